Background: an optimization exercise with open tools, aiming at small area. Do not read the settings as production practice. Where RTL was checked, it was by simulation tests only, not by an equivalence proof against the original. Runs are listed by start time; runs that overlapped did not see each other's results, and the first one shown may already differ from the original design. Not every run is shown, and edits may drop behaviour that the tests do not exercise. Only the layout flow was run in runs 7 to 9; the RTL was not checked for function there. Power and IR drop assume default switching activity.

File: flow/run.sh
#!/bin/bash
# synth_recipe.tcl (not shown) runs the flow's synth.tcl, then flattens the netlist and writes it again
# the make line also repeats each setting of config.mk as NAME=value (left out here)
make -C /OpenROAD-flow-scripts/flow DESIGN_CONFIG=/design/flow/config.mk WORK_HOME=/design/flow/orfs CLKGATE_MAP_FILE= SYNTH_SCRIPT=/design/flow/synth_recipe.tcl finish
File: flow/design.v
package flpc_pkg;
  localparam logic [7:0]  RST_STOP_COUNT  = 8'd20;
  localparam logic [7:0]  RST_START_COUNT = 8'd60;
  localparam logic [6:0]  RST_RUN_PCT     = 7'd40;
  localparam logic [6:0]  RST_BOOST_PCT   = 7'd60;
  localparam logic [15:0] RST_BOOST_TICKS = 16'd80;
  localparam logic [15:0] RST_PWM_TOP     = 16'd249;
endpackage
import flpc_pkg::*;
module float_level_pump_controller (
  input  logic        clk,
  input  logic        rst_n,
  input  logic        in_tvalid,
  output logic        in_tready,
  input  logic [7:0]  in_tdata,
  output logic        out_tvalid,
  input  logic        out_tready,
  output logic [23:0] out_tdata,
  input  logic        cfg_valid,
  output logic        cfg_ready,
  input  logic [2:0]  cfg_index,
  input  logic [15:0] cfg_data
);
  logic [7:0]  stop_c, start_c;
  logic [6:0]  run_p, bst_p;
  logic [15:0] bticks, top;
  logic [7:0]  cnt;       
  logic        lw;        
  logic [1:0]  lv;        
  logic [15:0] xc;        
  logic        sm;        
  logic [15:0] cmp;
  logic        ov;
  logic [5:0]  k;         
  logic [7:0]  acc;
  logic        cy;
  logic        xnz, pump, acc_in, w, hit, start_pump, stop_pump, need_calc, busy;
  logic [7:0]  cb, lim, nc;
  logic [8:0]  inc;
  logic [1:0]  lvc, lvl;
  assign cfg_ready  = 1'b1;
  assign busy       = (k != 6'd0);
  assign in_tready  = !busy && !ov && !cfg_valid;
  assign acc_in     = in_tvalid && in_tready;
  assign out_tvalid = ov;
  assign xnz  = (xc != 16'd0);
  assign pump = (lv == 2'd3);
  assign w    = in_tdata[0];
  always_comb begin
    cb   = (w == lw) ? cnt : 8'd0;
    inc  = {1'b0, cb} + 9'd1;
    lim  = w ? start_c : stop_c;
    hit  = (inc >= {1'b0, lim});
    nc   = hit ? lim : inc[7:0];
    lvc  = pump ? 2'd1 : lv;
    if (w ? (stop_c == 8'd0) : hit)       lvl = 2'd2;
    else if (w ? hit : (start_c == 8'd0)) lvl = 2'd1;
    else                                  lvl = lvc;
    start_pump = !xnz && (lvl == 2'd1) && !pump;
    stop_pump  = !xnz && (lvl == 2'd2);
    need_calc  = start_pump || (xnz && !sm && (xc == 16'd1));
  end
  assign out_tdata = {3'b000, sm, xnz && !sm, pump, lvc, cmp};
  always_ff @(posedge clk) begin
    if (!rst_n) begin
      stop_c  <= RST_STOP_COUNT;
      start_c <= RST_START_COUNT;
      run_p   <= RST_RUN_PCT;
      bst_p   <= RST_BOOST_PCT;
      bticks  <= RST_BOOST_TICKS;
      top     <= RST_PWM_TOP;
    end else if (cfg_valid) begin
      case (cfg_index)
        3'd0: stop_c  <= cfg_data[7:0];
        3'd1: start_c <= cfg_data[7:0];
        3'd2: run_p   <= cfg_data[6:0];
        3'd3: bst_p   <= cfg_data[6:0];
        3'd4: bticks  <= cfg_data;
        3'd5: top     <= cfg_data;
        default: ;
      endcase
    end
  end
  logic [6:0]  pr, p;
  logic        pgt, tb_raw, tbit;
  logic [8:0]  sum;
  logic [5:0]  rp;
  logic [5:0]  rs;
  logic        ge;
  logic [4:0]  ti;
  always_comb begin
    pr  = xnz ? bst_p : run_p;
    pgt = (pr > 7'd100);
    p   = pgt ? 7'd100 : pr;
    ti  = 5'(k - 6'd1);
    tb_raw = (k <= 6'd16) ? top[ti[3:0]] : 1'b0;
    tbit   = tb_raw ^ cy;
    sum = {acc[7], acc} + {2'b00, tbit ? p : 7'd0};
    rp  = {acc[4:0], cmp[15]};
    rs  = rp - 6'd25;
    ge  = !rs[5] && !acc[7];
  end
  always_ff @(posedge clk) begin
    if (!rst_n) begin
      cnt <= 8'd0;
      lw  <= 1'b0;
      lv  <= 2'd0;
      xc  <= {8'd0, RST_START_COUNT};
      sm  <= 1'b1;
      cmp <= 16'd0;
      ov  <= 1'b0;
      k   <= 6'd0;
    end else begin
      if (ov && out_tready) ov <= 1'b0;
      if (cfg_valid && cfg_index == 3'd1 && sm && xnz) xc <= {8'd0, cfg_data[7:0]};
      if (acc_in) begin
        if (xnz) xc <= xc - 16'd1;
        else if (start_pump) xc <= bticks;
        if (!xnz) sm <= 1'b0;
        if (!(xnz && !sm)) begin
          cnt <= nc;
          lw  <= w;
          lv  <= (lvl == 2'd1 && !xnz) ? 2'd3 : lvl;
        end
        if (stop_pump) cmp <= 16'd0;
        if (need_calc) k <= 6'd1;
        else ov <= 1'b1;
      end
      if (busy) begin
        if (k <= 6'd18) cmp <= {sum[0], cmp[15:1]};
        else cmp <= {cmp[14:0], ge};
        if (k == 6'd34) begin
          k  <= 6'd0;
          ov <= 1'b1;
        end else begin
          k <= k + 6'd1;
        end
      end
    end
  end
  always_ff @(posedge clk) begin
    if (!busy) begin
      acc <= 8'h9C;    
      cy  <= 1'b1;
    end else if (k <= 6'd18) begin
      acc <= sum[8:1];
      cy  <= tb_raw & cy;
    end else begin
      acc[4:0] <= ge ? rs[4:0] : rp[4:0];
    end
  end
endmodule
File: flow/constraint.sdc
create_clock -name core_clock -period 10.0 [get_ports {clk}]
set_input_delay 2.0000 -clock core_clock [delete_from_list [all_inputs] [get_ports {clk}]]
set_output_delay 2.0000 -clock core_clock [all_outputs]
set_load 0.01 [all_outputs]
File: flow/config.mk
export PLATFORM = sky130hd
export DESIGN_NAME = float_level_pump_controller
export DESIGN_NICKNAME = float_level_pump_controller
export VERILOG_FILES = /design/flow/design.v
export SDC_FILE = /design/flow/constraint.sdc
export NUM_CORES = 4
export LEC_CHECK = 0
export CAP_MARGIN = 20
export CORE_MARGIN = 2
export CORE_UTILIZATION = 40
export SLEW_MARGIN = 20
==> results of run 1 <==
-- stage by stage --
step	utilization (%)	hold slack, ps	area [um^2]	power, mW	setup WS (ps)
after floorplan	-	435	6680	0.844	4580
after global placement	43.8	452	7210	0.922	2950
after detailed placement	43.8	455	7210	0.924	2890
after CTS	47.4	464	7800	1.55	3330
after global routing	47.4	482	7800	1.62	2990
final	47.4	463	7800	1.53	3350
-- power breakdown --
| part | total (mW) | switching (mW) | internal (mW) |
|---|---|---|---|
| sequential | 0.548 | 0.0319 | 0.516 |
| combinational | 0.367 | 0.203 | 0.164 |
| clock | 0.620 | 0.217 | 0.403 |
-- cell usage after synthesis (9+ instances only) --
master | n | area, um^2
nor4_1 | 9 | 56.3
dfxtp_1 | 122 | 2440
o21ai_0 | 19 | 95.1
buf_2 | 9 | 45.0
clkbuf_1 | 32 | 120
a21boi_0 | 51 | 383
nand3_1 | 43 | 215
xor2_1 | 11 | 96.3
mux2i_1 | 30 | 300
a21oi_1 | 32 | 160
o211ai_1 | 10 | 75.1
xnor2_1 | 17 | 149
nor2_1 | 28 | 105
o2bb2ai_1 | 15 | 131
ha_1 | 23 | 288
nor3_1 | 20 | 100
nand2_1 | 191 | 717
inv_1 | 17 | 63.8
-- registers in the layout, indices dropped and copies added (netlist names), 7 cells and up --
signal and flops:
bticks 16, top 16, cmp 16, start_c 8, cnt 8, stop_c 8
run_p 7, acc 8, bst_p 7, xc 16
-- area by class of cell --
type | count | area [um^2]
Clock inverter | 7 | 116
Timing Repair Buffer | 49 | 480
Sequential cell | 122 | 2440
Tap cell | 220 | 275
Multi-Input combinational cell | 622 | 3950
Inverter | 17 | 63.8
Clock buffer | 24 | 472
Fill cell | 1647 | 8670
-- cells by family (layout without fill, tap and decap cells) --
group                    after synthesis  in the layout  synth area share [%]
AO/OA/AOI/OAI                        183            183                  19.7
XOR/XNOR                              29             29                  3.92
adder cells (fa/ha/maj)               24             24                  4.61
buffers and inverters                 68             97                  4.67
flip-flops                           122            122                  36.6
multiplexers                          39             39                  6.69
other                                  2              4                 0.113
AND/OR/NAND/NOR                      343            343                  23.7
-- placed cells by master, fill, tap and decap left out, drive strengths merged, types with 3 or more instances in the layout --
master,synthesis,routed
nor2,31,31
nor3b,7,7
ha,23,23
and2,8,8
xor2,12,12
nor2b,6,6
a21o,7,7
nor4,10,10
clkinv,0,3
a31oi,8,8
conb,2,4
or2,4,4
mux2i,30,30
clkbuf,32,24
mux4,4,4
a311oi,4,4
inv,17,17
clkdlybuf4s50,0,46
a41oi,4,4
buf,19,3
nand2,191,191
mux2,5,5
o22ai,4,4
dfxtp,122,122
o2bb2ai,15,15
xnor2,17,17
o211ai,10,10
a211oi,5,5
o21ai,19,19
a21oi,33,33
bufinv,0,3
a21boi,51,51
nand3,45,45
and3,8,8
nor3,21,21
o21a,3,3
-- worst max-delay path, cell delays in order --
cell	delay [ps]
clkdlybuf4s50_1	770
xnor2_1	630
and2_1	270
ha_1	200
nand3_1	100
nor2_2	210
nand3_1	120
xor2_1	150
nor2_1	130
ha_1	260
a21o_1	150
a221o_1	370
a41oi_4	300
a31o_4	230
a21oi_2	90
nor2_1	800
o2bb2ai_1	190
-- final timing paths --
| path | slack [ps] | end |
|---|---|---|
| worst max register to register | 5510 | cmp[14] |
| worst min register to register | 460 | top[0] |
| worst max-delay path | 3350 | cmp[14] |
| worst min-delay path | 460 | top[0] |
-- metal layers --
metal  vias up  GRT usage [%]
li1       2894              -
met1      2656           28.0
met2        93           30.0
met3        15           4.11
met4         0           5.08
met5         -              0
==> results.py, run 1 <==
metrics = {
    "clock_tree": {
        "clk_latency_ps": 420,
        "htreeDepth": 4,
        "clock_sinks": 122,
        "cts_root_buf": "clkbuf_16",
        "path_clk_slew_ps": 50,
        "hold_buffers": 0,
        "postCtsSetupBuffers": 0,
        "numCtsBuffers": 17,
        "cts_resized": 0,
        "cts_tree": "built",
        "clockBufferDepth": 2,
    },
    "synth": {
        "synth_ff_type": "dfxtp_1",
        "ys_types": 71,
        "ys_async_sr_fraction_pct": 0,
        "syn_area_um2": 6670,
        "synth_cells": 810,
        "yosys_warnings": 1,
        "ys_seq_area_share_pct": 36.6,
        "synth.ff_latch_count": 122,
        "synth_area_per_cell_um2": 8.24,
        "synth-edff-count": 0,
    },
    "outcome": {
        "status": "complete, no violations",
    },
    "global_route": {
        "gr-usage-all-layers_pct": 19.5,
        "grt_pass1_wl_um": 27900,
        "grt_pass1_vias": 5451,
        "antenna_found_initial": 0,
        "grt_max_degree": 95,
        "grt_overflow": 0,
    },
    "cells_and_area": {
        "syn_to_final_growth_pct": 16.9,
        "diodes": 0,
        "fin_cells": 1061,
        "drive_above_1_share_pct": 7.02,
        "nets": 885,
    },
    "place": {
        "dp_cells": 1030,
        "io_buffer_count": 47,
        "gp_congestion": 0.780,
        "dpl.hpwl_um": 11200,
    },
    "floorplanning": {
        "die_w_um": 133,
        "fp.dieH_um": 133,
        "initial_core_util_pct": 40.5,
        "coreArea_um2": 16500,
        "rows": 47,
        "io-pin-count": 59,
        "dieArea_um2": 17700,
    },
    "hold_path": {
        "whs_path_depth": 2,
        "hp-class": "reg2reg",
        "min_from": "top[0]",
    },
    "timing": {
        "slew_viol_final": 0,
        "finClkSkew_ps": 7.46,
        "worstMarginPinSlew_ps": 1060,
        "relSlewSlack_pct": 29.1,
        "rsz0062_at_grt": "false",
        "setup_viol": 0,
        "setup_tns_ps": 0,
        "fin_crit_ps": 6650,
        "final_hold_viol_count": 0,
        "max_freq_mhz": 150,
        "fin_crit_sh_pct": 66.5,
    },
    "drt": {
        "first_pass_iters": 5,
        "routedWlPerCell_um": 15.7,
        "met3_length_um": 457,
        "highest_layer": "met4",
        "wl_met2_um": 7440,
        "drt_iter0_drc": 390,
        "vias": 5658,
        "drc": 0,
        "viasPerCell": 5.33,
        "drtAntennaViolNets": 0,
        "wl_um": 16600,
        "wirelength_met1_um": 8600,
    },
    "worst_setup_path": {
        "crit_path_end_kind": "flop",
        "start_kind": "input pin",
        "cp.required_ps": 10340,
        "startpoint": "in_tdata[0]",
        "reg2reg_depth": 16,
        "cp.arrival_ps": 6990,
        "cp_max_fo": 15,
        "crit_type": "in2reg",
        "r2r_start": "lw",
    },
    "power_and_ir_drop": {
        "p_leak_nw": 2.99,
        "peakVddDrop_mv": 0.120,
        "powerDensity_nw_per_um2": 197,
    },
    "job": {
        "drv_cap": 0,
    },
}
==> inputs of run 2 (changes only) <==
--- a/flow/config.mk
+++ b/flow/config.mk
@@ -9,3 +9,5 @@
 export CORE_MARGIN = 2
 export CORE_UTILIZATION = 40
+export CTS_BUF_LIST = sky130_fd_sc_hd__clkbuf_4
+export CTS_CLUSTER_SIZE = 30
 export SLEW_MARGIN = 20
==> results.py, run 2 <==
metrics = {
    "synth": {
        "ys_types": 71,
        "ys_async_sr_fraction_pct": 0,
        "synth_common_cells": "nand2_1 (191), dfxtp_1 (122), a21boi_0 (51)",
        "synth_cells": 810,
        "synth.ff_latch_count": 122,
        "ys_seq_area_share_pct": 36.6,
        "synth_area_per_cell_um2": 8.24,
        "post-synth-top-area-cell": "dfxtp_1",
        "synth_ff_type": "dfxtp_1",
        "synth-edff-count": 0,
        "synthTopCellsByArea": "dfxtp_1 (37%), nand2_1 (11%), a21boi_0 (5.7%)",
        "yosys_warnings": 1,
        "synth_most_common_cell": "nand2_1",
        "syn_area_um2": 6670,
        "synth_largest_type_area_fraction_pct": 36.6,
    },
    "cells_and_area": {
        "syn_to_final_growth_pct": 12.4,
        "multi_input_area_um2": 3950,
        "regArea_um2": 2440,
        "final_cell_mix": "nand2_1 (191), dfxtp_1 (122), a21boi_0 (51)",
        "final.fill_count": 1691,
        "drive_above_1_share_pct": 7.37,
        "nets": 885,
        "final_common_cell": "nand2_1",
    },
    "job": {
        "drv_cap": 0,
    },
    "power_and_ir_drop": {
        "p_leak_nw": 2.86,
        "p_seq_share_pct": 42.7,
        "power_switching_uw": 415,
        "p_comb_share_pct": 28.5,
        "swShare_pct": 32.5,
        "powerDensity_nw_per_um2": 170,
        "peakVddDrop_mv": 0.0859,
        "p_int_uw": 863,
        "clkPwrFrac_pct": 28.7,
    },
    "timing": {
        "worst_hold_slack_ps": 472,
        "fin_crit_sh_pct": 65.8,
        "setup_tns_ps": 0,
        "worstMarginPinSlew_ps": 1070,
        "relSlewSlack_pct": 28.2,
        "max_freq_mhz": 152,
        "final_hold_viol_count": 0,
        "slew_viol_final": 0,
        "setup_viol": 0,
        "fin_crit_ps": 6580,
        "rsz0062_at_grt": "false",
        "finClkSkew_ps": 16.1,
    },
    "clock_tree": {
        "clk_latency_ps": 530,
        "numCtsBuffers": 17,
        "path_clk_slew_ps": 100,
        "postCtsSetupBuffers": 0,
        "cts_tree": "built",
        "cts_resized": 0,
        "cts_root_buf": "clkbuf_4",
        "htreeDepth": 4,
        "hold_buffers": 0,
        "clock_sinks": 122,
        "clockBufferDepth": 2,
    },
    "worst_setup_path": {
        "start_kind": "input pin",
        "reg2reg_depth": 16,
        "r2r_slack_ps": 5460,
        "cp_max_fo": 15,
        "crit_type": "in2reg",
        "cp.required_ps": 10450,
        "cp.arrival_ps": 7030,
        "r2r_start": "lw",
        "startpoint": "in_tdata[0]",
        "crit_path_end_kind": "flop",
    },
    "global_route": {
        "antenna_found_initial": 1,
        "gr-usage-all-layers_pct": 19.1,
        "grt_overflow": 0,
        "grt_pass1_vias": 5419,
        "grt_pass1_wl_um": 27400,
        "grt_max_degree": 95,
    },
    "hold_path": {
        "whs_path_depth": 2,
        "hp-class": "reg2reg",
        "min_from": "top[1]",
    },
    "drt": {
        "drtAntennaViolNets": 0,
        "vias": 5608,
        "wl_met2_um": 7260,
        "met3_length_um": 558,
        "wirelength_met1_um": 8440,
        "first_pass_iters": 4,
        "highest_layer": "met4",
        "viasPerCell": 5.28,
        "routedWlPerCell_um": 15.4,
        "drc": 0,
        "drt_iter0_drc": 386,
        "wl_um": 16400,
    },
    "floorplanning": {
        "die_w_um": 133,
        "fp.dieH_um": 133,
        "coreArea_um2": 16500,
        "io-pin-count": 59,
        "dieArea_um2": 17700,
        "rows": 47,
        "initial_core_util_pct": 40.5,
    },
    "place": {
        "gp_congestion": 0.780,
        "dpl.hpwl_um": 11200,
        "io_buffer_count": 47,
    },
    "outcome": {
        "status": "complete, no violations",
    },
}
[run 2: cell types whose count changed in the layout (fill, tap and decap cells not counted), sizes merged]
cell	delta
clkbuf	-2
clkinv	+2
diode	+1
[run 2: cells by family (layout without fill, tap and decap cells)]
logic type,Yosys count,after routing,synth area share (%)
multiplexers,39,39,6.69
AO/OA/AOI/OAI,183,183,19.7
buffers and inverters,68,97,4.67
other,2,5,0.113
XOR/XNOR,29,29,3.92
adder cells (fa/ha/maj),24,24,4.61
flip-flops,122,122,36.6
AND/OR/NAND/NOR,343,343,23.7
[run 2: per-stage QoR]
| step | setup slack [ps] | instance area (um^2) | instances | power (mW) | util [%] |
|---|---|---|---|---|---|
| floorplan | 4580 | 6680 | 812 | 0.844 | - |
| detailed placement | 2890 | 7210 | 1030 | 0.924 | 43.8 |
| global placement | 2950 | 7210 | 1030 | 0.922 | 43.8 |
| CTS | 3480 | 7500 | 1061 | 1.29 | 45.5 |
| global route | 3130 | 7500 | 1062 | 1.36 | 45.6 |
| finish | 3420 | 7500 | 1062 | 1.28 | 45.6 |
[run 2: critical path: stages]
cell and delay, ps:
clkdlybuf4s50_1 770, xnor2_1 630, and2_1 270, ha_1 200, nand3_1 100, nor2_2 210
nand3_1 120, xor2_1 150, nor2_1 130, ha_1 260, a21o_1 150, a221o_1 370
a41oi_4 300, a31o_4 230, a21oi_2 90, nor2_1 830, o2bb2ai_1 180
[run 2: layout make-up]
class	instances	area share, %
diodes	1	0.0334
flip-flops and latches	122	32.6
inverters	17	0.851
clock inverters	9	1.65
clock buffers	22	2.20
multi-input cells	622	52.6
well taps	220	3.67
repair buffers	49	6.40
[run 2: worst paths after layout]
path                  to
hold / removal    top[1]
hold reg to reg   top[1]
setup reg to reg  cmp[6]
setup / recovery  cmp[6]
[run 2: power by group through the flow]
stage | logic (mW) | clock network (mW) | registers, mW
final | 0.364 | 0.367 | 0.546
after global routing | 0.414 | 0.399 | 0.551
after CTS | 0.369 | 0.378 | 0.546
after detailed placement | 0.367 | 0 | 0.558
after global placement | 0.365 | 0 | 0.558
after floorplan | 0.299 | 0 | 0.546
[run 2: routing by layer]
layer,vias up,track usage (%)
met1,2629,27.4
met5,-,0
met2,88,29.5
met4,0,4.55
met3,8,3.77
li1,2883,-
==> inputs of run 3 (changes only) <==
--- a/flow/design.v
+++ b/flow/design.v
@@ -31,14 +31,12 @@
   logic        sm;        
   logic [15:0] cmp;
-  logic        ov;
-  logic [5:0]  k;         
-  logic [7:0]  acc;
-  logic        cy;
-  logic        xnz, pump, acc_in, w, hit, start_pump, stop_pump, need_calc, busy;
+  logic        ov;        
+  logic        busy;      
+  logic        xnz, pump, acc_in, w, hit, start_pump, stop_pump, need_calc;
   logic [7:0]  cb, lim, nc;
   logic [8:0]  inc;
   logic [1:0]  lvc, lvl;
+  logic [15:0] xdec;
   assign cfg_ready  = 1'b1;
-  assign busy       = (k != 6'd0);
   assign in_tready  = !busy && !ov && !cfg_valid;
   assign acc_in     = in_tvalid && in_tready;
@@ -47,4 +45,5 @@
   assign pump = (lv == 2'd3);
   assign w    = in_tdata[0];
+  assign xdec = xc - 16'd1;
   always_comb begin
     cb   = (w == lw) ? cnt : 8'd0;
@@ -82,17 +81,23 @@
     end
   end
+  logic [5:0]  n;
+  logic [7:0]  acc;
+  logic        cy, sel, mul;
   logic [6:0]  pr, p;
-  logic        pgt, tb_raw, tbit;
+  logic        tb_raw, tbit, ge;
   logic [8:0]  sum;
-  logic [5:0]  rp;
-  logic [5:0]  rs;
-  logic        ge;
-  logic [4:0]  ti;
+  logic [5:0]  rp, rs;
+  logic [3:0]  ti;
+  logic [15:0] xcalc;
+  assign n   = xc[5:0];
+  assign acc = xc[13:6];
+  assign cy  = xc[14];
+  assign sel = xc[15];
+  assign mul = n[5] | n[4];
   always_comb begin
-    pr  = xnz ? bst_p : run_p;
-    pgt = (pr > 7'd100);
-    p   = pgt ? 7'd100 : pr;
-    ti  = 5'(k - 6'd1);
-    tb_raw = (k <= 6'd16) ? top[ti[3:0]] : 1'b0;
+    pr  = sel ? bst_p : run_p;
+    p   = (pr > 7'd100) ? 7'd100 : pr;
+    ti  = 4'd1 - n[3:0];
+    tb_raw = (n[5:1] != 5'b01000) ? top[ti] : 1'b0;
     tbit   = tb_raw ^ cy;
     sum = {acc[7], acc} + {2'b00, tbit ? p : 7'd0};
@@ -100,21 +105,23 @@
     rs  = rp - 6'd25;
     ge  = !rs[5] && !acc[7];
+    if (mul) xcalc = {sel, tb_raw & cy, sum[8:1], xdec[5:0]};
+    else     xcalc = {sel, cy, acc[7:5], ge ? rs[4:0] : rp[4:0], xdec[5:0]};
   end
   always_ff @(posedge clk) begin
     if (!rst_n) begin
-      cnt <= 8'd0;
-      lw  <= 1'b0;
-      lv  <= 2'd0;
-      xc  <= {8'd0, RST_START_COUNT};
-      sm  <= 1'b1;
-      cmp <= 16'd0;
-      ov  <= 1'b0;
-      k   <= 6'd0;
+      cnt  <= 8'd0;
+      lw   <= 1'b0;
+      lv   <= 2'd0;
+      xc   <= {8'd0, RST_START_COUNT};
+      sm   <= 1'b1;
+      cmp  <= 16'd0;
+      ov   <= 1'b0;
+      busy <= 1'b0;
     end else begin
       if (ov && out_tready) ov <= 1'b0;
       if (cfg_valid && cfg_index == 3'd1 && sm && xnz) xc <= {8'd0, cfg_data[7:0]};
       if (acc_in) begin
-        if (xnz) xc <= xc - 16'd1;
-        else if (start_pump) xc <= bticks;
+        if (need_calc) xc <= {start_pump && (bticks != 16'd0), 1'b1, 8'h9C, 6'd33};
+        else if (xnz) xc <= xdec;
         if (!xnz) sm <= 1'b0;
         if (!(xnz && !sm)) begin
@@ -124,29 +131,19 @@
         end
         if (stop_pump) cmp <= 16'd0;
-        if (need_calc) k <= 6'd1;
+        if (need_calc) busy <= 1'b1;
         else ov <= 1'b1;
       end
       if (busy) begin
-        if (k <= 6'd18) cmp <= {sum[0], cmp[15:1]};
-        else cmp <= {cmp[14:0], ge};
-        if (k == 6'd34) begin
-          k  <= 6'd0;
-          ov <= 1'b1;
+        if (mul) cmp <= {sum[0], cmp[15:1]};
+        else     cmp <= {cmp[14:0], ge};
+        if (n == 6'd0) begin
+          busy <= 1'b0;
+          ov   <= 1'b1;
+          xc   <= sel ? bticks : 16'd0;
         end else begin
-          k <= k + 6'd1;
+          xc   <= xcalc;
         end
       end
     end
   end
-  always_ff @(posedge clk) begin
-    if (!busy) begin
-      acc <= 8'h9C;    
-      cy  <= 1'b1;
-    end else if (k <= 6'd18) begin
-      acc <= sum[8:1];
-      cy  <= tb_raw & cy;
-    end else begin
-      acc[4:0] <= ge ? rs[4:0] : rp[4:0];
-    end
-  end
 endmodule
==> flow/flow/run.sh (new file) <==
#!/bin/bash
# The standard layout (standard.sh runs ORFS's make) with two changes:
#  - the port buffers are the smallest buffer, buf_1;
#  - clock tree synthesis uses clkbuf_8 in larger clusters and no dummy loads.
set -euo pipefail
bash standard.sh \
  BUFFER_PORTS_ARGS="-buffer_cell sky130_fd_sc_hd__buf_1" \
  CTS_ARGS="-sink_clustering_enable -repair_clock_nets -dont_use_dummy_load -buf_list sky130_fd_sc_hd__clkbuf_8 -sink_clustering_size 60 -sink_clustering_max_diameter 300" \
  finish > orfs_make.log 2>&1
==> flow/standard.sh (new file) <==
#!/bin/bash
# synth_recipe.tcl (not shown) runs the flow's synth.tcl, then flattens the netlist and writes it again
# the make line also repeats each setting of config.mk as NAME=value (left out here)
make -C /OpenROAD-flow-scripts/flow DESIGN_CONFIG=/design/flow/config.mk WORK_HOME=/design/flow/orfs CLKGATE_MAP_FILE= SYNTH_SCRIPT=/design/flow/synth_recipe.tcl "${@:-finish}"
--- a/flow/config.mk
+++ b/flow/config.mk
@@ -6,8 +6,7 @@
 export NUM_CORES = 4
 export LEC_CHECK = 0
+export ABC_AREA = 1
 export CAP_MARGIN = 20
 export CORE_MARGIN = 2
 export CORE_UTILIZATION = 40
-export CTS_BUF_LIST = sky130_fd_sc_hd__clkbuf_4
-export CTS_CLUSTER_SIZE = 30
 export SLEW_MARGIN = 20
removed: flow/run.sh
==> results.py, run 3 <==
metrics = {
    "outcome": {
        "status": "complete, no violations",
    },
    "synth": {
        "synth-adder-area-share_pct": 4.54,
        "synthTopCellsByArea": "dfxtp_1 (35%), o21ai_0 (9.4%), a21oi_1 (8.0%)",
        "synth_comb_area_leader": "compound AO/OA/AOI/OAI gates",
        "synth_cells": 902,
        "synth-edff-count": 0,
        "ys_types": 44,
        "syn_area_um2": 6220,
        "synth_area_per_cell_um2": 6.90,
        "post-synth-top-area-cell": "dfxtp_1",
        "synth_ff_type": "dfxtp_1",
        "synthSimpleGateAreaFrac_pct": 22.0,
        "synth.ff_latch_count": 108,
        "synth_common_cells": "nand2_1 (131), o21ai_0 (117), dfxtp_1 (108)",
        "yosys_warnings": 1,
        "synth-compound-area-share_pct": 25.3,
        "ys_async_sr_fraction_pct": 0,
        "synth_largest_type_area_fraction_pct": 34.7,
        "synth_xor_area_share_pct": 1.83,
        "muxShareOfSynthArea_pct": 1.61,
        "synth_most_common_cell": "nand2_1",
        "ys_seq_area_share_pct": 34.7,
    },
    "clock_tree": {
        "path_clk_slew_ps": 90,
        "hold_buffers": 0,
        "cts_tree": "built",
        "clk_latency_ps": 400,
        "postCtsSetupBuffers": 0,
        "cts_root_buf": "clkbuf_8",
        "numCtsBuffers": 9,
        "cts_resized": 0,
        "clockBufferDepth": 2,
        "htreeDepth": 3,
        "clock_sinks": 108,
    },
    "drt": {
        "routedWlPerCell_um": 15.4,
        "drtAntennaViolNets": 0,
        "drt_iter0_drc": 415,
        "first_pass_iters": 5,
        "vias": 5942,
        "wl_um": 17000,
        "viasPerCell": 5.38,
        "drc": 0,
    },
    "power_and_ir_drop": {
        "power_switching_uw": 245,
        "p_leak_nw": 2.83,
        "peakVddDrop_mv": 0.0743,
        "p_int_uw": 572,
        "clkPwrFrac_pct": 27.3,
        "p_comb_share_pct": 16.4,
        "powerDensity_nw_per_um2": 124,
        "p_seq_share_pct": 56.3,
        "swShare_pct": 30.0,
    },
    "global_route": {
        "grt_max_degree": 81,
        "gr-usage-all-layers_pct": 21.2,
        "grt_pass1_wl_um": 27800,
        "grt_pass1_vias": 5393,
        "grt_overflow": 0,
        "antenna_found_initial": 0,
    },
    "worst_setup_path": {
        "cp_max_fo": 16,
        "slowest_stage": "buf_1",
        "start_kind": "input pin",
        "crit_top_cell": "nand2_1",
        "path_cells": "buf_1 -> nand2_1 -> nand2_4 -> inv_1 -> nor2_1 -> ha_1 -> nand3_2 -> nor2_2 -> xor2_1 -> ha_1 -> nand2_1 -> inv_1 -> nand2_1 -> nand3_1 -> nand2_1 -> nand2_1 -> nand2_1 -> nand2_2 -> a21oi_2 -> nand2_1 -> nand3_2 -> nand3_1 -> a21oi_1",
        "cp.arrival_ps": 5860,
        "r2r_start": "xc[0]",
        "crit_family": "simple AND/OR/NAND/NOR gates",
        "cpPeakStageDelay_ps": 580,
        "crit_path_end_kind": "flop",
        "worst-path-buf-inv": 3,
        "cp.required_ps": 10280,
        "crit_type": "in2reg",
        "startpoint": "in_tdata[0]",
    },
    "cells_and_area": {
        "drive_above_1_share_pct": 4.37,
        "final_cell_mix": "nand2_1 (131), o21ai_0 (117), dfxtp_1 (108)",
        "final.fill_count": 1660,
        "nets": 972,
        "fin_cells": 1104,
        "syn_to_final_growth_pct": 5.63,
        "final_common_cell": "nand2_1",
        "diodes": 0,
    },
    "floorplanning": {
        "rows": 45,
        "initial_core_util_pct": 40.9,
        "die_w_um": 129,
        "io-pin-count": 59,
        "dieArea_um2": 16600,
        "fp.dieH_um": 129,
        "coreArea_um2": 15200,
    },
    "timing": {
        "fin_crit_ps": 5580,
        "slew_viol_final": 0,
        "setup_ws_ps": 4420,
        "relSlewSlack_pct": 32.5,
        "finClkSkew_ps": 32.4,
        "setup_tns_ps": 0,
        "max_freq_mhz": 179,
        "setup_viol": 0,
        "final_hold_viol_count": 0,
        "worstMarginPinSlew_ps": 1010,
        "fin_crit_sh_pct": 55.8,
        "rsz0062_at_grt": "false",
    },
    "place": {
        "gp_congestion": 0.919,
        "dp_cells": 1095,
        "dpl.hpwl_um": 11800,
        "place_ws_ps": 4010,
        "io_buffer_count": 47,
    },
    "hold_path": {
        "min_from": "bticks[14]",
        "hp-class": "reg2reg",
    },
    "job": {
        "drv_cap": 0,
    },
}
-- run 3: changes by cell type in the layout (fill, tap and decap cells not counted), sizes merged, moves of 20 or more --
cell,previous run,this run
a21boi,51,1
a21oi,33,101
buf,3,51
clkdlybuf4s50,46,0
inv,17,99
mux2i,30,10
nand2,191,138
nor2,31,108
o211ai,10,33
o21ai,19,126
-- run 3: cells by family (layout without fill, tap and decap cells) --
group                      after synthesis  after routing
and+or+nand+nor                        311            311
xor gates and xnor gates                13             13
buffers and inverters                  151            163
muxes                                   10             10
AOI/OAI and AO/OA                      285            285
adders and majority gates               22             22
DFF                                    108            108
other                                    2              4
-- run 3: area by class of cell --
class | instances | area [um^2] | share of cell area, %
clock buffers | 9 | 124 | 1.88
inverters | 102 | 383 | 5.83
multi-input cells | 645 | 3450 | 52.5
flip-flops and latches | 108 | 2160 | 32.9
well taps | 188 | 235 | 3.58
repair buffers | 52 | 215 | 3.27
-- run 3: worst reg2reg max path, delay by kind of cell, from the launching register on --
| family | cells | cell delay (ps) |
|---|---|---|
| compound gates | 11 | 1690 |
| buf+inv | 2 | 390 |
| fa+ha+maj | 2 | 680 |
| simple gates | 7 | 490 |
| flops | 1 | 590 |
-- run 3: power by group through the flow --
| stage | registers (mW) | clock network (mW) | logic, mW |
|---|---|---|---|
| 5_1_grt | 0.462 | 0.245 | 0.153 |
| 4_1_cts | 0.460 | 0.230 | 0.133 |
| 2_1_floorplan | 0.464 | 0 | 0.103 |
| 6_report | 0.460 | 0.223 | 0.134 |
| 3_3_place_gp | 0.470 | 0 | 0.132 |
| 3_5_place_dp | 0.470 | 0 | 0.133 |
-- run 3: final timing paths --
kind                              endpoint  slack [ps]  depth (start not counted)
worst max-delay path               cmp[10]        4420                         23
worst min-delay path            bticks[14]         480                          2
worst max register to register      xc[12]        6100                         22
worst min register to register  bticks[14]         480                          2
-- run 3: layer usage --
| layer | track usage (%) | vias up | part of all wire, % |
|---|---|---|---|
| met5 | 0 | - | 0 |
| met4 | 7.10 | 0 | 2.1 |
| met3 | 4.32 | 20 | 4.4 |
| met2 | 33.0 | 134 | 45 |
| met1 | 29.5 | 2726 | 49 |
| li1 | - | 3062 | - |
-- run 3: per-stage QoR --
step | utilization [%] | power (mW) | instance area, um^2 | hold WS [ps]
finish | 43.2 | 0.816 | 6570 | 478
global route | 43.2 | 0.861 | 6570 | 509
CTS | 43.2 | 0.824 | 6570 | 479
detailed placement | 42.4 | 0.603 | 6450 | 463
global placement | 42.4 | 0.601 | 6450 | 456
floorplan | - | 0.567 | 6230 | 434
==> inputs of run 4 (changes only) <==
==> flow/flow/run.sh (replaced) <==
#!/bin/bash
# Own layout flow: the standard layout (standard.sh, ORFS's make) with
#  - the standard synthesis, unchanged, whose combinational logic is then mapped
#    again by ABC with an area script (flow/remap.tcl, flow/remap.abc); every
#    register stays the same instance, with the same name and cell;
#  - the port buffers made with the smallest buffer, buf_1;
#  - clock tree synthesis with clkbuf_8 and no dummy loads.
# Each tool's output goes to a log file of its own in this folder.
set -euo pipefail
W=$PWD
R=$W/orfs/results/$FLOW_PLATFORM/float_level_pump_controller/base
LIB=$FLOW_HOME/platforms/$FLOW_PLATFORM/lib/sky130_fd_sc_hd__tt_025C_1v80.lib
KNOBS=(
  BUFFER_PORTS_ARGS="-buffer_cell sky130_fd_sc_hd__buf_1"
  CTS_ARGS="-sink_clustering_enable -repair_clock_nets -dont_use_dummy_load -buf_list sky130_fd_sc_hd__clkbuf_8"
)

bash standard.sh "${KNOBS[@]}" synth > make_synth.log 2>&1
cp "$R/1_2_yosys.v" std_synth.v

REMAP_LIB=$LIB REMAP_IN=std_synth.v REMAP_OUT=remap.v REMAP_ABC=$W/flow/remap.abc \
REMAP_STAT_IN=remap_stat_in.txt REMAP_STAT_OUT=remap_stat_out.txt \
REMAP_DONT_USE="sky130_fd_sc_hd__lpflow_* sky130_fd_sc_hd__probe_p_8 sky130_fd_sc_hd__probec_p_8" \
  yosys -c flow/remap.tcl > yosys_remap.log 2>&1
cp remap.v "$R/1_2_yosys.v"

bash standard.sh "${KNOBS[@]}" finish > make_finish.log 2>&1
==> flow/flow/remap.abc (new file) <==
strash
balance -l
resub -K 6 -l
rewrite -l
resub -K 6 -N 2 -l
refactor -l
resub -K 8 -l
balance -l
resub -K 8 -N 2 -l
rewrite -l
resub -K 10 -l
rewrite -z -l
resub -K 10 -N 2 -l
balance -l
resub -K 12 -l
refactor -z -l
resub -K 12 -N 2 -l
rewrite -z -l
balance -l
balance -l
resub -K 6 -l
rewrite -l
resub -K 6 -N 2 -l
refactor -l
resub -K 8 -l
balance -l
resub -K 8 -N 2 -l
rewrite -l
resub -K 10 -l
rewrite -z -l
resub -K 10 -N 2 -l
balance -l
resub -K 12 -l
refactor -z -l
resub -K 12 -N 2 -l
rewrite -z -l
balance -l
dch -f
amap
topo
==> flow/flow/remap.tcl (new file) <==
# Re-map the standard synthesis's logic for area. The registers (and any other
# sequential cell) are kept exactly as the standard synthesis made them: same
# instances, names and cell types. Only the combinational cells between them
# are flattened into logic and mapped again by ABC with an area script.
yosys -import
set lib $::env(REMAP_LIB)
set top $::env(FLOW_TOP)
read_liberty -ignore_miss_func $lib
read_verilog $::env(REMAP_IN)
hierarchy -top $top
foreach pat {df* edf* sdf* sedf* dl* sdl* dlclkp* sdlclkp*} {
  catch { setattr -mod -set keep_hierarchy 1 sky130_fd_sc_hd__$pat }
}
flatten
# the wires flatten names after cell pins would otherwise be kept as aliases of ports
setattr -unset capacitance w:*
setattr -unset hdlname w:*
yosys rename -hide w:*.*
opt_clean -purge
tee -o $::env(REMAP_STAT_IN) stat -liberty $lib
set du {}
foreach c $::env(REMAP_DONT_USE) { lappend du -dont_use $c }
abc -liberty $lib {*}$du -script $::env(REMAP_ABC)
splitnets
opt_clean -purge
hilomap -singleton -hicell sky130_fd_sc_hd__conb_1 HI -locell sky130_fd_sc_hd__conb_1 LO
insbuf -buf sky130_fd_sc_hd__buf_1 A X
opt_clean -purge
tee -o $::env(REMAP_STAT_OUT) stat -liberty $lib
select $top
write_verilog -noattr -nohex -nodec -selected $::env(REMAP_OUT)
==> results.py, run 4 <==
metrics = {
    "global_route": {
        "grt_max_degree": 58,
        "gr-usage-all-layers_pct": 23.5,
        "grt_overflow": 0,
        "grt_pass1_vias": 5127,
        "antenna_found_initial": 0,
        "grt_pass1_wl_um": 26700,
    },
    "worst_setup_path": {
        "crit_path_end_kind": "flop",
        "cp.required_ps": 10280,
        "cp_max_fo": 14,
        "start_kind": "input pin",
        "cp.arrival_ps": 7820,
        "crit_type": "in2reg",
    },
    "timing": {
        "fin_crit_sh_pct": 75.4,
        "max_freq_mhz": 133,
        "setup_tns_ps": 0,
        "worstMarginPinSlew_ps": 1070,
        "worst_hold_slack_ps": 466,
        "slew_viol_final": 0,
        "final_hold_viol_count": 0,
        "finClkSkew_ps": 14.4,
        "setup_viol": 0,
        "rsz0062_at_grt": "false",
        "relSlewSlack_pct": 27.9,
        "fin_crit_ps": 7540,
    },
    "cells_and_area": {
        "final_common_cell": "nor2_1",
        "syn_to_final_growth_pct": 11.1,
        "diodes": 0,
        "final_area_um2": 5840,
        "final_cell_mix": "nor2_1 (118), dfxtp_1 (108), clkinv_1 (87)",
        "drive_above_1_share_pct": 2.77,
        "nets": 793,
    },
    "drt": {
        "viasPerCell": 5.99,
        "met3_length_um": 923,
        "wirelength_met1_um": 7430,
        "drt_iter0_drc": 623,
        "wl_met2_um": 8020,
        "routedWlPerCell_um": 17.9,
        "highest_layer": "met4",
        "drtAntennaViolNets": 0,
        "wl_um": 16700,
        "drc": 0,
        "first_pass_iters": 6,
        "vias": 5578,
    },
    "place": {
        "gp_congestion": 0.873,
        "dpl.hpwl_um": 11700,
        "place_area_um2": 5720,
        "io_buffer_count": 47,
    },
    "synth": {
        "yosys_warnings": 1,
        "synth_area_per_cell_um2": 7.53,
        "syn_area_um2": 5260,
        "synth_cells": 699,
    },
    "floorplanning": {
        "fp.dieH_um": 119,
        "io-pin-count": 59,
        "dieArea_um2": 14100,
        "die_w_um": 119,
        "rows": 41,
        "coreArea_um2": 12700,
        "initial_core_util_pct": 41.3,
    },
    "clock_tree": {
        "postCtsSetupBuffers": 0,
        "htreeDepth": 3,
        "hold_buffers": 0,
        "clockBufferDepth": 2,
        "numCtsBuffers": 9,
        "cts_resized": 0,
        "cts_root_buf": "clkbuf_8",
        "cts_tree": "built",
        "clock_sinks": 108,
        "path_clk_slew_ps": 90,
        "clk_latency_ps": 380,
    },
    "hold_path": {
        "hp-class": "reg2reg",
    },
    "outcome": {
        "status": "complete, no violations",
    },
    "power_and_ir_drop": {
        "peakVddDrop_mv": 0.0838,
        "p_leak_nw": 1.91,
        "powerDensity_nw_per_um2": 146,
    },
    "job": {
        "drv_cap": 0,
    },
}
run 4: path summary, 6_finish.rpt:
| path | startpoint | depth (start not counted) | to | slack [ps] |
|---|---|---|---|---|
| worst min register to register | cnt[3] | 2 | cnt[3] | 470 |
| worst max register to register | lw | 24 | xc[11] | 4670 |
| worst min-delay path | cnt[3] | 2 | cnt[3] | 470 |
| worst max-delay path | in_tdata[0] | 26 | xc[11] | 2460 |
run 4: worst max-delay path: stages:
cell      delay [ps]
buf_1            340
clkinv_1         430
o21ai_0          850
nor2b_1          190
nand2_1          180
nor2_1            70
nand2_1          100
nor2_1            70
nand2_1           90
clkinv_1         120
nor3_1           300
a221o_1          210
o221ai_1         100
nand2_1          110
o21ai_0           90
nand2_1          240
clkinv_1         270
o32ai_1          210
o21bai_1         200
or2_0            170
nor2_1           100
a211oi_1         200
buf_4            210
clkinv_1         310
o221a_1          340
o32ai_1          310
run 4: metrics by stage:
stage          setup slack (ps)  std cells  total power, mW  util (%)
6_report                   2460        931            0.856      45.9
5_1_grt                    1840        931            0.901      45.9
4_1_cts                    2680        931            0.860      45.9
3_5_place_dp               2320        922            0.642      44.9
3_3_place_gp               2400        922            0.639      44.9
2_1_floorplan              3380        701            0.586         -
run 4: layer usage:
layer | GRT usage [%] | vias up
met5 | 0 | -
met4 | 5.73 | 0
met3 | 4.83 | 20
met2 | 39.2 | 193
met1 | 31.0 | 2664
li1 | - | 2701
run 4: where the power goes:
| group | internal [mW] | switching (mW) |
|---|---|---|
| Clock | 0.0813 | 0.139 |
| Combinational | 0.0577 | 0.110 |
| Sequential | 0.448 | 0.0197 |
run 4: area by class of cell:
cell class / count / area (um^2)
Timing Repair Buffer: 55 / 238
Fill cell: 1356 / 6880
Multi-Input combinational cell: 500 / 2780
Clock buffer: 9 / 124
Inverter: 87 / 327
Sequential cell: 108 / 2160
Tap cell: 172 / 215
==> inputs of run 5 (changes only) <==
--- a/flow/design.v
+++ b/flow/design.v
@@ -43,4 +43,5 @@
   assign out_tvalid = ov;
   assign xnz  = (xc != 16'd0);
+  assign busy = sm && (lv == 2'd3);
   assign pump = (lv == 2'd3);
   assign w    = in_tdata[0];
@@ -61,23 +62,18 @@
   end
   assign out_tdata = {3'b000, sm, xnz && !sm, pump, lvc, cmp};
+  logic [7:0]  cdec;
+  logic [5:0]  cw, ck;
+  logic        crs;
+  assign cdec = 8'd1 << cfg_index;
+  assign cw   = {6{rst_n & cfg_valid}} & cdec[5:0];
+  assign ck   = {6{rst_n}} & ~cw;
+  assign crs  = !rst_n;
   always_ff @(posedge clk) begin
-    if (!rst_n) begin
-      stop_c  <= RST_STOP_COUNT;
-      start_c <= RST_START_COUNT;
-      run_p   <= RST_RUN_PCT;
-      bst_p   <= RST_BOOST_PCT;
-      bticks  <= RST_BOOST_TICKS;
-      top     <= RST_PWM_TOP;
-    end else if (cfg_valid) begin
-      case (cfg_index)
-        3'd0: stop_c  <= cfg_data[7:0];
-        3'd1: start_c <= cfg_data[7:0];
-        3'd2: run_p   <= cfg_data[6:0];
-        3'd3: bst_p   <= cfg_data[6:0];
-        3'd4: bticks  <= cfg_data;
-        3'd5: top     <= cfg_data;
-        default: ;
-      endcase
-    end
+    stop_c  <= ({8{cw[0]}} & cfg_data[7:0]) | ({8{ck[0]}} & stop_c)  | ({8{crs}} & RST_STOP_COUNT);
+    start_c <= ({8{cw[1]}} & cfg_data[7:0]) | ({8{ck[1]}} & start_c) | ({8{crs}} & RST_START_COUNT);
+    run_p   <= ({7{cw[2]}} & cfg_data[6:0]) | ({7{ck[2]}} & run_p)   | ({7{crs}} & RST_RUN_PCT);
+    bst_p   <= ({7{cw[3]}} & cfg_data[6:0]) | ({7{ck[3]}} & bst_p)   | ({7{crs}} & RST_BOOST_PCT);
+    bticks  <= ({16{cw[4]}} & cfg_data)     | ({16{ck[4]}} & bticks) | ({16{crs}} & RST_BOOST_TICKS);
+    top     <= ({16{cw[5]}} & cfg_data)     | ({16{ck[5]}} & top)    | ({16{crs}} & RST_PWM_TOP);
   end
   logic [5:0]  n;
@@ -88,5 +84,4 @@
   logic [8:0]  sum;
   logic [5:0]  rp, rs;
-  logic [3:0]  ti;
   logic [15:0] xcalc;
   assign n   = xc[5:0];
@@ -98,6 +93,23 @@
     pr  = sel ? bst_p : run_p;
     p   = (pr > 7'd100) ? 7'd100 : pr;
-    ti  = 4'd1 - n[3:0];
-    tb_raw = (n[5:1] != 5'b01000) ? top[ti] : 1'b0;
+    case (n[3:0])
+      4'd1:  tb_raw = top[0];
+      4'd0:  tb_raw = top[1];
+      4'd15: tb_raw = top[2];
+      4'd14: tb_raw = top[3];
+      4'd13: tb_raw = top[4];
+      4'd12: tb_raw = top[5];
+      4'd11: tb_raw = top[6];
+      4'd10: tb_raw = top[7];
+      4'd9:  tb_raw = top[8];
+      4'd8:  tb_raw = top[9];
+      4'd7:  tb_raw = top[10];
+      4'd6:  tb_raw = top[11];
+      4'd5:  tb_raw = top[12];
+      4'd4:  tb_raw = top[13];
+      4'd3:  tb_raw = top[14];
+      default: tb_raw = top[15];
+    endcase
+    if (n[5:1] == 5'b01000) tb_raw = 1'b0;
     tbit   = tb_raw ^ cy;
     sum = {acc[7], acc} + {2'b00, tbit ? p : 7'd0};
@@ -117,5 +129,4 @@
       cmp  <= 16'd0;
       ov   <= 1'b0;
-      busy <= 1'b0;
     end else begin
       if (ov && out_tready) ov <= 1'b0;
@@ -124,5 +135,6 @@
         if (need_calc) xc <= {start_pump && (bticks != 16'd0), 1'b1, 8'h9C, 6'd33};
         else if (xnz) xc <= xdec;
-        if (!xnz) sm <= 1'b0;
+        if (need_calc) sm <= 1'b1;
+        else if (!xnz) sm <= 1'b0;
         if (!(xnz && !sm)) begin
           cnt <= nc;
@@ -131,6 +143,5 @@
         end
         if (stop_pump) cmp <= 16'd0;
-        if (need_calc) busy <= 1'b1;
-        else ov <= 1'b1;
+        if (!need_calc) ov <= 1'b1;
       end
       if (busy) begin
@@ -138,5 +149,5 @@
         else     cmp <= {cmp[14:0], ge};
         if (n == 6'd0) begin
-          busy <= 1'b0;
+          sm   <= 1'b0;
           ov   <= 1'b1;
           xc   <= sel ? bticks : 16'd0;
==> results.py, run 5 <==
metrics = {
    "clock_tree": {
        "htreeDepth": 3,
        "clockBufferDepth": 2,
        "cts_resized": 0,
        "clk_latency_ps": 400,
        "hold_buffers": 0,
        "cts_tree": "built",
        "cts_root_buf": "clkbuf_8",
        "clock_sinks": 107,
        "postCtsSetupBuffers": 0,
        "numCtsBuffers": 9,
        "path_clk_slew_ps": 100,
    },
    "floorplanning": {
        "rows": 41,
        "initial_core_util_pct": 41.2,
        "die_w_um": 118,
        "fp.dieH_um": 118,
        "coreArea_um2": 12700,
        "dieArea_um2": 14000,
        "io-pin-count": 59,
    },
    "job": {
        "drv_cap": 0,
    },
    "cells_and_area": {
        "regArea_um2": 2140,
        "multi_input_area_um2": 2690,
        "syn_to_final_growth_pct": 10.3,
        "diodes": 0,
        "drive_above_1_share_pct": 2.01,
        "final_cell_mix": "dfxtp_1 (107), clkinv_1 (105), nor2_1 (83)",
        "final_common_cell": "dfxtp_1",
        "nets": 781,
        "final.fill_count": 1358,
    },
    "timing": {
        "slew_viol_final": 0,
        "final_hold_viol_count": 0,
        "fin_crit_ps": 7990,
        "rsz0062_at_grt": "false",
        "finClkSkew_ps": 22.4,
        "setup_ws_ps": 2010,
        "relSlewSlack_pct": 40.2,
        "max_freq_mhz": 125,
        "worstMarginPinSlew_ps": 894,
        "worst_hold_slack_ps": 467,
        "setup_viol": 0,
        "fin_crit_sh_pct": 79.9,
        "setup_tns_ps": 0,
    },
    "drt": {
        "wl_um": 16100,
        "vias": 5329,
        "drt_iter0_drc": 534,
        "drc": 0,
        "drtAntennaViolNets": 0,
        "viasPerCell": 5.80,
        "routedWlPerCell_um": 17.5,
        "first_pass_iters": 5,
    },
    "outcome": {
        "status": "complete, no violations",
    },
    "worst_setup_path": {
        "crit_path_end_kind": "flop",
        "r2r_slack_ps": 4130,
        "reg2reg_depth": 29,
        "cpPeakStageDelay_ps": 470,
        "cp.arrival_ps": 8250,
        "start_kind": "input pin",
        "cp_max_fo": 13,
        "r2r_end": "xc[14]",
        "crit_type": "in2reg",
        "slowest_stage": "a311oi_1",
        "r2r_start": "lw",
        "cp.required_ps": 10260,
        "crit_top_cell": "nor2_1",
    },
    "global_route": {
        "grtUsageMet1_pct": 30.9,
        "grt_max_degree": 44,
        "use_met2_pct": 37.1,
        "antenna_found_initial": 0,
        "grt_overflow": 0,
        "gr-usage-all-layers_pct": 23.4,
        "grt_pass1_wl_um": 26300,
        "use_met3_pct": 5.65,
        "busiest_layer": "met2",
        "grt_pass1_vias": 5122,
    },
    "hold_path": {
        "whs_path_depth": 2,
        "min_from": "run_p[1]",
        "hold_end": "run_p[1]",
        "hp-class": "reg2reg",
    },
    "power_and_ir_drop": {
        "powerDensity_nw_per_um2": 137,
        "clkPwrFrac_pct": 27.5,
        "swShare_pct": 28.9,
        "p_comb_share_pct": 15.5,
        "finalPower_uw": 792,
        "peakVddDrop_mv": 0.0936,
        "p_leak_nw": 1.90,
        "power_switching_uw": 229,
        "p_seq_share_pct": 57.0,
        "p_int_uw": 563,
    },
    "synth": {
        "synth_cells": 690,
        "yosys_warnings": 1,
        "synth_area_per_cell_um2": 7.59,
        "syn_area_um2": 5240,
    },
    "place": {
        "io_buffer_count": 47,
        "gp_congestion": 0.928,
        "place_ws_ps": 1690,
        "dpl.hpwl_um": 11700,
    },
}
==> run 5: cell type report <==
class	instances	area share, %
multi-input combinational	474	46.5
sequential	107	37.1
inverter	105	6.82
timing repair buffer	52	3.73
tap	172	3.73
clock buffer	9	2.14
==> run 5: stage by stage <==
stage	utilization [%]	cells	instance area (um^2)
CTS	45.4	919	5780
global placement	44.4	910	5650
finish	45.4	919	5780
detailed placement	44.4	910	5650
floorplan	-	692	5250
global route	45.4	919	5780
==> run 5: worst max-delay path, delay by kind of cell <==
family,cells,cell delay (ps)
AOI/OAI and AO/OA,12,2670
buffers and inverters,6,1850
and+or+nand+nor,13,1740
==> run 5: power by group through the flow <==
stage	registers, mW	clock network (mW)	logic (mW)
3_3_place_gp	0.461	0	0.119
6_report	0.451	0.218	0.123
3_5_place_dp	0.461	0	0.121
5_1_grt	0.453	0.238	0.137
4_1_cts	0.451	0.224	0.121
2_1_floorplan	0.458	0	0.0848
==> run 5: metal layers <==
| layer | vias to the layer above | wire, um |
|---|---|---|
| li1 | 2654 | - |
| met2 | 176 | 7190 |
| met1 | 2464 | 7490 |
| met5 | - | 0 |
| met3 | 35 | 944 |
| met4 | 0 | 424 |
==> run 5: how the worst max path moves through the flow <==
stage | endpoint | start | slack, ps
final | xc[14] | in_tdata[0] | 2010
after global routing | xc[14] | in_tdata[0] | 1230
after detailed placement | xc[14] | in_tdata[0] | 1690
after floorplan | xc[14] | in_tdata[0] | 3190
after CTS | xc[14] | in_tdata[0] | 2070
after global placement | xc[14] | in_tdata[0] | 1870
==> inputs of run 6 (changes only) <==
--- a/flow/config.mk
+++ b/flow/config.mk
@@ -7,6 +7,6 @@
 export LEC_CHECK = 0
 export ABC_AREA = 1
-export CAP_MARGIN = 20
+export CAP_MARGIN = 0
 export CORE_MARGIN = 2
 export CORE_UTILIZATION = 40
-export SLEW_MARGIN = 20
+export SLEW_MARGIN = 0
==> results.py, run 6 <==
metrics = {
    "outcome": {
        "status": "complete, no violations",
    },
    "synth": {
        "syn_area_um2": 5240,
        "yosys_warnings": 1,
        "synth_cells": 690,
        "synth_area_per_cell_um2": 7.59,
    },
    "cells_and_area": {
        "diodes": 0,
        "syn_to_final_growth_pct": 10.3,
        "nets": 781,
        "final_common_cell": "dfxtp_1",
        "final_cell_mix": "dfxtp_1 (107), clkinv_1 (105), nor2_1 (83)",
        "final.fill_count": 1358,
        "drive_above_1_share_pct": 2.01,
        "final_area_um2": 5780,
    },
    "timing": {
        "setup_viol": 0,
        "rsz0062_at_grt": "false",
        "slew_viol_final": 0,
        "worst_hold_slack_ps": 467,
        "final_hold_viol_count": 0,
        "fin_crit_sh_pct": 79.9,
        "setup_tns_ps": 0,
        "finClkSkew_ps": 22.4,
        "worstMarginPinSlew_ps": 894,
        "fin_crit_ps": 7990,
        "max_freq_mhz": 125,
        "relSlewSlack_pct": 40.2,
    },
    "floorplanning": {
        "die_w_um": 118,
        "coreArea_um2": 12700,
        "initial_core_util_pct": 41.2,
        "fp.dieH_um": 118,
        "rows": 41,
        "io-pin-count": 59,
        "dieArea_um2": 14000,
    },
    "clock_tree": {
        "clk_latency_ps": 400,
        "cts_root_buf": "clkbuf_8",
        "clock_sinks": 107,
        "cts_resized": 0,
        "hold_buffers": 0,
        "cts_tree": "built",
        "numCtsBuffers": 9,
        "path_clk_slew_ps": 100,
        "clockBufferDepth": 2,
        "htreeDepth": 3,
        "postCtsSetupBuffers": 0,
    },
    "global_route": {
        "grt_max_degree": 44,
        "grt_pass1_vias": 5122,
        "grt_overflow": 0,
        "antenna_found_initial": 0,
        "grt_pass1_wl_um": 26300,
        "gr-usage-all-layers_pct": 23.4,
    },
    "worst_setup_path": {
        "cp.arrival_ps": 8250,
        "slowest_stage": "a311oi_1",
        "crit_type": "in2reg",
        "start_kind": "input pin",
        "cp.required_ps": 10260,
        "crit_top_cell": "nor2_1",
        "cpPeakStageDelay_ps": 470,
        "crit_path_end_kind": "flop",
        "worst-path-buf-inv": 6,
        "cp_max_fo": 13,
        "crit_family": "compound AO/OA/AOI/OAI gates",
    },
    "place": {
        "place_area_um2": 5650,
        "io_buffer_count": 47,
        "gp_congestion": 0.928,
        "dpl.hpwl_um": 11700,
    },
    "drt": {
        "drc": 0,
        "vias": 5329,
        "wl_um": 16100,
        "viasPerCell": 5.80,
        "routedWlPerCell_um": 17.5,
        "drtAntennaViolNets": 0,
        "first_pass_iters": 5,
        "drt_iter0_drc": 534,
    },
    "power_and_ir_drop": {
        "powerDensity_nw_per_um2": 137,
        "peakVddDrop_mv": 0.0936,
        "finalPower_uw": 792,
        "p_leak_nw": 1.90,
    },
    "hold_path": {
        "hp-class": "reg2reg",
    },
    "job": {
        "drv_cap": 0,
    },
}
[run 6: path summary, 6_finish.rpt]
path               start        to  slack [ps]  cells past startpoint
max          in_tdata[0]    xc[14]        2010                     31
min             run_p[1]  run_p[1]         470                      2
max reg2reg           lw    xc[14]        4130                     29
min reg2reg     run_p[1]  run_p[1]         470                      2
[run 6: through the flow]
step | utilization [%] | instances | setup WS, ps
2_1_floorplan | - | 692 | 3190
3_3_place_gp | 44.4 | 910 | 1870
3_5_place_dp | 44.4 | 910 | 1690
4_1_cts | 45.4 | 919 | 2070
5_1_grt | 45.4 | 919 | 1230
6_report | 45.4 | 919 | 2010
[run 6: cell type report]
| type | count | area, um^2 | share of cell area, % |
|---|---|---|---|
| multi-input combinational | 474 | 2690 | 46.5 |
| clock buffer | 9 | 124 | 2.14 |
| timing repair buffer | 52 | 215 | 3.73 |
| sequential | 107 | 2140 | 37.1 |
| tap | 172 | 215 | 3.73 |
| inverter | 105 | 394 | 6.82 |
[run 6: tightest hold or removal path, stage by stage (launching register included)]
cell      delay [ps]
dfxtp_1          310
clkinv_1          50
o22ai_1           60
[run 6: where the power goes]
group	total [mW]	internal (mW)	switching, mW
logic	0.123	0.0428	0.0801
registers	0.451	0.439	0.0124
clock network	0.218	0.0811	0.137
[run 6: routing by layer]
layer  global-route usage [%]  wire (um)  part of all wire [%]
met1                     30.9       7490                    47
met3                     5.65        944                   5.9
met4                     8.33        424                   2.6
met2                     37.1       7190                    45
met5                        0          0                     0
==> inputs of run 7 (changes only) <==
--- a/flow/design.v
+++ b/flow/design.v
@@ -39,5 +39,5 @@
   logic [15:0] xdec;
   assign cfg_ready  = 1'b1;
-  assign in_tready  = !busy && !ov && !cfg_valid;
+  assign in_tready  = !busy && !ov;
   assign acc_in     = in_tvalid && in_tready;
   assign out_tvalid = ov;
==> flow/flow/run.sh (replaced) <==
#!/bin/bash
# Own layout flow: the standard layout (standard.sh, ORFS's make) with
#  - the standard synthesis, unchanged, whose combinational logic is then mapped
#    again by ABC with a few area scripts (flow/remap.tcl, flow/remap_*.abc),
#    keeping the smallest result; every register stays the same instance, with
#    the same name and cell;
#  - the port buffers made with the smallest buffer, buf_1;
#  - clock tree synthesis with clkbuf_8 and no dummy loads.
# Each tool's output goes to a log file of its own in this folder.
set -euo pipefail
W=$PWD
R=$W/orfs/results/$FLOW_PLATFORM/float_level_pump_controller/base
LIB=$FLOW_HOME/platforms/$FLOW_PLATFORM/lib/sky130_fd_sc_hd__tt_025C_1v80.lib
KNOBS=(
  BUFFER_PORTS_ARGS="-buffer_cell sky130_fd_sc_hd__buf_1"
  CTS_ARGS="-sink_clustering_enable -repair_clock_nets -dont_use_dummy_load -buf_list sky130_fd_sc_hd__clkbuf_8"
)

bash standard.sh "${KNOBS[@]}" synth > make_synth.log 2>&1
cp "$R/1_2_yosys.v" std_synth.v

remap() {
  REMAP_LIB=$LIB REMAP_IN=std_synth.v REMAP_OUT=remap_$1.v REMAP_ABC=$W/flow/remap_$1.abc \
  REMAP_STAT_IN=remap_stat_in_$1.txt REMAP_STAT_OUT=remap_stat_$1.txt \
  REMAP_DONT_USE="sky130_fd_sc_hd__lpflow_* sky130_fd_sc_hd__probe_p_8 sky130_fd_sc_hd__probec_p_8" \
    yosys -c flow/remap.tcl > yosys_remap_$1.log 2>&1
}
best=""; best_area=""
for k in a b c d e f; do remap $k & done
wait
for k in a b c d e f; do
  a=$(awk '/Chip area for top module/ {print $NF}' remap_stat_$k.txt 2>/dev/null || true)
  [[ -n "$a" && -s remap_$k.v ]] || continue
  echo "remap $k: $a" >> remap_choice.txt
  if [[ -z "$best" ]] || awk -v a="$a" -v b="$best_area" 'BEGIN{exit !(a<b)}'; then best=$k; best_area=$a; fi
done
echo "chosen: $best ($best_area)" >> remap_choice.txt
[[ -n "$best" ]]
cp "remap_$best.v" "$R/1_2_yosys.v"

bash standard.sh "${KNOBS[@]}" finish > make_finish.log 2>&1
==> flow/flow/remap_a.abc (new file) <==
strash
balance -l
resub -K 6 -l
rewrite -l
resub -K 6 -N 2 -l
refactor -l
resub -K 8 -l
balance -l
resub -K 8 -N 2 -l
rewrite -l
resub -K 10 -l
rewrite -z -l
resub -K 10 -N 2 -l
balance -l
resub -K 12 -l
refactor -z -l
resub -K 12 -N 2 -l
rewrite -z -l
balance -l
balance -l
resub -K 6 -l
rewrite -l
resub -K 6 -N 2 -l
refactor -l
resub -K 8 -l
balance -l
resub -K 8 -N 2 -l
rewrite -l
resub -K 10 -l
rewrite -z -l
resub -K 10 -N 2 -l
balance -l
resub -K 12 -l
refactor -z -l
resub -K 12 -N 2 -l
rewrite -z -l
balance -l
dch -f
amap
topo
==> flow/flow/remap_b.abc (new file) <==
strash
balance -l
resub -K 6 -l
rewrite -l
resub -K 6 -N 2 -l
refactor -l
resub -K 8 -l
balance -l
resub -K 8 -N 2 -l
rewrite -l
resub -K 10 -l
rewrite -z -l
resub -K 10 -N 2 -l
balance -l
resub -K 12 -l
refactor -z -l
resub -K 12 -N 2 -l
rewrite -z -l
balance -l
balance -l
resub -K 6 -l
rewrite -l
resub -K 6 -N 2 -l
refactor -l
resub -K 8 -l
balance -l
resub -K 8 -N 2 -l
rewrite -l
resub -K 10 -l
rewrite -z -l
resub -K 10 -N 2 -l
balance -l
resub -K 12 -l
refactor -z -l
resub -K 12 -N 2 -l
rewrite -z -l
balance -l
dch -f
amap -F 3 -A 5 -C 1000
topo
==> flow/flow/remap_c.abc (new file) <==
strash
balance -l
resub -K 6 -l
rewrite -l
resub -K 6 -N 2 -l
refactor -l
resub -K 8 -l
balance -l
resub -K 8 -N 2 -l
rewrite -l
resub -K 10 -l
rewrite -z -l
resub -K 10 -N 2 -l
balance -l
resub -K 12 -l
refactor -z -l
resub -K 12 -N 2 -l
rewrite -z -l
balance -l
balance -l
resub -K 6 -l
rewrite -l
resub -K 6 -N 2 -l
refactor -l
resub -K 8 -l
balance -l
resub -K 8 -N 2 -l
rewrite -l
resub -K 10 -l
rewrite -z -l
resub -K 10 -N 2 -l
balance -l
resub -K 12 -l
refactor -z -l
resub -K 12 -N 2 -l
rewrite -z -l
balance -l
dch -f
amap
strash
dch -f
amap
topo
==> flow/flow/remap_d.abc (new file) <==
strash
dc2
balance -l
resub -K 6 -l
rewrite -l
resub -K 6 -N 2 -l
refactor -l
resub -K 8 -l
balance -l
resub -K 8 -N 2 -l
rewrite -l
resub -K 10 -l
rewrite -z -l
resub -K 10 -N 2 -l
balance -l
resub -K 12 -l
refactor -z -l
resub -K 12 -N 2 -l
rewrite -z -l
balance -l
dc2
balance -l
resub -K 6 -l
rewrite -l
resub -K 6 -N 2 -l
refactor -l
resub -K 8 -l
balance -l
resub -K 8 -N 2 -l
rewrite -l
resub -K 10 -l
rewrite -z -l
resub -K 10 -N 2 -l
balance -l
resub -K 12 -l
refactor -z -l
resub -K 12 -N 2 -l
rewrite -z -l
balance -l
dch -f
amap
topo
==> flow/flow/remap_e.abc (new file) <==
strash
balance -l
resub -K 6 -l
rewrite -l
resub -K 6 -N 2 -l
refactor -l
resub -K 8 -l
balance -l
resub -K 8 -N 2 -l
rewrite -l
resub -K 10 -l
rewrite -z -l
resub -K 10 -N 2 -l
balance -l
resub -K 12 -l
refactor -z -l
resub -K 12 -N 2 -l
rewrite -z -l
balance -l
dch -f
amap -F 5 -A 5
topo
==> flow/flow/remap_f.abc (new file) <==
strash
balance -l
resub -K 6 -l
rewrite -l
resub -K 6 -N 2 -l
refactor -l
resub -K 8 -l
balance -l
resub -K 8 -N 2 -l
rewrite -l
resub -K 10 -l
rewrite -z -l
resub -K 10 -N 2 -l
balance -l
resub -K 12 -l
refactor -z -l
resub -K 12 -N 2 -l
rewrite -z -l
balance -l
balance -l
resub -K 6 -l
rewrite -l
resub -K 6 -N 2 -l
refactor -l
resub -K 8 -l
balance -l
resub -K 8 -N 2 -l
rewrite -l
resub -K 10 -l
rewrite -z -l
resub -K 10 -N 2 -l
balance -l
resub -K 12 -l
refactor -z -l
resub -K 12 -N 2 -l
rewrite -z -l
balance -l
dch -f
amap -F 3 -A 5 -C 1000
strash
dch -f
amap -F 3 -A 5 -C 1000
topo
--- a/flow/config.mk
+++ b/flow/config.mk
@@ -7,6 +7,6 @@
 export LEC_CHECK = 0
 export ABC_AREA = 1
-export CAP_MARGIN = 0
+export CAP_MARGIN = 20
 export CORE_MARGIN = 2
-export CORE_UTILIZATION = 40
-export SLEW_MARGIN = 0
+export CORE_UTILIZATION = 65
+export SLEW_MARGIN = 20
removed: flow/flow/remap.abc
==> results.py, run 7 <==
metrics = {
    "cells_and_area": {
        "utilization_pct": 73.0,
        "final.fill_count": 628,
        "syn_to_final_growth_pct": 8.91,
        "diodes": 0,
        "nets": 764,
        "final_common_cell": "dfxtp_1",
        "drive_above_1_share_pct": 2.19,
        "fin_cells": 832,
        "final_cell_mix": "dfxtp_1 (107), clkinv_1 (102), nor2_1 (82)",
    },
    "worst_setup_path": {
        "cpPeakStageDelay_ps": 550,
        "worst-path-buf-inv": 7,
        "crit_family": "compound AO/OA/AOI/OAI gates",
        "reg2reg_depth": 30,
        "cp.arrival_ps": 7870,
        "crit_path_end_kind": "flop",
        "r2r_start": "lw",
        "r2r_slack_ps": 4530,
        "slowest_stage": "a21oi_1",
        "cp.required_ps": 10280,
        "crit_type": "in2reg",
        "r2r_end": "xc[14]",
        "start_kind": "input pin",
        "cp_num_cells": 31,
        "cp_max_fo": 13,
    },
    "global_route": {
        "use_met3_pct": 7.25,
        "grt_overflow": 0,
        "grt_max_degree": 51,
        "grtUsageMet1_pct": 47.2,
        "gr-usage-all-layers_pct": 35.1,
        "grt_pass1_vias": 5005,
        "grt_pass1_wl_um": 24200,
        "busiest_layer": "met2",
        "use_met2_pct": 56.6,
        "antenna_found_initial": 0,
    },
    "clock_tree": {
        "clock_sinks": 107,
        "cts_tree": "built",
        "hold_buffers": 0,
        "postCtsSetupBuffers": 0,
        "numCtsBuffers": 9,
        "cts_root_buf": "clkbuf_8",
        "clockBufferDepth": 2,
        "path_clk_slew_ps": 80,
        "htreeDepth": 3,
        "clk_latency_ps": 380,
        "cts_resized": 0,
    },
    "floorplanning": {
        "initial_core_util_pct": 67.1,
        "dieArea_um2": 8660,
        "rows": 32,
        "coreArea_um2": 7690,
        "io-pin-count": 59,
        "die_w_um": 93.1,
        "fp.dieH_um": 93.1,
    },
    "drt": {
        "wl_um": 14900,
        "first_pass_iters": 7,
        "drtAntennaViolNets": 0,
        "drt_iter0_drc": 585,
        "routedWlPerCell_um": 17.9,
        "vias": 5515,
        "viasPerCell": 6.63,
        "drc": 0,
    },
    "outcome": {
        "status": "complete, no violations",
    },
    "synth": {
        "synth_area_per_cell_um2": 7.67,
        "yosys_warnings": 1,
        "synth_cells": 672,
        "syn_area_um2": 5150,
    },
    "hold_path": {
        "hp-class": "reg2reg",
        "min_from": "cnt[2]",
        "hold_end": "cnt[2]",
        "whs_path_depth": 2,
    },
    "power_and_ir_drop": {
        "peakVddDrop_mv": 0.128,
        "p_leak_nw": 1.81,
        "powerDensity_nw_per_um2": 146,
    },
    "place": {
        "dpl.hpwl_um": 10800,
        "io_buffer_count": 47,
        "gp_congestion": 0.947,
        "dp_cells": 823,
        "place_ws_ps": 2290,
    },
    "timing": {
        "slew_viol_final": 0,
        "relSlewSlack_pct": 34.8,
        "final_hold_viol_count": 0,
        "max_freq_mhz": 132,
        "finClkSkew_ps": 36.9,
        "fin_crit_sh_pct": 75.9,
        "setup_tns_ps": 0,
        "worstMarginPinSlew_ps": 971,
        "setup_viol": 0,
        "rsz0062_at_grt": "false",
        "setup_ws_ps": 2410,
        "fin_crit_ps": 7590,
    },
    "job": {
        "drv_cap": 0,
    },
}
==> run 7: routing by layer <==
layer,up-vias,wire length [um]
met2,331,6790
met3,47,1440
met4,0,392
li1,2617,-
met1,2520,6240
met5,-,0
==> run 7: layout make-up <==
class | count | area (um^2) | share of cell area (%)
tap | 102 | 128 | 2.27
timing repair buffer | 53 | 223 | 3.97
multi-input combinational | 459 | 2620 | 46.6
inverter | 102 | 383 | 6.82
sequential | 107 | 2140 | 38.2
clock buffer | 9 | 124 | 2.21
==> run 7: how the worst max path moves through the flow <==
stage,start,end,slack [ps]
floorplan,in_tdata[0],xc[14],3650
global placement,in_tdata[0],xc[3],2360
detailed placement,in_tdata[0],xc[3],2290
CTS,in_tdata[0],xc[14],2630
global route,in_tdata[0],xc[14],1680
finish,in_tdata[0],xc[14],2410
==> run 7: metrics by stage <==
| stage | total power [mW] | instance area [um^2] | hold slack [ps] |
|---|---|---|---|
| finish | 0.819 | 5610 | 466 |
| detailed placement | 0.611 | 5490 | 456 |
| floorplan | 0.565 | 5160 | 434 |
| CTS | 0.815 | 5610 | 469 |
| global route | 0.852 | 5610 | 499 |
| global placement | 0.607 | 5490 | 452 |
==> run 7: power by group <==
group,total (mW),leakage (nW),switching [mW],internal (mW)
Sequential,0.457,0.869,0.0153,0.441
Combinational,0.151,0.881,0.101,0.0494
Clock,0.211,0.0647,0.130,0.0813
Total,0.819,1.81,0.247,0.572
==> run 7: worst min-delay path, delay by kind of cell (launching register included) <==
kind,cells,cell delay [ps]
flip-flops,1,310
AO/OA/AOI/OAI,1,60
buffers and inverters,1,60
==> inputs of run 8 (changes only) <==
--- a/flow/config.mk
+++ b/flow/config.mk
@@ -9,4 +9,4 @@
 export CAP_MARGIN = 20
 export CORE_MARGIN = 2
-export CORE_UTILIZATION = 65
+export CORE_UTILIZATION = 40
 export SLEW_MARGIN = 20
==> results.py, run 8 <==
metrics = {
    "drt": {
        "viasPerCell": 6.02,
        "drtAntennaViolNets": 0,
        "first_pass_iters": 7,
        "vias": 5419,
        "drt_iter0_drc": 706,
        "routedWlPerCell_um": 17.8,
        "wl_um": 16100,
        "drc": 0,
    },
    "synth": {
        "synth_cells": 672,
        "syn_area_um2": 5150,
        "yosys_warnings": 1,
        "synth_area_per_cell_um2": 7.67,
    },
    "cells_and_area": {
        "nets": 762,
        "diodes": 0,
        "final_cell_mix": "dfxtp_1 (107), clkinv_1 (102), nor2_1 (82)",
        "syn_to_final_growth_pct": 10.3,
        "drive_above_1_share_pct": 1.92,
        "final_common_cell": "dfxtp_1",
        "utilization_pct": 45.1,
    },
    "clock_tree": {
        "cts_root_buf": "clkbuf_8",
        "hold_buffers": 0,
        "postCtsSetupBuffers": 0,
        "path_clk_slew_ps": 80,
        "clockBufferDepth": 2,
        "htreeDepth": 3,
        "clock_sinks": 107,
        "cts_tree": "built",
        "cts_resized": 0,
        "clk_latency_ps": 390,
        "numCtsBuffers": 9,
    },
    "worst_setup_path": {
        "r2r_end": "xc[14]",
        "slowest_stage": "a21oi_1",
        "crit_type": "in2reg",
        "reg2reg_depth": 30,
        "cp.required_ps": 10310,
        "r2r_start": "lw",
        "r2r_slack_ps": 4380,
        "start_kind": "input pin",
        "cp_max_fo": 13,
        "crit_path_end_kind": "flop",
        "cpPeakStageDelay_ps": 570,
        "cp.arrival_ps": 8050,
    },
    "outcome": {
        "status": "complete, no violations",
    },
    "timing": {
        "worstMarginPinSlew_ps": 1100,
        "max_freq_mhz": 129,
        "finClkSkew_ps": 29.0,
        "setup_tns_ps": 0,
        "setup_viol": 0,
        "final_hold_viol_count": 0,
        "slew_viol_final": 0,
        "rsz0062_at_grt": "false",
        "fin_crit_ps": 7740,
        "fin_crit_sh_pct": 77.4,
        "relSlewSlack_pct": 26.3,
    },
    "floorplanning": {
        "coreArea_um2": 12600,
        "io-pin-count": 59,
        "initial_core_util_pct": 40.8,
        "fp.dieH_um": 118,
        "dieArea_um2": 13800,
        "die_w_um": 118,
        "rows": 41,
    },
    "job": {
        "drv_cap": 0,
    },
    "hold_path": {
        "min_from": "cnt[3]",
        "hold_end": "cnt[3]",
        "whs_path_depth": 2,
        "hp-class": "reg2reg",
    },
    "power_and_ir_drop": {
        "peakVddDrop_mv": 0.0751,
        "p_leak_nw": 1.81,
        "powerDensity_nw_per_um2": 145,
    },
    "global_route": {
        "antenna_found_initial": 0,
        "grt_pass1_vias": 4847,
        "grt_max_degree": 51,
        "gr-usage-all-layers_pct": 23.1,
        "grt_overflow": 0,
        "grt_pass1_wl_um": 25500,
    },
    "place": {
        "dpl.hpwl_um": 11900,
        "gp_congestion": 0.917,
        "io_buffer_count": 47,
    },
}
-- run 8: changes by cell type in the layout (fill, tap and decap cells not counted) --
| cell | before | now |
|---|---|---|
| buf_4 | 6 | 4 |
| o21ai_0 | 64 | 63 |
| o21ai_1 | 0 | 1 |
-- run 8: cell type report --
cell class                      count  area, um^2
Clock buffer                        9         124
Inverter                          102         383
Multi-Input combinational cell    459        2620
Sequential cell                   107        2140
Timing Repair Buffer               51         208
Fill cell                        1362        6930
Tap cell                          172         215
-- run 8: metrics by stage --
step	instance area [um^2]	total power [mW]	hold slack, ps	std cells	setup slack [ps]
after global placement	5560	0.611	454	891	2170
after floorplan	5160	0.565	434	674	3650
after global routing	5690	0.865	488	900	1630
final	5690	0.824	469	900	2260
after detailed placement	5560	0.613	460	891	2130
after CTS	5690	0.829	471	900	2490
-- run 8: how the worst max path moves through the flow --
stage                      from      to  slack [ps]  depth (start not counted)
finish              in_tdata[0]  xc[14]        2260                         31
global route        in_tdata[0]  xc[15]        1630                         31
CTS                 in_tdata[0]  xc[14]        2490                         31
detailed placement  in_tdata[0]   xc[3]        2130                         29
global placement    in_tdata[0]   xc[8]        2170                         30
floorplan           in_tdata[0]  xc[14]        3650                         30
-- run 8: metal layers --
layer	vias to the layer above	GRT usage [%]	share of wire, %
met1	2573	31.5	46
met3	36	3.59	5.5
li1	2611	-	-
met5	-	0	0
met4	0	9.19	2.8
met2	199	36.7	46
-- run 8: critical path: cells and delay by family --
family	cells	cell delay, ps
AND/OR/NAND/NOR	11	1690
AO/OA/AOI/OAI	13	2780
buffers and inverters	7	1570
-- run 8: report_power, final --
group          internal (mW)  leakage [nW]  total (mW)  switching [mW]
clock network         0.0812        0.0647       0.216           0.135
logic                 0.0490         0.872       0.151           0.102
registers              0.441         0.869       0.457          0.0158
total                  0.572          1.81       0.824           0.252
==> inputs of run 9 (changes only) <==
--- a/flow/design.v
+++ b/flow/design.v
@@ -69,4 +69,6 @@
   assign ck   = {6{rst_n}} & ~cw;
   assign crs  = !rst_n;
+  logic trot;
+  assign trot = rst_n && busy && (xc[5] || (xc[4] && xc[3:1] != 3'b000));
   always_ff @(posedge clk) begin
     stop_c  <= ({8{cw[0]}} & cfg_data[7:0]) | ({8{ck[0]}} & stop_c)  | ({8{crs}} & RST_STOP_COUNT);
@@ -75,5 +77,6 @@
     bst_p   <= ({7{cw[3]}} & cfg_data[6:0]) | ({7{ck[3]}} & bst_p)   | ({7{crs}} & RST_BOOST_PCT);
     bticks  <= ({16{cw[4]}} & cfg_data)     | ({16{ck[4]}} & bticks) | ({16{crs}} & RST_BOOST_TICKS);
-    top     <= ({16{cw[5]}} & cfg_data)     | ({16{ck[5]}} & top)    | ({16{crs}} & RST_PWM_TOP);
+    top     <= ({16{cw[5]}} & cfg_data)     | ({16{ck[5] & !trot}} & top) | ({16{trot}} & {top[0], top[15:1]})
+             | ({16{crs}} & RST_PWM_TOP);
   end
   logic [5:0]  n;
@@ -93,23 +96,5 @@
     pr  = sel ? bst_p : run_p;
     p   = (pr > 7'd100) ? 7'd100 : pr;
-    case (n[3:0])
-      4'd1:  tb_raw = top[0];
-      4'd0:  tb_raw = top[1];
-      4'd15: tb_raw = top[2];
-      4'd14: tb_raw = top[3];
-      4'd13: tb_raw = top[4];
-      4'd12: tb_raw = top[5];
-      4'd11: tb_raw = top[6];
-      4'd10: tb_raw = top[7];
-      4'd9:  tb_raw = top[8];
-      4'd8:  tb_raw = top[9];
-      4'd7:  tb_raw = top[10];
-      4'd6:  tb_raw = top[11];
-      4'd5:  tb_raw = top[12];
-      4'd4:  tb_raw = top[13];
-      4'd3:  tb_raw = top[14];
-      default: tb_raw = top[15];
-    endcase
-    if (n[5:1] == 5'b01000) tb_raw = 1'b0;
+    tb_raw = top[0] && (n[5:1] != 5'b01000);
     tbit   = tb_raw ^ cy;
     sum = {acc[7], acc} + {2'b00, tbit ? p : 7'd0};
--- a/flow/config.mk
+++ b/flow/config.mk
@@ -10,3 +10,4 @@
 export CORE_MARGIN = 2
 export CORE_UTILIZATION = 40
+export GPL_TIMING_DRIVEN = 0
 export SLEW_MARGIN = 20
==> results.py, run 9 <==
metrics = {
    "place": {
        "gp_congestion": 0.894,
        "io_buffer_count": 47,
        "place_area_um2": 5540,
        "dpl.hpwl_um": 11300,
    },
    "clock_tree": {
        "clockBufferDepth": 2,
        "htreeDepth": 3,
        "postCtsSetupBuffers": 0,
        "cts_resized": 0,
        "path_clk_slew_ps": 120,
        "cts_root_buf": "clkbuf_8",
        "clk_latency_ps": 400,
        "hold_buffers": 0,
        "numCtsBuffers": 9,
        "cts_tree": "built",
        "clock_sinks": 107,
    },
    "worst_setup_path": {
        "crit_type": "in2reg",
        "cp_max_fo": 15,
        "reg2reg_depth": 23,
        "r2r_slack_ps": 4800,
        "crit_top_cell": "nor2_1",
        "crit_path_end_kind": "flop",
        "cp.required_ps": 10250,
        "start_kind": "input pin",
        "slowest_stage": "o22ai_1",
        "cpPeakStageDelay_ps": 690,
        "cp.arrival_ps": 7220,
        "r2r_end": "xc[15]",
        "r2r_start": "lw",
    },
    "floorplanning": {
        "rows": 41,
        "die_w_um": 117,
        "fp.dieH_um": 117,
        "initial_core_util_pct": 40.6,
        "coreArea_um2": 12500,
        "io-pin-count": 59,
        "dieArea_um2": 13600,
    },
    "global_route": {
        "grt_pass1_vias": 4593,
        "antenna_found_initial": 0,
        "grt_max_degree": 33,
        "grt_pass1_wl_um": 23900,
        "gr-usage-all-layers_pct": 22.9,
        "grt_overflow": 0,
    },
    "job": {
        "drv_cap": 0,
    },
    "drt": {
        "drc": 0,
        "wl_um": 15200,
        "vias": 5200,
        "first_pass_iters": 7,
        "routedWlPerCell_um": 17.0,
        "drt_iter0_drc": 531,
        "viasPerCell": 5.82,
        "drtAntennaViolNets": 0,
    },
    "cells_and_area": {
        "final.fill_count": 1349,
        "utilization_pct": 45.3,
        "multi_input_area_um2": 2540,
        "diodes": 0,
        "final_area_um2": 5670,
        "syn_to_final_growth_pct": 11.6,
        "final_cell_mix": "clkinv_1 (107), dfxtp_1 (107), nor2_1 (79)",
        "drive_above_1_share_pct": 2.36,
        "nets": 755,
        "regArea_um2": 2140,
    },
    "hold_path": {
        "min_from": "top[6]",
        "hold_end": "top[5]",
        "hp-class": "reg2reg",
        "whs_path_depth": 2,
    },
    "power_and_ir_drop": {
        "p_seq_share_pct": 57.3,
        "p_leak_nw": 1.84,
        "power_switching_uw": 231,
        "p_comb_share_pct": 15.6,
        "peakVddDrop_mv": 0.0776,
        "clkPwrFrac_pct": 27.1,
        "p_int_uw": 568,
        "swShare_pct": 28.9,
        "powerDensity_nw_per_um2": 141,
    },
    "timing": {
        "fin_crit_ps": 6970,
        "worst_hold_slack_ps": 449,
        "slew_viol_final": 0,
        "setup_tns_ps": 0,
        "setup_viol": 0,
        "worstMarginPinSlew_ps": 923,
        "finClkSkew_ps": 39.1,
        "rsz0062_at_grt": "false",
        "fin_crit_sh_pct": 69.7,
        "relSlewSlack_pct": 38.2,
        "max_freq_mhz": 143,
        "final_hold_viol_count": 0,
    },
    "outcome": {
        "status": "complete, no violations",
    },
    "synth": {
        "syn_area_um2": 5080,
        "synth_area_per_cell_um2": 7.69,
        "yosys_warnings": 1,
        "synth_cells": 660,
    },
}
-- run 9: worst max path at each step --
stage,from,to,depth (start not counted)
3_5_place_dp,in_tdata[0],xc[15],24
6_report,in_tdata[0],xc[15],26
2_1_floorplan,in_tdata[0],cmp[10],19
4_1_cts,in_tdata[0],xc[15],24
5_1_grt,in_tdata[0],xc[15],26
3_3_place_gp,in_tdata[0],cmp[1],17
-- run 9: stage by stage --
stage               setup slack, ps  cells  power, mW
finish                         3030    893      0.799
global route                   2350    893      0.838
CTS                            3110    893      0.804
detailed placement             2720    884      0.590
global placement               1850    881      0.586
floorplan                      3710    662      0.549
-- run 9: final cells by class --
cell class | instances | area share, %
multi-input cells | 442 | 44.8
well taps | 172 | 3.80
clock buffers | 9 | 2.19
flip-flops and latches | 107 | 37.8
repair buffers | 50 | 3.89
plain buffers | 6 | 0.398
inverters | 107 | 7.09
-- run 9: layer usage --
| metal | GRT usage [%] | vias to the layer above | part of all wire (%) |
|---|---|---|---|
| li1 | - | 2581 | - |
| met1 | 32.9 | 2424 | 48 |
| met2 | 34.8 | 179 | 44 |
| met3 | 3.79 | 16 | 6.6 |
| met4 | 7.76 | 0 | 1.6 |
| met5 | 0 | - | 0 |
-- run 9: power groups by stage --
stage / Combinational [mW] / Sequential [mW] / Clock (mW)
2_1_floorplan: 0.0852 / 0.463 / 0
3_3_place_gp: 0.119 / 0.467 / 0
3_5_place_dp: 0.123 / 0.467 / 0
4_1_cts: 0.123 / 0.458 / 0.223
5_1_grt: 0.140 / 0.460 / 0.238
6_report: 0.125 / 0.458 / 0.216
-- run 9: worst max-delay path: cells and delay by family --
family	cells	cell delay, ps
simple gates	9	1610
compound gates	14	2970
buf+inv	3	640
==> inputs of run 10 (changes only) <==
--- a/flow/design.v
+++ b/flow/design.v
@@ -39,5 +39,5 @@
   logic [15:0] xdec;
   assign cfg_ready  = 1'b1;
-  assign in_tready  = !busy && !ov;
+  assign in_tready  = !busy && !ov && !cfg_valid;
   assign acc_in     = in_tvalid && in_tready;
   assign out_tvalid = ov;
--- a/flow/config.mk
+++ b/flow/config.mk
@@ -10,4 +10,3 @@
 export CORE_MARGIN = 2
 export CORE_UTILIZATION = 40
-export GPL_TIMING_DRIVEN = 0
 export SLEW_MARGIN = 20
==> results.py, run 10 <==
metrics = {
    "outcome": {
        "status": "complete, no violations",
    },
    "power_and_ir_drop": {
        "p_leak_nw": 1.86,
        "clkPwrFrac_pct": 27.5,
        "power_switching_uw": 225,
        "swShare_pct": 28.6,
        "p_comb_share_pct": 14.6,
        "peakVddDrop_mv": 0.0737,
        "p_seq_share_pct": 57.9,
        "powerDensity_nw_per_um2": 139,
        "p_int_uw": 561,
    },
    "clock_tree": {
        "cts_root_buf": "clkbuf_8",
        "clk_latency_ps": 400,
        "path_clk_slew_ps": 90,
        "cts_tree": "built",
        "postCtsSetupBuffers": 0,
        "clockBufferDepth": 2,
        "hold_buffers": 0,
        "cts_resized": 0,
        "numCtsBuffers": 9,
        "htreeDepth": 3,
        "clock_sinks": 107,
    },
    "floorplanning": {
        "initial_core_util_pct": 40.6,
        "die_w_um": 117,
        "fp.dieH_um": 117,
        "dieArea_um2": 13600,
        "io-pin-count": 59,
        "rows": 41,
        "coreArea_um2": 12500,
    },
    "worst_setup_path": {
        "cp.required_ps": 10320,
        "cp_max_fo": 13,
        "crit_top_cell": "o21ai_0",
        "r2r_slack_ps": 4320,
        "slowest_stage": "o22ai_1",
        "start_kind": "input pin",
        "cpPeakStageDelay_ps": 810,
        "crit_type": "in2reg",
        "crit_path_end_kind": "flop",
        "cp.arrival_ps": 7680,
    },
    "timing": {
        "setup_tns_ps": 0,
        "finClkSkew_ps": 30.9,
        "worstMarginPinSlew_ps": 1040,
        "setup_viol": 0,
        "rsz0062_at_grt": "false",
        "final_hold_viol_count": 0,
        "relSlewSlack_pct": 30.4,
        "max_freq_mhz": 136,
        "fin_crit_sh_pct": 73.7,
        "slew_viol_final": 0,
        "fin_crit_ps": 7370,
        "worst_hold_slack_ps": 460,
    },
    "global_route": {
        "antenna_found_initial": 0,
        "grt_pass1_vias": 4812,
        "gr-usage-all-layers_pct": 23.6,
        "grt_overflow": 0,
        "grt_pass1_wl_um": 24700,
        "grt_max_degree": 52,
    },
    "drt": {
        "drt_iter0_drc": 521,
        "routedWlPerCell_um": 17.5,
        "wl_um": 15700,
        "drc": 0,
        "viasPerCell": 5.87,
        "drtAntennaViolNets": 0,
        "first_pass_iters": 5,
        "vias": 5258,
    },
    "place": {
        "io_buffer_count": 47,
        "dpl.hpwl_um": 11600,
        "gp_congestion": 0.939,
    },
    "cells_and_area": {
        "final_cell_mix": "dfxtp_1 (107), clkinv_1 (105), o22ai_1 (76)",
        "utilization_pct": 45.1,
        "final_common_cell": "dfxtp_1",
        "diodes": 0,
        "nets": 758,
        "drive_above_1_share_pct": 2.35,
        "syn_to_final_growth_pct": 11.0,
    },
    "hold_path": {
        "hp-class": "reg2reg",
    },
    "synth": {
        "syn_area_um2": 5090,
        "synth_area_per_cell_um2": 7.63,
        "synth_cells": 667,
        "yosys_warnings": 1,
    },
    "job": {
        "drv_cap": 0,
    },
}
## run 10: path summary, 6_finish.rpt
check,startpoint,depth (start not counted),endpoint
worst min-delay path,cnt[7],2,cnt[7]
worst min register to register,cnt[7],2,cnt[7]
worst max register to register,lw,25,xc[0]
worst max-delay path,in_tdata[0],26,xc[0]
## run 10: area by class of cell
class / count / area [um^2]
clock buffers: 9 / 124
fillers: 1291 / 6870
inverters: 105 / 394
multi-input cells: 451 / 2560
flip-flops and latches: 107 / 2140
well taps: 172 / 215
repair buffers: 52 / 215
## run 10: layer usage
metal / vias up / track usage, % / share of wire [%]
met3: 24 / 4.53 / 6.6
met4: 0 / 8.78 / 2.3
li1: 2590 / - / -
met1: 2454 / 32.0 / 46
met2: 190 / 37.5 / 45
met5: - / 0 / 0
## run 10: power groups by stage
stage	clock network, mW	logic (mW)	registers [mW]
CTS	0.226	0.113	0.455
global placement	0	0.110	0.464
global route	0.239	0.127	0.457
detailed placement	0	0.112	0.464
floorplan	0	0.0777	0.461
finish	0.216	0.115	0.455
## run 10: per-stage QoR
stage | instance area [um^2] | worst slack, ps | instances | total power, mW
floorplan | 5090 | 3310 | 669 | 0.539
global placement | 5520 | 2520 | 887 | 0.574
detailed placement | 5520 | 2370 | 887 | 0.577
CTS | 5640 | 2770 | 896 | 0.793
global route | 5650 | 2060 | 896 | 0.823
finish | 5650 | 2630 | 896 | 0.786
## run 10: worst max-delay path: cells and delay by family
kind | cells | cell delay [ps]
simple gates | 6 | 940
buf+inv | 6 | 1300
compound gates | 14 | 3450
==> inputs of run 11 (changes only) <==
--- a/flow/flow/run.sh
+++ b/flow/flow/run.sh
@@ -2,6 +2,7 @@
 # Own layout flow: the standard layout (standard.sh, ORFS's make) with
 #  - the standard synthesis, unchanged, whose combinational logic is then mapped
-#    again by ABC with a few area scripts (flow/remap.tcl, flow/remap_*.abc),
-#    keeping the smallest result; every register stays the same instance, with
+#    again by ABC with a few area scripts (flow/remap.tcl, flow/remap_*.abc,
+#    most with ABC's time-limited &deepsyn), four at a time, keeping the
+#    smallest result; every register stays the same instance, with
 #    the same name and cell;
 #  - the port buffers made with the smallest buffer, buf_1;
@@ -27,7 +28,9 @@
 }
 best=""; best_area=""
-for k in a b c d e f; do remap $k & done
+for k in d1 d2 d3 d4; do remap $k & done
 wait
-for k in a b c d e f; do
+for k in d5 d6 f g; do remap $k & done
+wait
+for k in d1 d2 d3 d4 d5 d6 f g; do
   a=$(awk '/Chip area for top module/ {print $NF}' remap_stat_$k.txt 2>/dev/null || true)
   [[ -n "$a" && -s remap_$k.v ]] || continue
==> flow/flow/remap_d1.abc (new file) <==
strash
dc2
balance -l
resub -K 6 -l
rewrite -l
resub -K 6 -N 2 -l
refactor -l
resub -K 8 -l
balance -l
resub -K 8 -N 2 -l
rewrite -l
resub -K 10 -l
rewrite -z -l
resub -K 10 -N 2 -l
balance -l
resub -K 12 -l
refactor -z -l
resub -K 12 -N 2 -l
rewrite -z -l
balance -l
dc2
balance -l
resub -K 6 -l
rewrite -l
resub -K 6 -N 2 -l
refactor -l
resub -K 8 -l
balance -l
resub -K 8 -N 2 -l
rewrite -l
resub -K 10 -l
rewrite -z -l
resub -K 10 -N 2 -l
balance -l
resub -K 12 -l
refactor -z -l
resub -K 12 -N 2 -l
rewrite -z -l
balance -l
&get -n
&deepsyn -T 120 -S 1
&put
dc2
dch -f
amap -F 3 -A 5 -C 1000
strash
dch -f
amap -F 3 -A 5 -C 1000
topo
==> flow/flow/remap_d2.abc (new file) <==
strash
dc2
balance -l
resub -K 6 -l
rewrite -l
resub -K 6 -N 2 -l
refactor -l
resub -K 8 -l
balance -l
resub -K 8 -N 2 -l
rewrite -l
resub -K 10 -l
rewrite -z -l
resub -K 10 -N 2 -l
balance -l
resub -K 12 -l
refactor -z -l
resub -K 12 -N 2 -l
rewrite -z -l
balance -l
dc2
balance -l
resub -K 6 -l
rewrite -l
resub -K 6 -N 2 -l
refactor -l
resub -K 8 -l
balance -l
resub -K 8 -N 2 -l
rewrite -l
resub -K 10 -l
rewrite -z -l
resub -K 10 -N 2 -l
balance -l
resub -K 12 -l
refactor -z -l
resub -K 12 -N 2 -l
rewrite -z -l
balance -l
&get -n
&deepsyn -T 120 -S 2
&put
dc2
balance -l
resub -K 6 -l
rewrite -l
resub -K 6 -N 2 -l
refactor -l
resub -K 8 -l
balance -l
resub -K 8 -N 2 -l
rewrite -l
resub -K 10 -l
rewrite -z -l
resub -K 10 -N 2 -l
balance -l
resub -K 12 -l
refactor -z -l
resub -K 12 -N 2 -l
rewrite -z -l
balance -l
dch -f
amap -F 3 -A 5 -C 1000
strash
dch -f
amap -F 3 -A 5 -C 1000
topo
==> flow/flow/remap_d3.abc (new file) <==
strash
dc2
balance -l
resub -K 6 -l
rewrite -l
resub -K 6 -N 2 -l
refactor -l
resub -K 8 -l
balance -l
resub -K 8 -N 2 -l
rewrite -l
resub -K 10 -l
rewrite -z -l
resub -K 10 -N 2 -l
balance -l
resub -K 12 -l
refactor -z -l
resub -K 12 -N 2 -l
rewrite -z -l
balance -l
dc2
balance -l
resub -K 6 -l
rewrite -l
resub -K 6 -N 2 -l
refactor -l
resub -K 8 -l
balance -l
resub -K 8 -N 2 -l
rewrite -l
resub -K 10 -l
rewrite -z -l
resub -K 10 -N 2 -l
balance -l
resub -K 12 -l
refactor -z -l
resub -K 12 -N 2 -l
rewrite -z -l
balance -l
&get -n
&deepsyn -T 120 -S 3
&put
dc2
dch -f
amap -F 3 -A 5 -C 1000
strash
dch -f
amap -F 3 -A 5 -C 1000
topo
==> flow/flow/remap_d4.abc (new file) <==
strash
dc2
balance -l
resub -K 6 -l
rewrite -l
resub -K 6 -N 2 -l
refactor -l
resub -K 8 -l
balance -l
resub -K 8 -N 2 -l
rewrite -l
resub -K 10 -l
rewrite -z -l
resub -K 10 -N 2 -l
balance -l
resub -K 12 -l
refactor -z -l
resub -K 12 -N 2 -l
rewrite -z -l
balance -l
dc2
balance -l
resub -K 6 -l
rewrite -l
resub -K 6 -N 2 -l
refactor -l
resub -K 8 -l
balance -l
resub -K 8 -N 2 -l
rewrite -l
resub -K 10 -l
rewrite -z -l
resub -K 10 -N 2 -l
balance -l
resub -K 12 -l
refactor -z -l
resub -K 12 -N 2 -l
rewrite -z -l
balance -l
&get -n
&deepsyn -T 120 -S 4
&put
dc2
balance -l
resub -K 6 -l
rewrite -l
resub -K 6 -N 2 -l
refactor -l
resub -K 8 -l
balance -l
resub -K 8 -N 2 -l
rewrite -l
resub -K 10 -l
rewrite -z -l
resub -K 10 -N 2 -l
balance -l
resub -K 12 -l
refactor -z -l
resub -K 12 -N 2 -l
rewrite -z -l
balance -l
dch -f
amap -F 3 -A 5 -C 1000
strash
dch -f
amap -F 3 -A 5 -C 1000
topo
==> flow/flow/remap_d5.abc (new file) <==
strash
dc2
balance -l
resub -K 6 -l
rewrite -l
resub -K 6 -N 2 -l
refactor -l
resub -K 8 -l
balance -l
resub -K 8 -N 2 -l
rewrite -l
resub -K 10 -l
rewrite -z -l
resub -K 10 -N 2 -l
balance -l
resub -K 12 -l
refactor -z -l
resub -K 12 -N 2 -l
rewrite -z -l
balance -l
dc2
balance -l
resub -K 6 -l
rewrite -l
resub -K 6 -N 2 -l
refactor -l
resub -K 8 -l
balance -l
resub -K 8 -N 2 -l
rewrite -l
resub -K 10 -l
rewrite -z -l
resub -K 10 -N 2 -l
balance -l
resub -K 12 -l
refactor -z -l
resub -K 12 -N 2 -l
rewrite -z -l
balance -l
&get -n
&deepsyn -T 120 -S 5
&put
dc2
dch -f
amap -F 3 -A 5 -C 1000
strash
dch -f
amap -F 3 -A 5 -C 1000
topo
==> flow/flow/remap_d6.abc (new file) <==
strash
dc2
balance -l
resub -K 6 -l
rewrite -l
resub -K 6 -N 2 -l
refactor -l
resub -K 8 -l
balance -l
resub -K 8 -N 2 -l
rewrite -l
resub -K 10 -l
rewrite -z -l
resub -K 10 -N 2 -l
balance -l
resub -K 12 -l
refactor -z -l
resub -K 12 -N 2 -l
rewrite -z -l
balance -l
dc2
balance -l
resub -K 6 -l
rewrite -l
resub -K 6 -N 2 -l
refactor -l
resub -K 8 -l
balance -l
resub -K 8 -N 2 -l
rewrite -l
resub -K 10 -l
rewrite -z -l
resub -K 10 -N 2 -l
balance -l
resub -K 12 -l
refactor -z -l
resub -K 12 -N 2 -l
rewrite -z -l
balance -l
&get -n
&deepsyn -T 120 -S 6
&put
dc2
balance -l
resub -K 6 -l
rewrite -l
resub -K 6 -N 2 -l
refactor -l
resub -K 8 -l
balance -l
resub -K 8 -N 2 -l
rewrite -l
resub -K 10 -l
rewrite -z -l
resub -K 10 -N 2 -l
balance -l
resub -K 12 -l
refactor -z -l
resub -K 12 -N 2 -l
rewrite -z -l
balance -l
dch -f
amap -F 3 -A 5 -C 1000
strash
dch -f
amap -F 3 -A 5 -C 1000
topo
==> flow/flow/remap_g.abc (new file) <==
strash
dc2
balance -l
resub -K 6 -l
rewrite -l
resub -K 6 -N 2 -l
refactor -l
resub -K 8 -l
balance -l
resub -K 8 -N 2 -l
rewrite -l
resub -K 10 -l
rewrite -z -l
resub -K 10 -N 2 -l
balance -l
resub -K 12 -l
refactor -z -l
resub -K 12 -N 2 -l
rewrite -z -l
balance -l
dc2
balance -l
resub -K 6 -l
rewrite -l
resub -K 6 -N 2 -l
refactor -l
resub -K 8 -l
balance -l
resub -K 8 -N 2 -l
rewrite -l
resub -K 10 -l
rewrite -z -l
resub -K 10 -N 2 -l
balance -l
resub -K 12 -l
refactor -z -l
resub -K 12 -N 2 -l
rewrite -z -l
balance -l
dch -f
amap -F 3 -A 5 -C 1000
strash
dch -f
amap -F 3 -A 5 -C 1000
topo
removed: flow/flow/remap_a.abc
removed: flow/flow/remap_b.abc
removed: flow/flow/remap_c.abc
removed: flow/flow/remap_d.abc
removed: flow/flow/remap_e.abc
==> results.py, run 11 <==
metrics = {
    "outcome": {
        "status": "complete, no violations",
    },
    "cells_and_area": {
        "final_cell_mix": "dfxtp_1 (107), clkinv_1 (97), nor2_1 (70)",
        "syn_to_final_growth_pct": 10.6,
        "drive_above_1_share_pct": 2.25,
        "utilization_pct": 45.1,
        "nets": 701,
        "final_common_cell": "dfxtp_1",
        "diodes": 0,
    },
    "worst_setup_path": {
        "crit_type": "in2reg",
        "r2r_start": "xc[15]",
        "cp.arrival_ps": 6710,
        "cpPeakStageDelay_ps": 530,
        "startpoint": "in_tdata[0]",
        "worst-path-buf-inv": 3,
        "crit_family": "compound AO/OA/AOI/OAI gates",
        "path_cells": "buf_1 -> clkinv_1 -> o22ai_1 -> clkinv_1 -> nor3_1 -> a221oi_1 -> a221o_1 -> o221ai_1 -> a222oi_1 -> nor2_1 -> a21oi_1 -> o22ai_1 -> a31oi_1 -> a21o_1 -> nor3_1 -> a21oi_1 -> nor2_1 -> nor4_1 -> a2111oi_0",
        "cp_max_fo": 11,
        "crit_path_end_kind": "flop",
        "start_kind": "input pin",
        "cp.required_ps": 10250,
        "slowest_stage": "nor2_1",
    },
    "floorplanning": {
        "die_w_um": 114,
        "initial_core_util_pct": 40.8,
        "io-pin-count": 59,
        "rows": 40,
        "dieArea_um2": 13000,
        "fp.dieH_um": 114,
        "coreArea_um2": 11900,
    },
    "clock_tree": {
        "path_clk_slew_ps": 100,
        "clockBufferDepth": 2,
        "postCtsSetupBuffers": 0,
        "cts_root_buf": "clkbuf_8",
        "clk_latency_ps": 380,
        "htreeDepth": 3,
        "hold_buffers": 0,
        "clock_sinks": 107,
        "cts_tree": "built",
        "cts_resized": 0,
        "numCtsBuffers": 9,
    },
    "timing": {
        "worst_hold_slack_ps": 437,
        "finClkSkew_ps": 25.4,
        "max_freq_mhz": 155,
        "fin_crit_ps": 6460,
        "slew_viol_final": 0,
        "rsz0062_at_grt": "false",
        "setup_viol": 0,
        "fin_crit_sh_pct": 64.6,
        "final_hold_viol_count": 0,
        "relSlewSlack_pct": 30.4,
        "setup_tns_ps": 0,
        "setup_ws_ps": 3540,
        "worstMarginPinSlew_ps": 1030,
    },
    "synth": {
        "yosys_warnings": 1,
        "syn_area_um2": 4860,
        "synth_cells": 610,
        "synth_area_per_cell_um2": 7.96,
    },
    "drt": {
        "wl_um": 14300,
        "routedWlPerCell_um": 17.6,
        "viasPerCell": 6.04,
        "vias": 4913,
        "drtAntennaViolNets": 0,
        "first_pass_iters": 5,
        "drt_iter0_drc": 436,
        "drc": 0,
    },
    "global_route": {
        "grt_pass1_wl_um": 23100,
        "grt_overflow": 0,
        "gr-usage-all-layers_pct": 22.6,
        "grt_max_degree": 39,
        "grt_pass1_vias": 4533,
        "antenna_found_initial": 0,
    },
    "power_and_ir_drop": {
        "peakVddDrop_mv": 0.0707,
        "finalPower_uw": 718,
        "p_leak_nw": 1.79,
        "powerDensity_nw_per_um2": 134,
    },
    "hold_path": {
        "min_from": "top[9]",
        "hp-class": "reg2reg",
    },
    "place": {
        "io_buffer_count": 47,
        "place_ws_ps": 3270,
        "gp_congestion": 0.888,
        "dpl.hpwl_um": 10600,
    },
    "job": {
        "drv_cap": 0,
    },
}
-- run 11: cell count changes in the layout (fill, tap and decap cells not counted), sizes merged, moves of 5 or more --
| cell | change |
|---|---|
| o221ai | +9 |
| a222oi | +10 |
| o22ai | -43 |
| a21oi | -5 |
| o21ai | -11 |
| clkinv | -8 |
| nor2 | -5 |
-- run 11: area by class of cell --
type,count,area (um^2)
flip-flops and latches,107,2140
fillers,1236,6540
well taps,147,184
multi-input cells,402,2340
inverters,97,364
repair buffers,52,214
clock buffers,9,124
-- run 11: worst paths after layout --
path	slack (ps)	depth (start not counted)	to
hold reg to reg	440	2	top[8]
setup reg to reg	5410	20	xc[12]
hold / removal	440	2	top[8]
setup / recovery	3540	19	xc[10]
-- run 11: layer usage --
metal | up-vias | share of wire, % | GRT usage, %
met5 | - | 0 | 0
met4 | 0 | 2.4 | 9.35
met3 | 29 | 8.2 | 5.24
met2 | 177 | 44 | 34.7
met1 | 2317 | 46 | 30.6
li1 | 2390 | - | -
-- run 11: power breakdown --
| part | switching (mW) | leakage [nW] | total [mW] | internal, mW |
|---|---|---|---|---|
| Clock | 0.134 | 0.0647 | 0.215 | 0.0812 |
| Sequential | 0.00679 | 0.867 | 0.442 | 0.436 |
| Combinational | 0.0422 | 0.861 | 0.0612 | 0.0189 |
-- run 11: worst reg2reg max path: cells and delay by family, from the launching register on --
family | cells | cell delay, ps
AOI/OAI and AO/OA | 12 | 2370
DFF | 1 | 620
and+or+nand+nor | 7 | 1090
buffers and inverters | 1 | 420
-- run 11: per-stage QoR --
stage / std cells / cell area (um^2)
floorplan: 612 / 4870
global placement: 805 / 5250
detailed placement: 805 / 5250
CTS: 814 / 5370
global route: 814 / 5370
finish: 814 / 5370
==> inputs of run 12 (changes only) <==
--- a/flow/flow/run.sh
+++ b/flow/flow/run.sh
@@ -30,7 +30,9 @@
 for k in d1 d2 d3 d4; do remap $k & done
 wait
-for k in d5 d6 f g; do remap $k & done
+for k in d5 d6 d7 d8; do remap $k & done
 wait
-for k in d1 d2 d3 d4 d5 d6 f g; do
+for k in f g; do remap $k & done
+wait
+for k in d1 d2 d3 d4 d5 d6 d7 d8 f g; do
   a=$(awk '/Chip area for top module/ {print $NF}' remap_stat_$k.txt 2>/dev/null || true)
   [[ -n "$a" && -s remap_$k.v ]] || continue
--- a/flow/flow/remap_d1.abc
+++ b/flow/flow/remap_d1.abc
@@ -39,7 +39,25 @@
 balance -l
 &get -n
-&deepsyn -T 120 -S 1
+&deepsyn -T 150 -S 1
 &put
 dc2
+balance -l
+resub -K 6 -l
+rewrite -l
+resub -K 6 -N 2 -l
+refactor -l
+resub -K 8 -l
+balance -l
+resub -K 8 -N 2 -l
+rewrite -l
+resub -K 10 -l
+rewrite -z -l
+resub -K 10 -N 2 -l
+balance -l
+resub -K 12 -l
+refactor -z -l
+resub -K 12 -N 2 -l
+rewrite -z -l
+balance -l
 dch -f
 amap -F 3 -A 5 -C 1000
--- a/flow/flow/remap_d2.abc
+++ b/flow/flow/remap_d2.abc
@@ -39,5 +39,5 @@
 balance -l
 &get -n
-&deepsyn -T 120 -S 2
+&deepsyn -T 150 -S 2
 &put
 dc2
@@ -61,7 +61,7 @@
 balance -l
 dch -f
-amap -F 3 -A 5 -C 1000
+amap -F 10 -A 10 -C 5000
 strash
 dch -f
-amap -F 3 -A 5 -C 1000
+amap -F 10 -A 10 -C 5000
 topo
--- a/flow/flow/remap_d3.abc
+++ b/flow/flow/remap_d3.abc
@@ -39,7 +39,25 @@
 balance -l
 &get -n
-&deepsyn -T 120 -S 3
+&deepsyn -T 150 -S 3
 &put
 dc2
+balance -l
+resub -K 6 -l
+rewrite -l
+resub -K 6 -N 2 -l
+refactor -l
+resub -K 8 -l
+balance -l
+resub -K 8 -N 2 -l
+rewrite -l
+resub -K 10 -l
+rewrite -z -l
+resub -K 10 -N 2 -l
+balance -l
+resub -K 12 -l
+refactor -z -l
+resub -K 12 -N 2 -l
+rewrite -z -l
+balance -l
 dch -f
 amap -F 3 -A 5 -C 1000
--- a/flow/flow/remap_d4.abc
+++ b/flow/flow/remap_d4.abc
@@ -39,5 +39,5 @@
 balance -l
 &get -n
-&deepsyn -T 120 -S 4
+&deepsyn -T 150 -S 4
 &put
 dc2
@@ -61,7 +61,7 @@
 balance -l
 dch -f
-amap -F 3 -A 5 -C 1000
+amap -F 10 -A 10 -C 5000
 strash
 dch -f
-amap -F 3 -A 5 -C 1000
+amap -F 10 -A 10 -C 5000
 topo
--- a/flow/flow/remap_d5.abc
+++ b/flow/flow/remap_d5.abc
@@ -39,7 +39,25 @@
 balance -l
 &get -n
-&deepsyn -T 120 -S 5
+&deepsyn -T 150 -S 5
 &put
 dc2
+balance -l
+resub -K 6 -l
+rewrite -l
+resub -K 6 -N 2 -l
+refactor -l
+resub -K 8 -l
+balance -l
+resub -K 8 -N 2 -l
+rewrite -l
+resub -K 10 -l
+rewrite -z -l
+resub -K 10 -N 2 -l
+balance -l
+resub -K 12 -l
+refactor -z -l
+resub -K 12 -N 2 -l
+rewrite -z -l
+balance -l
 dch -f
 amap -F 3 -A 5 -C 1000
--- a/flow/flow/remap_d6.abc
+++ b/flow/flow/remap_d6.abc
@@ -39,5 +39,5 @@
 balance -l
 &get -n
-&deepsyn -T 120 -S 6
+&deepsyn -T 150 -S 6
 &put
 dc2
@@ -61,7 +61,7 @@
 balance -l
 dch -f
-amap -F 3 -A 5 -C 1000
+amap -F 10 -A 10 -C 5000
 strash
 dch -f
-amap -F 3 -A 5 -C 1000
+amap -F 10 -A 10 -C 5000
 topo
==> flow/flow/remap_d7.abc (new file) <==
strash
dc2
balance -l
resub -K 6 -l
rewrite -l
resub -K 6 -N 2 -l
refactor -l
resub -K 8 -l
balance -l
resub -K 8 -N 2 -l
rewrite -l
resub -K 10 -l
rewrite -z -l
resub -K 10 -N 2 -l
balance -l
resub -K 12 -l
refactor -z -l
resub -K 12 -N 2 -l
rewrite -z -l
balance -l
dc2
balance -l
resub -K 6 -l
rewrite -l
resub -K 6 -N 2 -l
refactor -l
resub -K 8 -l
balance -l
resub -K 8 -N 2 -l
rewrite -l
resub -K 10 -l
rewrite -z -l
resub -K 10 -N 2 -l
balance -l
resub -K 12 -l
refactor -z -l
resub -K 12 -N 2 -l
rewrite -z -l
balance -l
&get -n
&deepsyn -T 150 -S 7
&put
dc2
balance -l
resub -K 6 -l
rewrite -l
resub -K 6 -N 2 -l
refactor -l
resub -K 8 -l
balance -l
resub -K 8 -N 2 -l
rewrite -l
resub -K 10 -l
rewrite -z -l
resub -K 10 -N 2 -l
balance -l
resub -K 12 -l
refactor -z -l
resub -K 12 -N 2 -l
rewrite -z -l
balance -l
dch -f
amap -F 3 -A 5 -C 1000
strash
dch -f
amap -F 3 -A 5 -C 1000
topo
==> flow/flow/remap_d8.abc (new file) <==
strash
dc2
balance -l
resub -K 6 -l
rewrite -l
resub -K 6 -N 2 -l
refactor -l
resub -K 8 -l
balance -l
resub -K 8 -N 2 -l
rewrite -l
resub -K 10 -l
rewrite -z -l
resub -K 10 -N 2 -l
balance -l
resub -K 12 -l
refactor -z -l
resub -K 12 -N 2 -l
rewrite -z -l
balance -l
dc2
balance -l
resub -K 6 -l
rewrite -l
resub -K 6 -N 2 -l
refactor -l
resub -K 8 -l
balance -l
resub -K 8 -N 2 -l
rewrite -l
resub -K 10 -l
rewrite -z -l
resub -K 10 -N 2 -l
balance -l
resub -K 12 -l
refactor -z -l
resub -K 12 -N 2 -l
rewrite -z -l
balance -l
&get -n
&deepsyn -T 150 -S 8
&put
dc2
balance -l
resub -K 6 -l
rewrite -l
resub -K 6 -N 2 -l
refactor -l
resub -K 8 -l
balance -l
resub -K 8 -N 2 -l
rewrite -l
resub -K 10 -l
rewrite -z -l
resub -K 10 -N 2 -l
balance -l
resub -K 12 -l
refactor -z -l
resub -K 12 -N 2 -l
rewrite -z -l
balance -l
dch -f
amap -F 10 -A 10 -C 5000
strash
dch -f
amap -F 10 -A 10 -C 5000
topo
==> results.py, run 12 <==
metrics = {
    "drt": {
        "routedWlPerCell_um": 17.5,
        "wl_met2_um": 6200,
        "drt_iter0_drc": 555,
        "drc": 0,
        "drtAntennaViolNets": 0,
        "highest_layer": "met4",
        "met3_length_um": 917,
        "first_pass_iters": 8,
        "wl_um": 14100,
        "viasPerCell": 6.01,
        "vias": 4852,
        "wirelength_met1_um": 6700,
    },
    "place": {
        "io_buffer_count": 47,
        "dpl.hpwl_um": 10500,
        "place_area_um2": 5240,
        "dp_cells": 798,
        "gp_congestion": 0.913,
    },
    "outcome": {
        "status": "complete, no violations",
    },
    "floorplanning": {
        "dieArea_um2": 13000,
        "coreArea_um2": 11900,
        "rows": 40,
        "initial_core_util_pct": 40.7,
        "die_w_um": 114,
        "io-pin-count": 59,
        "fp.dieH_um": 114,
    },
    "cells_and_area": {
        "syn_to_final_growth_pct": 10.7,
        "drive_above_1_share_pct": 2.42,
        "final_area_um2": 5370,
        "diodes": 0,
        "nets": 694,
        "final_cell_mix": "dfxtp_1 (107), clkinv_1 (104), nor2_1 (67)",
        "fin_cells": 807,
        "final_common_cell": "dfxtp_1",
    },
    "hold_path": {
        "hp-class": "reg2reg",
    },
    "power_and_ir_drop": {
        "p_int_uw": 536,
        "clkPwrFrac_pct": 30.1,
        "p_leak_nw": 1.78,
        "finalPower_uw": 719,
        "p_comb_share_pct": 8.3,
        "power_switching_uw": 183,
        "powerDensity_nw_per_um2": 134,
        "swShare_pct": 25.5,
        "p_seq_share_pct": 61.5,
        "peakVddDrop_mv": 0.0741,
    },
    "clock_tree": {
        "cts_resized": 0,
        "postCtsSetupBuffers": 0,
        "cts_root_buf": "clkbuf_8",
        "clock_sinks": 107,
        "numCtsBuffers": 9,
        "clk_latency_ps": 390,
        "clockBufferDepth": 2,
        "htreeDepth": 3,
        "path_clk_slew_ps": 90,
        "cts_tree": "built",
        "hold_buffers": 0,
    },
    "worst_setup_path": {
        "start_kind": "input pin",
        "cp.required_ps": 10310,
        "crit_path_end_kind": "flop",
        "cp.arrival_ps": 7030,
        "r2r_slack_ps": 5250,
        "cp_max_fo": 12,
        "crit_type": "in2reg",
    },
    "timing": {
        "finClkSkew_ps": 27.5,
        "final_hold_viol_count": 0,
        "fin_crit_sh_pct": 67.2,
        "slew_viol_final": 0,
        "setup_viol": 0,
        "worstMarginPinSlew_ps": 1060,
        "relSlewSlack_pct": 28.8,
        "setup_tns_ps": 0,
        "max_freq_mhz": 149,
        "fin_crit_ps": 6720,
        "rsz0062_at_grt": "false",
        "worst_hold_slack_ps": 472,
    },
    "synth": {
        "synth_area_per_cell_um2": 8.04,
        "yosys_warnings": 1,
        "synth_cells": 603,
        "syn_area_um2": 4850,
    },
    "global_route": {
        "gr-usage-all-layers_pct": 22.2,
        "grt_overflow": 0,
        "grt_max_degree": 41,
        "grt_pass1_wl_um": 22700,
        "grt_pass1_vias": 4392,
        "antenna_found_initial": 0,
    },
    "job": {
        "drv_cap": 0,
    },
}
-- run 12: power groups by stage --
stage          sequential, mW  clock, mW  combinational [mW]
5_1_grt                 0.443      0.237              0.0668
6_report                0.442      0.217              0.0598
3_5_place_dp            0.452          0              0.0593
4_1_cts                 0.442      0.223              0.0595
2_1_floorplan           0.450          0              0.0372
3_3_place_gp            0.452          0              0.0583
-- run 12: critical path, stage by stage --
cell and delay (ps):
buf_1 290, clkinv_1 360, o22ai_1 510, clkinv_1 260, nor3_1 290, a221o_1 210, o221ai_1 110, a222oi_1 280
o22a_1 220, a31oi_1 40, o21ai_0 550, a31oi_1 130, a21o_1 230, nor2_1 120, o21ai_0 140, o41ai_1 120
clkinv_1 170, nor2_1 380, clkinv_1 260, o211ai_1 150, a31oi_1 100, o21ai_0 90
-- run 12: metal layers --
metal,vias to the layer above,GRT usage (%)
li1,2369,-
met1,2289,31.4
met4,0,7.72
met5,-,0
met2,178,34.6
met3,16,3.28
-- run 12: path summary, 6_finish.rpt --
| check | from | to | cells after the start |
|---|---|---|---|
| setup / recovery | in_tdata[0] | xc[9] | 22 |
| hold / removal | top[11] | top[10] | 2 |
| setup reg to reg | lw | xc[9] | 21 |
| hold reg to reg | top[11] | top[10] | 2 |
-- run 12: stage by stage --
step	worst slack [ps]	utilization, %
after floorplan	4310	-
after global placement	3010	44.0
after detailed placement	3030	44.0
after CTS	3380	45.0
after global routing	2620	45.1
final	3280	45.1
-- run 12: layout make-up --
class / instances / area, um^2
Fill cell: 1243 / 6550
Multi-Input combinational cell: 388 / 2310
Sequential cell: 107 / 2140
Inverter: 104 / 390
Timing Repair Buffer: 52 / 214
Tap cell: 147 / 184
Clock buffer: 9 / 124

[re-timing with driven ports]
In the flow no input, the clock included, has a driving cell. The finished layouts below were timed again as built, in two steps.
Step 1: set_driving_cell puts a clkbuf_16 on clk and a buf_2 on each other input, an assumption about the parent block.
Step 2 moves the port delays by t, midway between the first and last clock arrival at a register: inputs arrive t later, outputs are due t later. That takes back most of the time a late clock gives input paths.
a / b / c = ideal ports / drivers / drivers and shift; a / b = the first two.
run	shift t [ns]	setup WS [ns]	pins driven straight from the clock port
run 1	0.456	3.349 / 3.341 / 2.885	1
run 2	0.560	3.416 / 3.408 / 2.848	1
run 3	0.422	4.419 / 4.431 / 4.008	1
run 4	0.412	2.457 / 2.472 / 2.060	1
run 5	0.418	2.005 / 2.016 / 1.598	1
run 6	0.418	2.005 / 2.016 / 1.598	1
run 7	0.389	2.409 / 2.417 / 2.028	1
run 8	0.412	2.255 / 2.262 / 1.850	1
run 9	0.413	3.027 / 3.030 / 2.617	1
run 10	0.420	2.631 / 2.642 / 2.221	1
run 11	0.406	3.544 / 3.558 / 3.152	1
run 12	0.411	3.282 / 3.290 / 2.879	1
After both steps setup and hold are still met in every run listed. The setup slack of run 2, which loses most, moves by -0.008 ns with the drivers and by -0.568 ns with both steps.
